Source: an optimization exercise on an open RTL-to-GDS flow (aim: small area, a short achievable clock period and few clock cycles). Production flows keep margins and buffers that such runs may drop. The RTL was checked by simulation tests, not by an equivalence proof against the original design. Runs are listed by start time; runs that overlapped did not see each other's results, and the first one shown may already differ from the original design. Not every run is shown, and edits may drop behaviour that the tests do not exercise.

File: flow/constraint.sdc
create_clock -name core_clock -period 12.0 [get_ports {clk}]
set_input_delay 2.4000 -clock core_clock [delete_from_list [all_inputs] [get_ports {clk}]]
set_output_delay 2.4000 -clock core_clock [all_outputs]
set_load 0.01 [all_outputs]
File: flow/design.v
module seq_calculator #(
  parameter int NB = 48
) (
  input  logic          clk,
  input  logic          rst,
  input  logic          start,
  input  logic [2:0]    operand,
  input  logic [NB-1:0] a,
  input  logic [NB-1:0] b,
  output logic          busy,
  output logic          done,
  output logic [NB-1:0] result,
  output logic          err_div0,
  output logic          err_op
);
  localparam logic [1:0] IDLE = 2'd0;
  localparam logic [1:0] EXEC = 2'd1;
  localparam logic [1:0] FIN  = 2'd2;
  localparam logic [2:0] OP_ADD = 3'd0;
  localparam logic [2:0] OP_SUB = 3'd1;
  localparam logic [2:0] OP_MUL = 3'd2;
  localparam logic [2:0] OP_DIV = 3'd3;
  localparam logic [2:0] OP_POW = 3'd4;
  localparam int            CW   = $clog2(NB + 1);
  localparam logic [CW-1:0] LAST = CW'(NB);
  logic [1:0]    state_reg;
  logic [2:0]    op_reg;
  logic [NB-1:0] a_reg;
  logic [NB-1:0] b_reg;
  logic [CW-1:0] cnt_reg;
  logic [NB-1:0] res_reg;
  logic          e0_reg;
  logic          eo_reg;
  logic [NB-1:0] quo_reg;
  logic [NB-1:0] dvs_reg;
  logic [NB-1:0] rem_reg;
  logic          neg_reg;
  logic [NB-1:0] a_mag;
  logic [NB-1:0] b_mag;
  logic [NB:0]   rem_shift;
  logic [NB:0]   div_trial;
  always_comb begin
    a_mag     = a[NB-1] ? -a : a;
    b_mag     = b[NB-1] ? -b : b;
    rem_shift = {rem_reg, quo_reg[NB-1]};
    div_trial = rem_shift - {1'b0, dvs_reg};
  end
  localparam logic [NB-1:0] ONE = NB'(1);
  logic [NB-1:0] acc_reg;
  logic [NB-1:0] base_reg;
  logic [NB-1:0] exp_reg;
  logic [NB-1:0] acc_mul;
  logic [NB-1:0] base_sq;
  assign acc_mul = acc_reg * base_reg;
  assign base_sq = base_reg * base_reg;
  always_ff @(posedge clk) begin
    if (rst) begin
      state_reg <= IDLE;
      cnt_reg   <= '0;
      res_reg   <= '0;
      e0_reg    <= 1'b0;
      eo_reg    <= 1'b0;
    end else begin
      case (state_reg)
        IDLE, FIN: begin
          if (start) begin
            state_reg <= EXEC;
            op_reg    <= operand;
            a_reg     <= a;
            b_reg     <= b;
            cnt_reg   <= '0;
            e0_reg    <= 1'b0;
            eo_reg    <= 1'b0;
            quo_reg   <= a_mag;
            dvs_reg   <= b_mag;
            rem_reg   <= '0;
            neg_reg   <= a[NB-1] ^ b[NB-1];
            acc_reg   <= ONE;
            base_reg  <= a;
            exp_reg   <= b;
          end else begin
            state_reg <= IDLE;
          end
        end
        EXEC: begin
          case (op_reg)
            OP_ADD: begin
              res_reg   <= a_reg + b_reg;
              state_reg <= FIN;
            end
            OP_SUB: begin
              res_reg   <= a_reg - b_reg;
              state_reg <= FIN;
            end
            OP_MUL: begin
              res_reg   <= NB'({{NB{a_reg[NB-1]}}, a_reg} * {{NB{b_reg[NB-1]}}, b_reg});
              state_reg <= FIN;
            end
            OP_DIV: begin
              if (b_reg == '0) begin
                res_reg   <= '0;
                e0_reg    <= 1'b1;
                state_reg <= FIN;
              end else if (cnt_reg != LAST) begin
                if (!div_trial[NB]) begin
                  rem_reg <= div_trial[NB-1:0];
                  quo_reg <= {quo_reg[NB-2:0], 1'b1};
                end else begin
                  rem_reg <= rem_shift[NB-1:0];
                  quo_reg <= {quo_reg[NB-2:0], 1'b0};
                end
                cnt_reg <= cnt_reg + 1'b1;
              end else begin
                res_reg   <= neg_reg ? -quo_reg : quo_reg;
                state_reg <= FIN;
              end
            end
            OP_POW: begin
              if (cnt_reg != LAST) begin
                if (exp_reg[0]) begin
                  acc_reg <= acc_mul;
                end
                base_reg <= base_sq;
                exp_reg  <= {1'b0, exp_reg[NB-1:1]};
                cnt_reg  <= cnt_reg + 1'b1;
              end else begin
                if (b_reg[NB-1] && (a_reg != ONE) && (a_reg != '1)) begin
                  res_reg <= '0;
                end else begin
                  res_reg <= acc_reg;
                end
                state_reg <= FIN;
              end
            end
            default: begin
              res_reg   <= '0;
              eo_reg    <= 1'b1;
              state_reg <= FIN;
            end
          endcase
        end
        default: state_reg <= IDLE;
      endcase
    end
  end
  assign busy     = (state_reg == EXEC);
  assign done     = (state_reg == FIN);
  assign result   = res_reg;
  assign err_div0 = e0_reg;
  assign err_op   = eo_reg;
endmodule
File: flow/run.sh
#!/bin/bash
# synth_recipe.tcl (not shown) runs the flow's synth.tcl, then flattens the netlist and writes it again
# the make line also repeats each setting of config.mk as NAME=value (left out here)
make -C /OpenROAD-flow-scripts/flow DESIGN_CONFIG=/design/flow/config.mk WORK_HOME=/design/flow/orfs CLKGATE_MAP_FILE= SYNTH_SCRIPT=/design/flow/synth_recipe.tcl finish
File: flow/config.mk
export PLATFORM = sky130hd
export DESIGN_NAME = seq_calculator
export DESIGN_NICKNAME = seq_calculator
export VERILOG_FILES = /design/flow/design.v
export SDC_FILE = /design/flow/constraint.sdc
export NUM_CORES = 4
export LEC_CHECK = 0
export CAP_MARGIN = 20
export CORE_MARGIN = 2
export CORE_UTILIZATION = 45
export SLEW_MARGIN = 20
==> impl_metrics.ini, run 1 <==
[sta]
max_clock_freq_ghz = 0.09965
fin_tns_setup_ns = 0
worst-slew-pin-transition_ns = 1.328
finalSetupViolCount = 0
rsz0062_at_grt = no
finalHoldViolations = 0
skew_ns = 0.1003
period_share_pct = 83.63
slew-limit-headroom_pct = 10.88
min_period_ns = 10.04
report.final.slew_viol_count = 0

[setup_path]
r2r-start = b_reg[11]
worst_r2r_endpoint = res_reg[47]
worstPathMaxFanout = 25
worstSetupStartpoint = b_reg[11]
cp-end-kind = flip-flop
cp-start-kind = flip-flop
critPathRequiredTime_ns = 12.50
critical_path_class = flip-flop to flip-flop
r2r_slack_ns = 1.96
reg2reg_depth = 25
arrival_ns = 10.53
cp-endpoint = res_reg[47]

[clock_tree]
clk_latency_ns = 0.73
cts_sinks = 445
htreeDepth = 2
ctsHoldBuffers = 0
clk_path_buf_depth = 3
cts_tree = built
numCtsBuffers = 54
cts_root_buffer = clkbuf_16
post-cts-setup-buffers = 0
cts_resized = 0
clk_pin_slew_ns = 0.07

[placement]
routabilityCongestion = 1.036
dpl.cell_count = 17341
portBuffers = 153
dp_hpwl_mm = 328.5

[synthesis]
synth_edf_count = 387
synth_top_area_cell = fa_1
async_flop_share_pct = 0
post_synth_instance_area_mm2 = 0.1278
synthCells = 13967
syn_area_per_cell_um2 = 9.150
synthFlopType = edfxtp_1
ys_top_cells_by_area = fa_1 45%, inv_1 9.8%, edfxtp_1 9.1%
synth_commonest_cells = 3,327 x inv_1, 2,895 x fa_1, 2,088 x nand2_1
synth_fp_nets = 17734
synth_top_cell_area_share_pct = 45.35
netlist-cell-type-count = 87
ys_seq_area_share_pct = 10.00
yosysMostFrequentCell = inv_1
yosysWarningCount = 1
ys_ff_latch = 445

[layout]
instances_no_fill = 17476
fin_nets = 17422
area_delta_synth_final_pct = 5.867
drive_gt1_share_pct = 2.774
regArea_mm2 = 0.01278
nFillCells = 27143
multi_input_area_mm2 = 0.09979

[detailed_routing]
vias = 95041
viasPerCell = 5.438
drc_errors = 0
wl_mm = 422.9
firstDrtPassIters = 9
drt_first_iter_violations = 8607
ant_nets = 0
wl_per_cell_um = 24.20

[floorplanning]
die_area_mm2 = 0.2883
fp.dieW_um = 536.9
coreArea_mm2 = 0.2823
rows = 195
die_h_um = 536.9
initial_core_util_pct = 45.27
io_pins = 154

[global_route]
grt_max_degree = 171
grt_pass1_vias = 100815
track_usage_pct = 30.21
antenna_found_initial = 54
grt_overflow_total = 0
grt_pass1_wl_mm = 647.0

[status]
status = no timing/DRC/antenna violations

[flow_run]
maxCapViolCount = 0

[worst_hold_path]
hold_class = flip-flop to flip-flop
layer usage:
layer	global-route usage (%)	routed length, um
met5	0	117
met3	5.817	38470
met2	47.14	189400
met1	40.85	171400
met4	13.63	23480
per-stage QoR:
stage	util, %	hold WS [ns]	worst slack [ns]	area (um2)
after floorplan	-	0.4585	1.464	127800
after global placement	47.20	0.4541	2.390	133200
after detailed placement	47.22	0.4581	2.295	133300
after CTS	47.89	0.4694	2.159	135200
after global routing	47.92	0.4921	1.794	135300
final	47.93	0.4682	1.964	135300
area by class of cell:
type                       count  share of cell area (%)
antenna                       32                 0.05918
inverter                    3331                   9.247
clock buffer                  63                   1.024
sequential                   445                   9.447
multi-input combinational   9438                   73.76
clock inverter                39                  0.3939
tap                         3743                   3.461
timing repair buffer         385                   2.610
cell families after synthesis:
| family | share of synthesized area, % |
|---|---|
| xor+xnor | 4.180 |
| mux | 0.1253 |
| buf+inv | 12.00 |
| simple gates | 15.23 |
| fa+ha+maj | 52.89 |
| compound gates | 5.577 |
| flops | 10.00 |
how the worst min path moves through the flow:
| stage | slack, ns | cells after the start | end | startpoint |
|---|---|---|---|---|
| global route | 0.49 | 2 | res_reg[27] | res_reg[27] |
| CTS | 0.47 | 2 | res_reg[27] | res_reg[27] |
| finish | 0.47 | 2 | res_reg[27] | res_reg[27] |
| detailed placement | 0.46 | 2 | e0_reg | e0_reg |
| global placement | 0.45 | 2 | e0_reg | e0_reg |
| floorplan | 0.46 | 2 | cnt_reg[5] | cnt_reg[5] |
cell usage in the layout (no fill, tap or decap), types with 19 or more instances in the layout:
cell / instances
o21bai_1: 32
buf_12: 19
a31oi_1: 27
o31ai_1: 68
o21ai_0: 303
a21oi_1: 239
clkdlybuf4s50_1: 150
dfxtp_1: 58
o41ai_1: 27
o21a_1: 48
edfxtp_1: 387
buf_4: 210
o211ai_1: 23
xor2_1: 213
fa_1: 2895
nor2_1: 250
a21o_1: 125
a221oi_1: 25
nor4_1: 32
or4_1: 29
ha_1: 770
clkbuf_16: 54
nand4_1: 51
nand2_1: 2088
nor2b_1: 27
diode_2: 32
or3_1: 33
nand3_1: 84
and3_1: 21
nand2b_1: 36
xnor2_1: 396
inv_1: 3326
and2_1: 1266
a211oi_1: 48
nor3_1: 52
critical path, stage by stage (launching register included):
cell	delay [ns]
edfxtp_1	1.17
buf_4	0.46
and2_1	0.19
fa_1	0.43
fa_1	0.49
fa_1	0.52
fa_1	0.53
inv_1	0.05
fa_1	0.49
inv_1	0.06
fa_1	0.48
fa_1	0.57
fa_1	0.46
fa_1	0.47
ha_1	0.35
nand2_1	0.10
o21ai_0	0.11
o31a_1	0.25
nor4_1	0.41
o21bai_1	0.17
o21ai_0	0.89
a2bb2oi_1	0.38
a31oi_1	0.21
xnor2_1	0.19
a221oi_1	0.26
o21ai_0	0.11
Testbench counts, summed over its fixed seeds: cycles 102,672.
Power of run 1 is left out: the tool's default activity adds up to more than one toggle a clock period on the data nets, which glitch-free logic cannot reach.
==> run 2: too many edits to list; what changed since run 1 <==
flow/design.v: 151 -> 2063 lines; modules unchanged: 0
  seq_calculator: edited, 151 -> 185 lines
  mul_lo: new, 1878 lines, shown in part
==> module seq_calculator as of run 2 <==
module seq_calculator #(
  parameter int NB = 48
) (
  input  logic          clk,
  input  logic          rst,
  input  logic          start,
  input  logic [2:0]    operand,
  input  logic [NB-1:0] a,
  input  logic [NB-1:0] b,
  output logic          busy,
  output logic          done,
  output logic [NB-1:0] result,
  output logic          err_div0,
  output logic          err_op
);
  localparam logic [2:0] OP_ADD = 3'd0;
  localparam logic [2:0] OP_SUB = 3'd1;
  localparam logic [2:0] OP_MUL = 3'd2;
  localparam logic [2:0] OP_DIV = 3'd3;
  localparam logic [2:0] OP_POW = 3'd4;
  localparam int R  = 2;              
  localparam int DW = NB + R - 1;     
  localparam int LW = $clog2(NB + 1);
  localparam int GW = $clog2(NB / R + 1);
  localparam logic [NB-1:0] ONE = NB'(1);
  logic          busy_reg;
  logic          done_reg;
  logic          pow_reg;     
  logic [NB-1:0] oa_reg;      
  logic [NB-1:0] ob_reg;      
  logic          cin_reg;     
  logic [NB-1:0] x_reg;       
  logic [DW-1:0] d_reg;       
  logic [LW-1:0] idx_reg;     
  logic          mstep_reg;   
  logic [GW-1:0] cnt_reg;     
  logic          neg_reg;     
  logic          e0_reg;
  logic          eo_reg;
  wire accept = start && !busy_reg;
  logic [NB:0] sum_x;
  logic [NB-1:0] sum;
  assign sum_x = {oa_reg, 1'b1} + {ob_reg, cin_reg};
  assign sum   = sum_x[NB:1];
  function automatic logic [LW-1:0] bitlen(input logic [NB-1:0] v);
    bitlen = '0;
    for (int i = 0; i < NB; i++)
      if (v[i]) bitlen = i + 1;
  endfunction
  function automatic logic [LW-1:0] maglen(input logic [NB-1:0] v);
    logic [NB-1:0] x;
    x = v ^ {NB{v[NB-1]}};
    maglen = bitlen(x) + LW'(v[NB-1] && (((x >> 1) & ~x) == '0));
  endfunction
  logic [NB-1:0] a_mag, b_mag;
  assign a_mag = a[NB-1] ? -a : a;
  assign b_mag = b[NB-1] ? -b : b;
  logic [LW-1:0] la, lb, kdiff, kshift;
  logic [GW-1:0] kgrp;
  logic          q_zero;
  logic [DW-1:0] d_aligned;
  assign la        = maglen(a);
  assign lb        = maglen(b);
  assign q_zero    = la < lb;
  assign kdiff     = la - lb;
  assign kgrp      = GW'(kdiff / R);
  assign kshift    = LW'(kgrp * R + (R - 1));
  assign d_aligned = {{(R-1){1'b0}}, b_mag} << kshift;
  logic [NB-1:0] mul_x, mul_y, mul_s, mul_c;
  assign mul_x = busy_reg ? sum : a;
  assign mul_y = busy_reg ? (mstep_reg ? x_reg : sum) : b;
  mul_lo u_mul (.x(mul_x), .y(mul_y), .s(mul_s), .c(mul_c));
  logic [NB-1:0] rem_s [R+1];
  logic [R-1:0]  qbits;
  always_comb begin
    rem_s[0] = x_reg;
    for (int j = 0; j < R; j++) begin
      logic [DW:0] t;
      t = {1'b0, {(R-1){1'b0}}, rem_s[j]} - {1'b0, (d_reg >> j)};
      qbits[R-1-j] = !t[DW];
      rem_s[j+1]   = t[DW] ? rem_s[j] : t[NB-1:0];
    end
  end
  logic [NB-1:0] pow_neg_res;
  always_comb begin
    if (a == ONE)        pow_neg_res = ONE;
    else if (a == '1)    pow_neg_res = b[0] ? '1 : ONE;
    else                 pow_neg_res = '0;
  end
  wire ebit = d_reg[idx_reg];
  always_ff @(posedge clk) begin
    if (rst) begin
      busy_reg <= 1'b0;
      done_reg <= 1'b0;
    end else if (accept) begin
      done_reg <= 1'b1;
      busy_reg <= 1'b0;
      e0_reg   <= 1'b0;
      eo_reg   <= 1'b0;
      oa_reg   <= '0;
      ob_reg   <= '0;
      cin_reg  <= 1'b0;
      case (operand)
        OP_ADD: begin
          oa_reg <= a;
          ob_reg <= b;
        end
        OP_SUB: begin
          oa_reg  <= a;
          ob_reg  <= ~b;
          cin_reg <= 1'b1;
        end
        OP_MUL: begin
          oa_reg <= mul_s;
          ob_reg <= mul_c;
        end
        OP_DIV: begin
          x_reg   <= a_mag;
          d_reg   <= d_aligned;
          cnt_reg <= kgrp;
          neg_reg <= a[NB-1] ^ b[NB-1];
          pow_reg <= 1'b0;
          if (b == '0) begin
            e0_reg   <= 1'b1;
          end else if (!q_zero) begin
            oa_reg   <= {NB{a[NB-1] ^ b[NB-1]}};
            cin_reg  <= a[NB-1] ^ b[NB-1];
            done_reg <= 1'b0;
            busy_reg <= 1'b1;
          end
        end
        OP_POW: begin
          x_reg     <= a;
          d_reg     <= DW'(b);
          idx_reg   <= lb - LW'(2);
          mstep_reg <= 1'b0;
          pow_reg   <= 1'b1;
          if (b[NB-1]) begin
            oa_reg <= pow_neg_res;
          end else if (b[NB-1:1] == '0) begin
            oa_reg <= b[0] ? a : ONE;
          end else begin
            oa_reg   <= a;
            done_reg <= 1'b0;
            busy_reg <= 1'b1;
          end
        end
        default: begin
          eo_reg <= 1'b1;
        end
      endcase
    end else if (busy_reg) begin
      if (pow_reg) begin
        oa_reg <= mul_s;
        ob_reg <= mul_c;
        if (!mstep_reg && ebit) begin
          mstep_reg <= 1'b1;
        end else begin
          mstep_reg <= 1'b0;
          idx_reg   <= idx_reg - 1'b1;
          if (idx_reg == '0) begin
            busy_reg <= 1'b0;
            done_reg <= 1'b1;
          end
        end
      end else begin
        x_reg   <= rem_s[R];
        oa_reg  <= {oa_reg[NB-R-1:0], qbits ^ {R{neg_reg}}};
        d_reg   <= d_reg >> R;
        cnt_reg <= cnt_reg - 1'b1;
        if (cnt_reg == '0) begin
          busy_reg <= 1'b0;
          done_reg <= 1'b1;
        end
      end
    end else begin
      done_reg <= 1'b0;
    end
  end
  assign busy     = busy_reg;
  assign done     = done_reg;
  assign result   = sum;
  assign err_div0 = e0_reg;
  assign err_op   = eo_reg;
endmodule
==> module mul_lo as of run 2, first 35 of 1878 lines <==
module mul_lo (
  input  logic [47:0] x,
  input  logic [47:0] y,
  output logic [47:0] s,
  output logic [47:0] c
);
  wire bneg0 = y[1];
  wire bone0 = y[0] ^ 1'b0;
  wire btwo0 = (y[1] & ~y[0] & ~1'b0) | (~y[1] & y[0] & 1'b0);
  wire pp0_0 = ((bone0 & x[0]) | (btwo0 & 1'b0)) ^ bneg0;
  wire pp0_1 = ((bone0 & x[1]) | (btwo0 & x[0])) ^ bneg0;
  wire pp0_2 = ((bone0 & x[2]) | (btwo0 & x[1])) ^ bneg0;
  wire pp0_3 = ((bone0 & x[3]) | (btwo0 & x[2])) ^ bneg0;
  wire pp0_4 = ((bone0 & x[4]) | (btwo0 & x[3])) ^ bneg0;
  wire pp0_5 = ((bone0 & x[5]) | (btwo0 & x[4])) ^ bneg0;
  wire pp0_6 = ((bone0 & x[6]) | (btwo0 & x[5])) ^ bneg0;
  wire pp0_7 = ((bone0 & x[7]) | (btwo0 & x[6])) ^ bneg0;
  wire pp0_8 = ((bone0 & x[8]) | (btwo0 & x[7])) ^ bneg0;
  wire pp0_9 = ((bone0 & x[9]) | (btwo0 & x[8])) ^ bneg0;
  wire pp0_10 = ((bone0 & x[10]) | (btwo0 & x[9])) ^ bneg0;
  wire pp0_11 = ((bone0 & x[11]) | (btwo0 & x[10])) ^ bneg0;
  wire pp0_12 = ((bone0 & x[12]) | (btwo0 & x[11])) ^ bneg0;
  wire pp0_13 = ((bone0 & x[13]) | (btwo0 & x[12])) ^ bneg0;
  wire pp0_14 = ((bone0 & x[14]) | (btwo0 & x[13])) ^ bneg0;
  wire pp0_15 = ((bone0 & x[15]) | (btwo0 & x[14])) ^ bneg0;
  wire pp0_16 = ((bone0 & x[16]) | (btwo0 & x[15])) ^ bneg0;
  wire pp0_17 = ((bone0 & x[17]) | (btwo0 & x[16])) ^ bneg0;
  wire pp0_18 = ((bone0 & x[18]) | (btwo0 & x[17])) ^ bneg0;
  wire pp0_19 = ((bone0 & x[19]) | (btwo0 & x[18])) ^ bneg0;
  wire pp0_20 = ((bone0 & x[20]) | (btwo0 & x[19])) ^ bneg0;
  wire pp0_21 = ((bone0 & x[21]) | (btwo0 & x[20])) ^ bneg0;
  wire pp0_22 = ((bone0 & x[22]) | (btwo0 & x[21])) ^ bneg0;
  wire pp0_23 = ((bone0 & x[23]) | (btwo0 & x[22])) ^ bneg0;
  wire pp0_24 = ((bone0 & x[24]) | (btwo0 & x[23])) ^ bneg0;
  wire pp0_25 = ((bone0 & x[25]) | (btwo0 & x[24])) ^ bneg0;
--- a/flow/config.mk
+++ b/flow/config.mk
@@ -5,7 +5,9 @@
 export SDC_FILE = /design/flow/constraint.sdc
 export NUM_CORES = 4
 export LEC_CHECK = 0
+export ABC_AREA = 1
 export CAP_MARGIN = 20
 export CORE_MARGIN = 2
 export CORE_UTILIZATION = 45
+export SETUP_SLACK_MARGIN = 3
 export SLEW_MARGIN = 20
==> run 2 against run 1 <==
Against the previous run:
- largest cell class unchanged
- first-iteration DRC count is 5.0% lower
- synthesized area is 58% lower
- routed wire length down 31%
- worst hold slack gained 0.0040 ns
- global-route usage up 16 points
==> impl_metrics.ini, run 2 <==
[setup_path]
critPathRequiredTime_ns = 12.35
max_stage_delay_ns = 0.69
critical_path_class = input pin to flip-flop
cpLargestDelayFamily = adder cells
crit_path_top_delay_cell = clkdlybuf4s50_1
reg2reg_depth = 30
crit_buf_inv = 7
path_depth = 25
crit_top_cell = fa_1
arrival_ns = 9.23
worstPathMaxFanout = 27
cp-end-kind = flip-flop
cp-start-kind = input pin

[floorplanning]
initial_core_util_pct = 45.48
die_h_um = 349.7
fp.dieW_um = 349.7
coreArea_mm2 = 0.1182
rows = 126
die_area_mm2 = 0.1223
io_pins = 154

[synthesis]
ys_ff_latch = 212
synth-xor-area-share_pct = 14.19
post_synth_instance_area_mm2 = 0.05377
ys_top_cells_by_area = fa_1 18%, edfxtp_1 12%, xor2_1 11%
synth_edf_count = 210
syn_area_per_cell_um2 = 7.058
async_flop_share_pct = 0
ys_seq_area_share_pct = 11.80
synth-simple-area-share_pct = 17.64
synthFlopType = edfxtp_1
yosysWarningCount = 2
synth_commonest_cells = 1,370 x nand2_1, 1,066 x inv_1, 679 x xor2_1
synth_top_cell_area_share_pct = 17.61
synth_compound_area_share_pct = 21.61
synth_top_area_cell = fa_1
synth-adder-area-share_pct = 22.45
yosysMostFrequentCell = nand2_1
synth_comb_area_leader = adder cells
synthCells = 7618
synth_fp_nets = 8401
netlist-cell-type-count = 83
synth_mux_area_share_pct = 0.5422

[clock_tree]
cts_sinks = 212
htreeDepth = 1
cts_root_buffer = clkbuf_16
ctsHoldBuffers = 0
clk_latency_ns = 0.63
numCtsBuffers = 29
clk_path_buf_depth = 3
cts_tree = built
clk_pin_slew_ns = 0.06

[detailed_routing]
drc_errors = 0
firstDrtPassIters = 9
viasPerCell = 6.373
ant_nets = 0
wl_per_cell_um = 31.84
vias = 58024
wl_mm = 289.9
drt_first_iter_violations = 8180

[sta]
fin_tns_setup_ns = 0
rsz0062_at_grt = no
slew-limit-headroom_pct = 15.32
fin_ws_ns = 3.115
finalHoldViolations = 0
period_share_pct = 74.04
finalSetupViolCount = 0
max_clock_freq_ghz = 0.1125
skew_ns = 0.01961
min_period_ns = 8.885
worst-slew-pin-transition_ns = 1.266
report.final.slew_viol_count = 0

[layout]
mostFrequentLayoutCell = nand2_1
nFillCells = 11976
final_cell_mix = 1,354 x nand2_1, 1,053 x inv_1, 674 x xor2_1
drive_gt1_share_pct = 7.826
fin_nets = 8326
area_delta_synth_final_pct = 9.617
largest_reg_flops = 49

[worst_hold_path]
hold_class = flip-flop to flip-flop
hold_depth = 2

[flow_run]
maxCapViolCount = 0

[placement]
dp_hpwl_mm = 227.7
portBuffers = 153
pre_cts_slack_ns = 1.643
routabilityCongestion = 1.054

[global_route]
antenna_found_initial = 12
track_usage_pct = 46.23
grt_max_degree = 116
grt_pass1_vias = 54585
grt_pass1_wl_mm = 403.6
grt_overflow_total = 0

[status]
status = no timing/DRC/antenna violations
## run 2: cell types whose count changed in the layout (fill, tap and decap cells not counted), moves of 114 or more
| cell | delta |
|---|---|
| fa_1 | -2423 |
| xnor2_1 | -249 |
| and2_1 | -1259 |
| inv_1 | -2273 |
| nor2_1 | +148 |
| edfxtp_1 | -177 |
| ha_1 | -569 |
| o22ai_1 | +561 |
| o21ai_0 | +258 |
| nand3_1 | +150 |
| a21o_1 | -114 |
| nand2_1 | -734 |
| xor2_1 | +461 |
## run 2: path summary, 6_finish.rpt
| kind | slack, ns | to | startpoint |
|---|---|---|---|
| worst max-delay path | 3.11 | ob_reg[47] | a[21] |
| worst min-delay path | 0.47 | done_reg | done_reg |
| worst max register to register | 3.20 | ob_reg[47] | ob_reg[20] |
| worst min register to register | 0.47 | done_reg | done_reg |
## run 2: worst min-delay path, stage by stage (launching register included)
cell and delay, ns:
dfxtp_1 0.31, nand2_1 0.06, a21oi_1 0.05
## run 2: kinds of logic (layout without fill, tap and decap cells)
kind of cell / after synthesis / count (layout)
fa+ha+maj: 681 / 681
mux: 29 / 29
xor+xnor: 852 / 853
simple gates: 2274 / 2275
buf+inv: 1629 / 1573
compound gates: 1941 / 1942
other cells: 0 / 4
flops: 212 / 212
## run 2: area by class of cell
class	count	area (um2)	area share (%)
Inverter	1118	4262	7.230
Timing Repair inverter	1	5.005	0.008491
Timing Repair Buffer	401	3575	6.065
Tap cell	1536	1922	3.261
Clock buffer	30	729.5	1.238
Sequential cell	212	6350	10.77
Multi-Input combinational cell	5780	41850	71.00
Clock inverter	23	239.0	0.4055
Antenna cell	4	10.01	0.01698
## run 2: metrics by stage
stage,area (um2),instances,hold slack (ns),util (%)
floorplan,53770,7618,0.4818,-
global placement,56930,8989,0.4691,48.15
detailed placement,56930,8989,0.4664,48.15
CTS,58130,9060,0.4760,49.17
global route,58930,9101,0.4902,49.84
finish,58940,9105,0.4721,49.85
## run 2: repair_timing
action | in CTS | in global routing
setup endpoints to repair | 94 | 118
setup buffers | 16 | 39
pin swaps | 6 | 13
gates resized for setup | 37 | 135
cloned | 2 | 2
## run 2: routing by layer
metal  global-route usage (%)  vias to the layer above  wire, um
li1                         -                    25163         -
met1                    56.82                    27660    105000
met2                    68.80                     4127    120200
met3                    10.78                     1066     33540
met4                    38.49                        8     31060
met5                        0                        -        57
Testbench counts for the RTL of run 2, summed over its fixed seeds: cycles 12,191.
Power of run 2 is left out for the same reason.
==> run 3: changes to the inputs <==
--- a/flow/config.mk
+++ b/flow/config.mk
@@ -9,5 +9,5 @@
 export CAP_MARGIN = 20
 export CORE_MARGIN = 2
 export CORE_UTILIZATION = 45
-export SETUP_SLACK_MARGIN = 3
+export SETUP_SLACK_MARGIN = 4
 export SLEW_MARGIN = 20
==> run 3 against run 2 <==
Against the previous run:
- die area stayed put
- routed wire length is 4.5% higher
- worst hold slack worse by 0.0057 ns
- cell area is 7.5% higher
- final cell count is 2.2% higher
- critical path type is now flip-flop to flip-flop
- highest routed layer unchanged
==> impl_metrics.ini, run 3 <==
[status]
status = no timing/DRC/antenna violations

[synthesis]
yosysWarningCount = 2
netlist-cell-type-count = 83
ys_seq_area_share_pct = 11.80
synth_edf_count = 210
synth_fp_nets = 8401
ys_ff_latch = 212
async_flop_share_pct = 0
synth_commonest_cells = 1,370 x nand2_1, 1,066 x inv_1, 679 x xor2_1
post_synth_instance_area_mm2 = 0.05377
synth_top_cell_area_share_pct = 17.61
yosysMostFrequentCell = nand2_1
synth_top_area_cell = fa_1
synthFlopType = edfxtp_1
ys_top_cells_by_area = fa_1 18%, edfxtp_1 12%, xor2_1 11%
syn_area_per_cell_um2 = 7.058
synthCells = 7618

[layout]
instances_no_fill = 9302
final_core_util_pct = 53.58
fin_nets = 8520
multi_input_area_mm2 = 0.04356
largest_reg_flops = 49
mostFrequentLayoutCell = nand2_1
area_delta_synth_final_pct = 17.83
drive_gt1_share_pct = 13.91
final_cell_mix = 1,289 x nand2_1, 1,020 x inv_1, 666 x xor2_1
regArea_mm2 = 0.006350
nFillCells = 11644

[setup_path]
crit_path_top_delay_cell = fa_2
r2r_slack_ns = 3.83
cpLargestDelayFamily = adder cells
cp-start-kind = flip-flop
critical_path_class = flip-flop to flip-flop
worstPathMaxFanout = 4
max_stage_delay_ns = 0.55
cp-end-kind = flip-flop
arrival_ns = 8.54
reg2reg_depth = 36
crit_buf_inv = 7
critPathRequiredTime_ns = 12.37
path_depth = 36

[clock_tree]
cts_root_buffer = clkbuf_16
htreeDepth = 1
clk_path_buf_depth = 3
numCtsBuffers = 29
clk_pin_slew_ns = 0.07
cts_sinks = 212
clk_latency_ns = 0.64
cts_tree = built

[global_route]
grt_overflow_total = 0
antenna_found_initial = 15
grt_pass1_wl_mm = 417.7
track_usage_pct = 47.81
grt_pass1_vias = 56536
grt_max_degree = 67

[worst_hold_path]
hold_class = flip-flop to flip-flop
hold_depth = 2

[detailed_routing]
vias = 60302
drc_errors = 0
ant_nets = 0
viasPerCell = 6.483
drt_first_iter_violations = 8626
firstDrtPassIters = 7
wl_per_cell_um = 32.58
wl_mm = 303.1

[placement]
dpl.cell_count = 8997
routabilityCongestion = 1.094
dp_hpwl_mm = 227.0
portBuffers = 153

[sta]
rsz0062_at_grt = yes
min_period_ns = 8.174
max_clock_freq_ghz = 0.1223
finalHoldViolations = 0
report.final.slew_viol_count = 0
fin_tns_setup_ns = 0
finalSetupViolCount = 0
period_share_pct = 68.12
worst-slew-pin-transition_ns = 1.091
slew-limit-headroom_pct = 26.62
skew_ns = 0.01637

[floorplanning]
initial_core_util_pct = 45.48
fp.dieW_um = 349.7
io_pins = 154
die_area_mm2 = 0.1223
coreArea_mm2 = 0.1182
die_h_um = 349.7
rows = 126

[flow_run]
maxCapViolCount = 0
[run 3: stage by stage]
step / worst slack (ns) / hold WS (ns) / instance area (um2)
final: 3.826 / 0.4664 / 63360
after floorplan: 3.811 / 0.4818 / 54110
after detailed placement: 1.736 / 0.4556 / 57150
after CTS: 3.937 / 0.4653 / 61300
after global routing: 3.614 / 0.4821 / 63340
after global placement: 1.806 / 0.4601 / 57100
[run 3: layout make-up]
| type | instances | area share (%) |
|---|---|---|
| Antenna cell | 7 | 0.02765 |
| Clock buffer | 34 | 1.175 |
| Clock inverter | 19 | 0.2745 |
| Inverter | 1118 | 7.033 |
| Multi-Input combinational cell | 5782 | 68.75 |
| Sequential cell | 212 | 10.02 |
| Tap cell | 1536 | 3.033 |
| Timing Repair Buffer | 586 | 9.582 |
| Timing Repair inverter | 8 | 0.1047 |
[run 3: final timing paths]
check	end	start
setup / recovery	ob_reg[47]	oa_reg[8]
hold / removal	done_reg	done_reg
setup reg to reg	ob_reg[47]	oa_reg[8]
hold reg to reg	done_reg	done_reg
[run 3: cells by family (layout without fill, tap and decap cells)]
group	count (synthesis)	in the layout	synth area share, %
compound gates	1941	1943	21.61
xor+xnor	852	852	14.19
fa+ha+maj	681	681	22.45
buf+inv	1629	1765	11.77
flops	212	212	11.80
mux	29	29	0.5422
other cells	0	7	0
simple gates	2274	2277	17.64
[run 3: worst register-to-register path: cells and delay by family (launching register included)]
family	cells	cell delay (ns)
adders and majority gates	8	3.33
AOI/OAI and AO/OA	7	1.42
xor gates and xnor gates	7	1.07
and+or+nand+nor	7	0.99
buffers and inverters	7	0.63
DFF	1	0.46
[run 3: what timing repair did]
item	in CTS	in global routing
gates resized for setup	506	339
setup buffers	130	84
hold buffers	0	0
endpoints found under the setup margin	175	159
pin swaps	65	82
cloned	20	11
[run 3: layer usage]
layer,share of wire [%],GRT usage [%]
met4,11,40.10
met1,35,57.81
met5,0.020,0
met2,41,71.19
met3,12,12.45
Power of run 3 is left out for the same reason.
==> run 4: changes to the inputs <==
--- a/flow/config.mk
+++ b/flow/config.mk
@@ -8,6 +8,6 @@
 export ABC_AREA = 1
 export CAP_MARGIN = 20
 export CORE_MARGIN = 2
-export CORE_UTILIZATION = 45
-export SETUP_SLACK_MARGIN = 4
+export CORE_UTILIZATION = 60
+export SETUP_SLACK_MARGIN = 3
 export SLEW_MARGIN = 20
==> run 4 against run 3 <==
Against the previous run:
- setup slack worse by 0.91 ns
- register-to-register slack lost 0.91 ns
- worst hold slack improved by 0.060 ns
- global-route usage increased by 9.8 points
- count of clock-buffer cells in the layout decreased by 7
- synthesized cell count stayed put
- critical endpoint is now oa_reg[31]
- final cell count down 6.1%
==> impl_metrics.ini, run 4 <==
[status]
status = no timing/DRC/antenna violations

[placement]
dpl-instance-area_mm2 = 0.05636
dpl.cell_count = 8603
portBuffers = 153
routabilityCongestion = 1.133
dp_hpwl_mm = 208.1

[synthesis]
post_synth_instance_area_mm2 = 0.05377
synth_fp_nets = 8401
ys_top_cells_by_area = fa_1 18%, edfxtp_1 12%, xor2_1 11%
yosysMostFrequentCell = nand2_1
ys_ff_latch = 212
synthFlopType = edfxtp_1
syn_area_per_cell_um2 = 7.058
synth_top_area_cell = fa_1
ys_seq_area_share_pct = 11.80
synth_edf_count = 210
synthCells = 7618
synth_commonest_cells = 1,370 x nand2_1, 1,066 x inv_1, 679 x xor2_1
netlist-cell-type-count = 83
synth_top_cell_area_share_pct = 17.61
yosysWarningCount = 2
async_flop_share_pct = 0

[layout]
drive_gt1_share_pct = 7.607
final_area_mm2 = 0.05840
nFillCells = 7894
regArea_mm2 = 0.006350
fin_nets = 8309
mostFrequentLayoutCell = nand2_1
instances_no_fill = 8736
largest_reg_flops = 49
multi_input_area_mm2 = 0.04185
area_delta_synth_final_pct = 8.608
final_cell_mix = 1,341 x nand2_1, 1,051 x inv_1, 672 x xor2_1

[clock_tree]
ctsHoldBuffers = 0
cts_tree = built
cts_root_buffer = clkbuf_16
clk_pin_slew_ns = 0.07
clk_path_buf_depth = 3
cts_sinks = 212
clk_latency_ns = 0.62
htreeDepth = 1
numCtsBuffers = 26

[floorplanning]
initial_core_util_pct = 60.65
die_h_um = 303.4
io_pins = 154
rows = 109
die_area_mm2 = 0.09202
fp.dieW_um = 303.4
coreArea_mm2 = 0.08865

[setup_path]
arrival_ns = 9.40
worstPathMaxFanout = 32
crit_top_cell = fa_1
r2r-start = ob_reg[0]
critical_path_class = flip-flop to flip-flop
cp-start-kind = flip-flop
crit_path_top_delay_cell = fa_1
max_stage_delay_ns = 0.63
cp-end-kind = flip-flop
critPathRequiredTime_ns = 12.31
worstSetupStartpoint = ob_reg[0]

[sta]
rsz0062_at_grt = yes
worst-slew-pin-transition_ns = 1.270
skew_ns = 0.06339
period_share_pct = 75.68
fin_tns_setup_ns = 0
finalHoldViolations = 0
report.final.slew_viol_count = 0
finalSetupViolCount = 0
slew-limit-headroom_pct = 14.76
min_period_ns = 9.082
max_clock_freq_ghz = 0.1101

[flow_run]
maxCapViolCount = 0

[detailed_routing]
ant_nets = 0
wl_per_cell_um = 31.19
viasPerCell = 6.977
vias = 60953
drc_errors = 0
drt_first_iter_violations = 12679
firstDrtPassIters = 14
wl_mm = 272.5

[global_route]
grt_max_degree = 105
grt_overflow_total = 0
antenna_found_initial = 34
grt_pass1_vias = 56277
grt_pass1_wl_mm = 383.0
track_usage_pct = 57.61

[worst_hold_path]
hold_class = flip-flop to flip-flop
min-delay-start = done_reg
-- run 4: cell counts after synthesis --
No cell type changed its count.
-- run 4: kinds of logic (layout without fill, tap and decap cells) --
| group | after synthesis | in the layout | share of synthesized area [%] |
|---|---|---|---|
| DFF | 212 | 212 | 11.80 |
| other | 0 | 25 | 0 |
| muxes | 29 | 29 | 0.5422 |
| AOI/OAI and AO/OA | 1941 | 1942 | 21.61 |
| xor gates and xnor gates | 852 | 852 | 14.19 |
| and+or+nand+nor | 2274 | 2274 | 17.64 |
| buffers and inverters | 1629 | 1556 | 11.77 |
| adders and majority gates | 681 | 681 | 22.45 |
-- run 4: final timing paths --
| kind | cells after the start | end | slack (ns) |
|---|---|---|---|
| setup / recovery | 33 | oa_reg[31] | 2.92 |
| hold / removal | 2 | done_reg | 0.53 |
| hold reg to reg | 2 | done_reg | 0.53 |
| setup reg to reg | 33 | oa_reg[31] | 2.92 |
-- run 4: metrics by stage --
step	hold WS (ns)	utilization (%)	setup WS, ns
after floorplan	0.4818	-	3.282
after global placement	0.4604	63.53	1.700
after detailed placement	0.4851	63.58	1.734
after CTS	0.5180	64.87	2.913
after global routing	0.5390	65.83	2.756
final	0.5264	65.88	2.918
-- run 4: critical path: cells and delay by family (launching register included) --
kind / cells / cell delay [ns]
XOR/XNOR: 2 / 0.34
adder cells (fa/ha/maj): 7 / 3.76
AND/OR/NAND/NOR: 8 / 1.20
flip-flops: 1 / 0.54
AO/OA/AOI/OAI: 6 / 1.17
buffers and inverters: 10 / 1.72
-- run 4: final cells by class --
class | instances | area share (%)
Multi-Input combinational cell | 5778 | 71.67
Inverter | 1118 | 7.328
Clock inverter | 21 | 0.3707
Timing Repair Buffer | 389 | 6.029
Tap cell | 1165 | 2.496
Timing Repair inverter | 1 | 0.008570
Antenna cell | 25 | 0.1071
Clock buffer | 27 | 1.121
Sequential cell | 212 | 10.87
-- run 4: timing repair --
item | CTS | global route
pin swaps | 6 | 14
gates cloned | 1 | 1
setup endpoints to repair | 76 | 131
setup buffers | 12 | 46
resized for setup | 49 | 131
-- run 4: metal layers --
| metal | global-route usage [%] | share of wire [%] | vias up |
|---|---|---|---|
| li1 | - | - | 25095 |
| met1 | 67.39 | 32 | 27830 |
| met2 | 76.63 | 37 | 6101 |
| met3 | 33.85 | 20 | 1887 |
| met4 | 42.03 | 10 | 40 |
| met5 | 7.091 | 0.49 | - |
Power of run 4 is left out for the same reason.
==> run 5: changes to the inputs <==
--- a/flow/design.v
+++ b/flow/design.v
@@ -66,9 +66,11 @@
   assign kgrp      = GW'(kdiff / R);
   assign kshift    = LW'(kgrp * R + (R - 1));
   assign d_aligned = {{(R-1){1'b0}}, b_mag} << kshift;
+  logic          idle_sq;
+  assign idle_sq = (operand == OP_POW);
   logic [NB-1:0] mul_x, mul_y, mul_s, mul_c;
   assign mul_x = busy_reg ? sum : a;
-  assign mul_y = busy_reg ? (mstep_reg ? x_reg : sum) : b;
+  assign mul_y = busy_reg ? (mstep_reg ? x_reg : sum) : (idle_sq ? a : b);
   mul_lo u_mul (.x(mul_x), .y(mul_y), .s(mul_s), .c(mul_c));
   logic [NB-1:0] rem_s [R+1];
   logic [R-1:0]  qbits;
@@ -132,17 +134,25 @@
         OP_POW: begin
           x_reg     <= a;
           d_reg     <= DW'(b);
-          idx_reg   <= lb - LW'(2);
-          mstep_reg <= 1'b0;
           pow_reg   <= 1'b1;
           if (b[NB-1]) begin
             oa_reg <= pow_neg_res;
           end else if (b[NB-1:1] == '0) begin
             oa_reg <= b[0] ? a : ONE;
           end else begin
-            oa_reg   <= a;
-            done_reg <= 1'b0;
-            busy_reg <= 1'b1;
+            oa_reg <= mul_s;
+            ob_reg <= mul_c;
+            if (b[lb - LW'(2)]) begin
+              idx_reg   <= lb - LW'(2);
+              mstep_reg <= 1'b1;
+              done_reg  <= 1'b0;
+              busy_reg  <= 1'b1;
+            end else if (lb != LW'(2)) begin
+              idx_reg   <= lb - LW'(3);
+              mstep_reg <= 1'b0;
+              done_reg  <= 1'b0;
+              busy_reg  <= 1'b1;
+            end
           end
         end
         default: begin
--- a/flow/config.mk
+++ b/flow/config.mk
@@ -8,6 +8,6 @@
 export ABC_AREA = 1
 export CAP_MARGIN = 20
 export CORE_MARGIN = 2
-export CORE_UTILIZATION = 60
+export CORE_UTILIZATION = 45
 export SETUP_SLACK_MARGIN = 3
 export SLEW_MARGIN = 20
==> run 5 against run 4 <==
Against the previous run:
- setup slack gained 0.16 ns
- global-route usage shrank 8.3 points
- core utilization shrank 14 points
- worst hold slack gained 0.044 ns
- sequential cell count is the same
- synthesized area grew 2.8%
- final cell count grew 12%
- critical endpoint is now oa_reg[37]
==> impl_metrics.ini, run 5 <==
[detailed_routing]
m1WireLength_mm = 113.7
viasPerCell = 6.415
vias = 62806
drt_first_iter_violations = 9628
wl_per_cell_um = 32.67
ant_nets = 0
routed-wl-met2_mm = 130.6
wl_met3_mm = 41.85
wl_mm = 319.9
topRoutingLayerUsed = met5
drc_errors = 0
firstDrtPassIters = 9

[clock_tree]
clk_pin_slew_ns = 0.07
numCtsBuffers = 34
cts_root_buffer = clkbuf_16
clk_latency_ns = 0.63
clk_path_buf_depth = 3
cts_tree = built
cts_sinks = 212
htreeDepth = 2
ctsHoldBuffers = 0

[setup_path]
critical_path_class = flip-flop to flip-flop
critPathRequiredTime_ns = 12.35
arrival_ns = 9.27
cp-start-kind = flip-flop
worstPathMaxFanout = 40
cp-end-kind = flip-flop
reg2reg_depth = 27
worstSetupStartpoint = oa_reg[0]
cp-endpoint = oa_reg[37]
worst_r2r_endpoint = oa_reg[37]
r2r_slack_ns = 3.08
r2r-start = oa_reg[0]

[global_route]
grt_overflow_total = 0
grt_pass1_wl_mm = 442.3
grt_pass1_vias = 58101
grt_max_degree = 115
track_usage_pct = 49.34
antenna_found_initial = 27

[synthesis]
post_synth_instance_area_mm2 = 0.05526
netlist-cell-type-count = 73
synth_top_area_cell = fa_1
ys_top_cells_by_area = fa_1 17%, edfxtp_1 11%, xor2_1 11%
synth_top_cell_area_share_pct = 17.14
syn_area_per_cell_um2 = 6.842
synth_commonest_cells = 1,382 x nand2_1, 1,122 x inv_1, 705 x o21ai_0
synthFlopType = edfxtp_1
ys_ff_latch = 212
synth_fp_nets = 8863
async_flop_share_pct = 0
yosysMostFrequentCell = nand2_1
ys_seq_area_share_pct = 11.48
yosysWarningCount = 2
synthCells = 8076
synth_edf_count = 210

[sta]
finalHoldWorstSlack_ns = 0.5700
report.final.slew_viol_count = 0
slew-limit-headroom_pct = 15.17
skew_ns = 0.03151
fin_tns_setup_ns = 0
rsz0062_at_grt = yes
period_share_pct = 74.36
max_clock_freq_ghz = 0.1121
finalSetupViolCount = 0
finalHoldViolations = 0
min_period_ns = 8.923
worst-slew-pin-transition_ns = 1.263

[layout]
area_delta_synth_final_pct = 14.20
mostFrequentLayoutCell = nand2_1
final_core_util_pct = 51.78
instances_no_fill = 9790
multi_input_area_mm2 = 0.04342
final_cell_mix = 1,345 x nand2_1, 1,055 x inv_1, 672 x xor2_1
drive_gt1_share_pct = 10.31
fin_nets = 8909
nFillCells = 12492
regArea_mm2 = 0.006350
largest_reg_flops = 49

[flow_run]
maxCapViolCount = 0

[floorplanning]
coreArea_mm2 = 0.1219
die_h_um = 354.4
fp.dieW_um = 354.4
die_area_mm2 = 0.1256
initial_core_util_pct = 45.34
io_pins = 154
rows = 128

[worst_hold_path]
hold_class = flip-flop to flip-flop

[placement]
dp_hpwl_mm = 241.2
routabilityCongestion = 1.077
portBuffers = 153
dpl.cell_count = 9526

[status]
status = no timing/DRC/antenna violations
[run 5: how the worst min path moves through the flow]
stage | startpoint | end | slack [ns] | cells after the start
3_3_place_gp | done_reg | done_reg | 0.54 | 2
3_5_place_dp | done_reg | done_reg | 0.56 | 2
2_1_floorplan | d_reg[2] | d_reg[0] | 0.53 | 2
5_1_grt | done_reg | done_reg | 0.60 | 2
4_1_cts | done_reg | done_reg | 0.58 | 2
6_report | done_reg | done_reg | 0.57 | 2
[run 5: cell families (layout without fill, tap and decap cells)]
logic type      count (synthesis)  count (layout)  share of synthesized area (%)
compound gates               2134            2134                          22.38
xor+xnor                      844             844                          13.46
fa+ha+maj                     685             685                          21.94
buf+inv                      1721            1792                          11.87
flops                         212             212                          11.48
mux                            18              18                         0.3283
other cells                     0              17                              0
simple gates                 2462            2463                          18.54
[run 5: final cells by class]
class	count	share of cell area (%)
diodes	17	0.06741
clock buffers	40	1.416
multi-input cells	6144	68.80
clock inverters	22	0.4719
repair buffers	545	8.389
repair inverters	8	0.09517
flip-flops and latches	212	10.06
inverters	1177	7.477
well taps	1625	3.222
[run 5: per-layer routing]
metal	GRT usage, %	up-vias
met5	0	-
met3	15.91	1315
met4	39.27	23
met2	71.17	4679
met1	60.41	29841
li1	-	26948
[run 5: critical path, cell delays in order (launching register included)]
cell and delay, ns:
edfxtp_1 0.48, fa_1 0.47, nand2_1 0.14, o21ai_4 0.12, nand2_1 0.09, nand2_1 0.10, xnor2_1 0.99, inv_1 0.46
nand2_1 0.14, o21ai_0 0.20, buf_2 0.27, inv_1 0.09, buf_4 0.49, o22ai_1 0.21, xor2_1 0.20, fa_1 0.56
fa_1 0.54, fa_1 0.46, fa_1 0.55, inv_1 0.07, fa_1 0.48, fa_1 0.58, inv_1 0.17, o21ai_0 0.10
o21ai_0 0.20, nand2_1 0.07, o21ai_0 0.21, o211ai_1 0.11
[run 5: per-stage QoR]
step | instance area [um2] | setup slack [ns]
after global placement | 58650 | 0.9833
after detailed placement | 58660 | 1.028
after CTS | 61200 | 2.934
after global routing | 63070 | 2.925
final | 63100 | 3.077
after floorplan | 55270 | 3.003
[run 5: timing repair]
action,in CTS,in global routing
resized for setup,204,305
setup buffers,60,103
setup endpoints to repair,98,106
pin swaps,22,55
cloned,15,6
Testbench counts for the RTL of run 5, summed over its fixed seeds: cycles 11,604.
Power of run 5 is left out for the same reason.
==> run 6: changes to the inputs <==
--- a/flow/design.v
+++ b/flow/design.v
@@ -66,11 +66,9 @@
   assign kgrp      = GW'(kdiff / R);
   assign kshift    = LW'(kgrp * R + (R - 1));
   assign d_aligned = {{(R-1){1'b0}}, b_mag} << kshift;
-  logic          idle_sq;
-  assign idle_sq = (operand == OP_POW);
   logic [NB-1:0] mul_x, mul_y, mul_s, mul_c;
   assign mul_x = busy_reg ? sum : a;
-  assign mul_y = busy_reg ? (mstep_reg ? x_reg : sum) : (idle_sq ? a : b);
+  assign mul_y = busy_reg ? (mstep_reg ? x_reg : sum) : b;
   mul_lo u_mul (.x(mul_x), .y(mul_y), .s(mul_s), .c(mul_c));
   logic [NB-1:0] rem_s [R+1];
   logic [R-1:0]  qbits;
@@ -134,25 +132,17 @@
         OP_POW: begin
           x_reg     <= a;
           d_reg     <= DW'(b);
+          idx_reg   <= lb - LW'(2);
+          mstep_reg <= 1'b0;
           pow_reg   <= 1'b1;
           if (b[NB-1]) begin
             oa_reg <= pow_neg_res;
           end else if (b[NB-1:1] == '0) begin
             oa_reg <= b[0] ? a : ONE;
           end else begin
-            oa_reg <= mul_s;
-            ob_reg <= mul_c;
-            if (b[lb - LW'(2)]) begin
-              idx_reg   <= lb - LW'(2);
-              mstep_reg <= 1'b1;
-              done_reg  <= 1'b0;
-              busy_reg  <= 1'b1;
-            end else if (lb != LW'(2)) begin
-              idx_reg   <= lb - LW'(3);
-              mstep_reg <= 1'b0;
-              done_reg  <= 1'b0;
-              busy_reg  <= 1'b1;
-            end
+            oa_reg   <= a;
+            done_reg <= 1'b0;
+            busy_reg <= 1'b1;
           end
         end
         default: begin
--- a/flow/config.mk
+++ b/flow/config.mk
@@ -9,5 +9,5 @@
 export CAP_MARGIN = 20
 export CORE_MARGIN = 2
 export CORE_UTILIZATION = 45
-export SETUP_SLACK_MARGIN = 3
+export SETUP_SLACK_MARGIN = 5
 export SLEW_MARGIN = 20
==> run 6 against run 5 <==
Against the previous run:
- maximum frequency grew 8.0%
- final cell count down 1.5%
- sequential share of layout area down 1.2 points
==> impl_metrics.ini, run 6 <==
[synthesis]
synth-simple-area-share_pct = 17.64
synth_top_area_cell = fa_1
netlist-cell-type-count = 83
synth_compound_area_share_pct = 21.61
synthFlopType = edfxtp_1
ys_seq_area_share_pct = 11.80
synth_commonest_cells = 1,370 x nand2_1, 1,066 x inv_1, 679 x xor2_1
ys_top_cells_by_area = fa_1 18%, edfxtp_1 12%, xor2_1 11%
synthCells = 7618
syn_area_per_cell_um2 = 7.058
synth-adder-area-share_pct = 22.45
ys_ff_latch = 212
synth_comb_area_leader = adder cells
synth-xor-area-share_pct = 14.19
yosysWarningCount = 2
synth_top_cell_area_share_pct = 17.61
async_flop_share_pct = 0
yosysMostFrequentCell = nand2_1
synth_mux_area_share_pct = 0.5422
synth_edf_count = 210
synth_fp_nets = 8401
post_synth_instance_area_mm2 = 0.05377

[floorplanning]
die_area_mm2 = 0.1223
fp.dieW_um = 349.7
coreArea_mm2 = 0.1182
initial_core_util_pct = 45.48
die_h_um = 349.7
rows = 126
io_pins = 154

[setup_path]
arrival_ns = 8.61
critPathRequiredTime_ns = 12.35
crit_path_top_delay_cell = fa_2
cp-start-kind = flip-flop
cpLargestDelayFamily = adder cells
cp-end-kind = flip-flop
critical_path_class = flip-flop to flip-flop
worstPathMaxFanout = 16
max_stage_delay_ns = 0.54
crit_buf_inv = 7

[detailed_routing]
firstDrtPassIters = 13
drc_errors = 0
wl_per_cell_um = 34.00
ant_nets = 0
wl_mm = 327.7
vias = 63879
drt_first_iter_violations = 9741
viasPerCell = 6.627

[layout]
nFillCells = 10576
area_delta_synth_final_pct = 32.99
final_cell_mix = 1,141 x nand2_1, 968 x inv_1, 635 x xor2_1
largest_reg_flops = 49
final_core_util_pct = 60.48
mostFrequentLayoutCell = nand2_1
drive_gt1_share_pct = 25.65
fin_nets = 8847

[sta]
worst-slew-pin-transition_ns = 1.341
min_period_ns = 8.263
finalHoldViolations = 0
fin_tns_setup_ns = 0
period_share_pct = 68.86
report.final.slew_viol_count = 0
finalSetupViolCount = 0
skew_ns = 0.03756
rsz0062_at_grt = yes
slew-limit-headroom_pct = 10.29
max_clock_freq_ghz = 0.1210

[placement]
routabilityCongestion = 1.105
dp_hpwl_mm = 227.6
portBuffers = 153

[clock_tree]
ctsHoldBuffers = 0
htreeDepth = 1
clk_latency_ns = 0.64
clk_path_buf_depth = 3
cts_tree = built
numCtsBuffers = 29
clk_pin_slew_ns = 0.07
cts_sinks = 212
cts_root_buffer = clkbuf_16

[global_route]
grt_overflow_total = 0
grt_max_degree = 108
antenna_found_initial = 23
grt_pass1_vias = 59810
track_usage_pct = 51.26
grt_pass1_wl_mm = 446.5

[worst_hold_path]
hold_class = flip-flop to flip-flop

[flow_run]
maxCapViolCount = 0

[status]
status = no timing/DRC/antenna violations
[run 6: cell count changes in the layout (fill, tap and decap cells not counted), moves of 87 or more]
| cell | change |
|---|---|
| o21ai_0 | -269 |
| nand2_1 | -204 |
| buf_4 | +174 |
| o22ai_1 | -157 |
| nor2_1 | -114 |
| nand3_1 | -111 |
| nand2_2 | +104 |
| a21oi_1 | -93 |
| fa_1 | -91 |
| fa_2 | +91 |
| inv_1 | -87 |
[run 6: path summary, 6_finish.rpt]
path,startpoint,end,slack (ns),cells past startpoint
worst max-delay path,oa_reg[7],ob_reg[47],3.74,34
worst min-delay path,done_reg,done_reg,0.47,2
worst max register to register,oa_reg[7],ob_reg[47],3.74,34
worst min register to register,done_reg,done_reg,0.47,2
[run 6: cells by family after synthesis]
kind of cell,count (synthesis)
AO/OA/AOI/OAI,1941
XOR/XNOR,852
adder cells (fa/ha/maj),681
buffers and inverters,1629
flip-flops,212
multiplexers,29
AND/OR/NAND/NOR,2274
[run 6: stage by stage]
step | setup WS, ns | instance area (um2) | cells | hold slack (ns)
floorplan | 3.813 | 55200 | 7618 | 0.4818
global placement | 1.956 | 57630 | 8973 | 0.4572
detailed placement | 1.942 | 57630 | 8973 | 0.4610
CTS | 4.178 | 67490 | 9460 | 0.4713
global route | 3.582 | 71470 | 9624 | 0.5039
finish | 3.737 | 71510 | 9639 | 0.4709
[run 6: timing repair]
item / in CTS / in global routing
endpoints found under the setup margin: 193 / 178
pin swaps: 350 / 281
setup buffers: 374 / 152
gates resized for setup: 1299 / 596
gates cloned: 60 / 8
[run 6: final cells by class]
type / instances / area [um2] / area share (%)
Clock buffer: 38 / 759.5 / 1.062
Clock inverter: 15 / 172.7 / 0.2415
Timing Repair inverter: 14 / 188.9 / 0.2642
Timing Repair Buffer: 893 / 9594 / 13.42
Antenna cell: 17 / 42.54 / 0.05949
Multi-Input combinational cell: 5796 / 47870 / 66.95
Inverter: 1118 / 4604 / 6.439
Sequential cell: 212 / 6350 / 8.880
Tap cell: 1536 / 1922 / 2.688
[run 6: routing by layer]
metal / up-vias / part of all wire (%) / GRT usage, %
li1: 26253 / - / -
met5: - / 0.099 / 1.295
met1: 30215 / 33 / 58.93
met2: 5485 / 40 / 73.64
met3: 1904 / 14 / 18.63
met4: 22 / 13 / 47.82
[run 6: tightest hold or removal path, cell delays in order, from the launching register on]
cell     delay [ns]
dfxtp_1        0.31
nand2_1        0.06
a21oi_1        0.05
Testbench counts for the RTL of run 6, summed over its fixed seeds: cycles 12,191.
Power of run 6 is left out for the same reason.
==> run 7: changes to the inputs <==
--- a/flow/config.mk
+++ b/flow/config.mk
@@ -6,8 +6,8 @@
 export NUM_CORES = 4
 export LEC_CHECK = 0
 export ABC_AREA = 1
-export CAP_MARGIN = 20
+export CAP_MARGIN = 10
 export CORE_MARGIN = 2
 export CORE_UTILIZATION = 45
-export SETUP_SLACK_MARGIN = 5
-export SLEW_MARGIN = 20
+export SETUP_SLACK_MARGIN = 4
+export SLEW_MARGIN = 10
==> run 7 against run 6 <==
Against the previous run:
- die area is the same
- via count fell by 6.2%
- worst hold slack got worse by 0.0016 ns
- setup slack gained 0.11 ns
- synthesized cell count stayed put
- critical path depth is 3 higher
- global-route usage shrank 4.3 points
- cell area fell by 11%
- core utilization is 6.7 points lower
- count of clock-buffer cells in the layout is 5 lower
- critical path type unchanged
==> impl_metrics.ini, run 7 <==
[sta]
finalHoldViolations = 0
rsz0062_at_grt = yes
fin_tns_setup_ns = 0
report.final.slew_viol_count = 0
skew_ns = 0.03461
finalSetupViolCount = 0
min_period_ns = 8.149
worst-slew-pin-transition_ns = 1.206
max_clock_freq_ghz = 0.1227
slew-limit-headroom_pct = 18.54
period_share_pct = 67.91

[synthesis]
synth_top_area_cell = fa_1
yosysMostFrequentCell = nand2_1
post_synth_instance_area_mm2 = 0.05377
synthFlopType = edfxtp_1
synth_commonest_cells = 1,370 x nand2_1, 1,066 x inv_1, 679 x xor2_1
yosysWarningCount = 2
ys_seq_area_share_pct = 11.80
netlist-cell-type-count = 83
synth_top_cell_area_share_pct = 17.61
synth_edf_count = 210
synthCells = 7618
syn_area_per_cell_um2 = 7.058
ys_ff_latch = 212
synth_fp_nets = 8401
ys_top_cells_by_area = fa_1 18%, edfxtp_1 12%, xor2_1 11%
async_flop_share_pct = 0

[floorplanning]
io_pins = 154
fp.dieW_um = 349.7
die_h_um = 349.7
initial_core_util_pct = 45.48
coreArea_mm2 = 0.1182
rows = 126
die_area_mm2 = 0.1223

[detailed_routing]
viasPerCell = 6.437
firstDrtPassIters = 6
drc_errors = 0
drt_first_iter_violations = 8778
wl_mm = 301.9
ant_nets = 0
vias = 59916
wl_per_cell_um = 32.44

[layout]
final_area_mm2 = 0.06358
nFillCells = 11606
fin_nets = 8529
final_cell_mix = 1,282 x nand2_1, 1,015 x inv_1, 665 x xor2_1
area_delta_synth_final_pct = 18.25
drive_gt1_share_pct = 14.41
mostFrequentLayoutCell = nand2_1
largest_reg_flops = 49
final_core_util_pct = 53.77

[global_route]
antenna_found_initial = 10
grt_max_degree = 67
grt_pass1_wl_mm = 410.8
track_usage_pct = 46.97
grt_overflow_total = 0
grt_pass1_vias = 55896

[clock_tree]
cts_tree = built
clk_latency_ns = 0.66
clk_pin_slew_ns = 0.06
ctsHoldBuffers = 0
htreeDepth = 1
clk_path_buf_depth = 3
cts_root_buffer = clkbuf_16
numCtsBuffers = 29
cts_sinks = 212

[worst_hold_path]
hold_class = flip-flop to flip-flop
min-delay-start = done_reg

[setup_path]
arrival_ns = 8.51
cp-end-kind = flip-flop
crit_buf_inv = 8
crit_path_top_delay_cell = fa_1
critPathRequiredTime_ns = 12.36
max_stage_delay_ns = 0.57
crit_top_cell = fa_1
worstSetupStartpoint = oa_reg[5]
worstPathMaxFanout = 6
cpLargestDelayFamily = adder cells
r2r-start = oa_reg[5]
cp-start-kind = flip-flop
critical_path_class = flip-flop to flip-flop

[placement]
dpl-instance-area_mm2 = 0.05710
routabilityCongestion = 1.094
portBuffers = 153
dp_hpwl_mm = 226.9

[status]
status = no timing/DRC/antenna violations

[flow_run]
maxCapViolCount = 0
## run 7: cell counts after synthesis
Identical to the previous run, type by type.
## run 7: final timing paths
kind / endpoint / slack (ns) / cells past startpoint
worst max-delay path: ob_reg[47] / 3.85 / 37
worst min-delay path: done_reg / 0.47 / 2
worst max register to register: ob_reg[47] / 3.85 / 37
worst min register to register: done_reg / 0.47 / 2
## run 7: what timing repair did
action                                  4_1_cts  5_1_grt
setup buffers                                89      131
pin swaps                                    45      132
endpoints found under the setup margin      174      162
gates resized for setup                     373      546
gates cloned                                 12       23
## run 7: kinds of logic after synthesis
kind of cell	after synthesis	share of synthesized area, %
AO/OA/AOI/OAI	1941	21.61
XOR/XNOR	852	14.19
adder cells (fa/ha/maj)	681	22.45
buffers and inverters	1629	11.77
flip-flops	212	11.80
multiplexers	29	0.5422
AND/OR/NAND/NOR	2274	17.64
## run 7: tightest hold or removal path, stage by stage (launching register included)
cell     delay [ns]
dfxtp_1        0.31
nand2_1        0.06
a21oi_1        0.06
## run 7: per-stage QoR
stage,hold slack [ns],setup slack (ns),std cells
2_1_floorplan,0.4818,3.811,7618
5_1_grt,0.4874,3.589,9305
6_report,0.4693,3.851,9308
3_5_place_dp,0.4555,1.735,8995
3_3_place_gp,0.4601,1.806,8995
4_1_cts,0.4654,3.756,9149
## run 7: area by class of cell
class	instances	area, um2	share of cell area [%]
clock buffers	33	740.7	1.165
diodes	4	10.01	0.01574
multi-input cells	5783	43770	68.85
well taps	1536	1922	3.023
inverters	1118	4442	6.986
clock inverters	20	202.7	0.3188
flip-flops and latches	212	6350	9.987
repair buffers	595	6083	9.568
repair inverters	7	56.30	0.08855
## run 7: metal layers
layer	global-route usage [%]	wire [um]	part of all wire, %	vias to the layer above
met5	0	147	0.049	-
met4	37.87	33380	11	6
met3	12.00	37290	12	1329
met2	70.94	125500	42	4460
met1	56.68	105700	35	28541
li1	-	-	-	25580
Power of run 7 is left out for the same reason.
==> run 8: changes to the inputs <==
--- a/flow/design.v
+++ b/flow/design.v
@@ -1941,29 +1941,29 @@
   wire tx548 = tx543 ^ tx544;
   wire tx549 = tx545 ^ tx546;
   wire tx550 = tx547 ^ tx548;
-  wire tx551 = tx550 ^ tx549;
+  wire tx551 = tx549 ^ tx550;
   wire tx552 = fc30 ^ fc31;
   wire tx553 = fc32 ^ fc33;
   wire tx554 = fc34 ^ hc35;
   wire tx555 = fc138 ^ fc139;
-  wire tx556 = fc140 ^ fc141;
-  wire tx557 = fc142 ^ fc143;
-  wire tx558 = fc252 ^ fc253;
-  wire tx559 = fc254 ^ fc255;
-  wire tx560 = fc358 ^ fc359;
-  wire tx561 = fc360 ^ fc439;
-  wire tx562 = fc440 ^ fc483;
-  wire tx563 = tx552 ^ tx553;
-  wire tx564 = tx554 ^ tx555;
-  wire tx565 = tx556 ^ tx557;
-  wire tx566 = tx558 ^ tx559;
-  wire tx567 = tx560 ^ tx561;
-  wire tx568 = tx562 ^ fc528;
-  wire tx569 = tx563 ^ tx564;
-  wire tx570 = tx565 ^ tx566;
-  wire tx571 = tx567 ^ tx568;
-  wire tx572 = tx569 ^ tx570;
-  wire tx573 = tx572 ^ tx571;
+  wire tx556 = tx552 ^ tx553;
+  wire tx557 = tx554 ^ tx555;
+  wire tx558 = tx556 ^ tx557;
+  wire tx559 = fc140 ^ fc141;
+  wire tx560 = fc142 ^ fc143;
+  wire tx561 = fc252 ^ tx558;
+  wire tx562 = tx559 ^ tx560;
+  wire tx563 = tx561 ^ tx562;
+  wire tx564 = fc253 ^ fc254;
+  wire tx565 = fc255 ^ tx563;
+  wire tx566 = tx564 ^ tx565;
+  wire tx567 = tx566 ^ fc358;
+  wire tx568 = fc359 ^ fc360;
+  wire tx569 = tx567 ^ tx568;
+  wire tx570 = tx569 ^ fc439;
+  wire tx571 = fc440 ^ tx570;
+  wire tx572 = tx571 ^ fc483;
+  wire tx573 = tx572 ^ fc528;
   assign s[0] = pp0_0;
   assign c[0] = bneg0;
   assign s[1] = pp0_1;
--- a/flow/config.mk
+++ b/flow/config.mk
@@ -6,8 +6,8 @@
 export NUM_CORES = 4
 export LEC_CHECK = 0
 export ABC_AREA = 1
-export CAP_MARGIN = 10
+export CAP_MARGIN = 20
 export CORE_MARGIN = 2
 export CORE_UTILIZATION = 45
 export SETUP_SLACK_MARGIN = 4
-export SLEW_MARGIN = 10
+export SLEW_MARGIN = 20
==> run 8 against run 7 <==
Against the previous run:
- critical endpoint unchanged
- maximum frequency grew 2.3%
- synthesized area shrank 0.37%
- register-to-register slack gained 0.21 ns
==> impl_metrics.ini, run 8 <==
[sta]
fin_tns_setup_ns = 0
report.final.slew_viol_count = 0
worst-slew-pin-transition_ns = 1.294
rsz0062_at_grt = yes
min_period_ns = 7.966
slew-limit-headroom_pct = 12.79
period_share_pct = 66.39
finalSetupViolCount = 0
finalHoldWorstSlack_ns = 0.4648
finalHoldViolations = 0
skew_ns = 0.03608
max_clock_freq_ghz = 0.1255

[clock_tree]
clk_path_buf_depth = 3
numCtsBuffers = 29
htreeDepth = 1
clk_pin_slew_ns = 0.06
cts_sinks = 212
clk_latency_ns = 0.66
cts_tree = built
ctsHoldBuffers = 0
cts_root_buffer = clkbuf_16

[global_route]
grt_overflow_total = 0
grt_pass1_wl_mm = 434.4
grt_max_degree = 61
grt_pass1_vias = 56843
antenna_found_initial = 12
track_usage_pct = 50.20

[floorplanning]
die_area_mm2 = 0.1218
rows = 126
io_pins = 154
initial_core_util_pct = 45.37
fp.dieW_um = 349.0
die_h_um = 349.0
coreArea_mm2 = 0.1181

[setup_path]
cp-end-kind = flip-flop
arrival_ns = 8.30
max_stage_delay_ns = 0.83
worstPathMaxFanout = 22
crit_path_top_delay_cell = dlygate4sd2_1
cp_cell_sequence = dlygate4sd2_1, o21ai_2, nand2_1, nand2_1, nand2_1, buf_8, o22ai_1, xor2_1, ha_1, fa_1, inv_1, fa_1, fa_1, inv_1, fa_2, inv_2, fa_1, fa_2, xor2_1, xnor2_1, xnor2_1, xor2_1, nand2_1, o21ai_0
critPathRequiredTime_ns = 12.34
critical_path_class = input pin to flip-flop
crit_buf_inv = 5
cp-start-kind = input pin
cpLargestDelayFamily = adder cells

[synthesis]
yosysWarningCount = 2
synth_mux_area_share_pct = 0.6189
synthFlopType = edfxtp_1
synth_top_area_cell = fa_1
synth_comb_area_leader = adder cells
synth_commonest_cells = 1,397 x nand2_1, 1,073 x inv_1, 689 x xor2_1
ys_top_cells_by_area = fa_1 18%, edfxtp_1 12%, xor2_1 11%
async_flop_share_pct = 0
synth-simple-area-share_pct = 17.43
synth-adder-area-share_pct = 22.53
synth-xor-area-share_pct = 13.89
synth_compound_area_share_pct = 21.99
syn_area_per_cell_um2 = 6.985
ys_seq_area_share_pct = 11.85
netlist-cell-type-count = 73
synth_edf_count = 210
synthCells = 7669
yosysMostFrequentCell = nand2_1
post_synth_instance_area_mm2 = 0.05357
synth_fp_nets = 8452
synth_top_cell_area_share_pct = 17.68
ys_ff_latch = 212

[layout]
final_cell_mix = 1,329 x nand2_1, 1,012 x inv_1, 675 x xor2_1
nFillCells = 11745
final_area_mm2 = 0.06365
drive_gt1_share_pct = 14.18
largest_reg_flops = 49
area_delta_synth_final_pct = 18.81
mostFrequentLayoutCell = nand2_1
fin_nets = 8640

[placement]
dp_hpwl_mm = 237.6
portBuffers = 153
dpl-instance-area_mm2 = 0.05699
routabilityCongestion = 1.086

[detailed_routing]
vias = 61524
drc_errors = 0
ant_nets = 0
viasPerCell = 6.528
firstDrtPassIters = 7
wl_mm = 320.2
wl_per_cell_um = 33.97
drt_first_iter_violations = 9346

[flow_run]
maxCapViolCount = 0

[worst_hold_path]
hold_class = flip-flop to flip-flop

[status]
status = no timing/DRC/antenna violations
run 8: kinds of logic after synthesis:
| logic type | count (synthesis) |
|---|---|
| simple gates | 2268 |
| compound gates | 1997 |
| buf+inv | 1632 |
| xor+xnor | 846 |
| fa+ha+maj | 681 |
| flops | 212 |
| mux | 33 |
run 8: routing by layer:
layer | vias to the layer above | global-route usage, % | part of all wire [%]
met3 | 1274 | 20.82 | 16
li1 | 25848 | - | -
met4 | 14 | 38.43 | 10
met1 | 29484 | 61.16 | 35
met2 | 4904 | 69.78 | 39
met5 | - | 0.8403 | 0.072
run 8: layout make-up:
type,count,area (um2),share of cell area [%]
inverters,1113,4457,7.002
repair buffers,662,6510,10.23
repair inverters,8,58.81,0.09239
well taps,1536,1922,3.019
diodes,11,27.53,0.04325
clock inverters,13,130.1,0.2044
multi-input cells,5831,43430,68.23
clock buffers,39,763.2,1.199
flip-flops and latches,212,6350,9.976
run 8: worst reg2reg max path: stages, from the launching register on:
cell,delay [ns]
edfxtp_1,0.50
fa_2,0.44
xor2_1,0.29
o21ai_0,0.87
o21ai_4,0.16
buf_12,0.20
or2_2,0.39
nand2_8,0.21
buf_4,0.40
o22ai_1,0.19
xor2_1,0.18
fa_1,0.54
inv_1,0.06
fa_1,0.50
inv_1,0.05
fa_1,0.47
inv_1,0.05
fa_1,0.49
fa_1,0.53
fa_2,0.37
xor2_1,0.16
xnor2_1,0.20
xnor2_1,0.11
xor2_1,0.16
nand2_1,0.06
o21ai_0,0.08
run 8: stage by stage:
stage	setup slack (ns)	std cells	utilization [%]
floorplan	3.995	7669	-
global placement	1.750	9062	48.26
detailed placement	1.687	9062	48.26
CTS	3.966	9239	51.11
global route	3.927	9417	53.89
finish	4.034	9425	53.90
run 8: timing repair:
action	4_1_cts	5_1_grt
gates cloned	14	19
setup buffers	111	156
gates resized for setup	406	486
pin swaps	34	125
setup endpoints to repair	178	163
run 8: worst paths after layout:
| check | from | endpoint | slack, ns | cells past startpoint |
|---|---|---|---|---|
| worst max register to register | ob_reg[0] | ob_reg[47] | 4.06 | 25 |
| worst min register to register | done_reg | done_reg | 0.46 | 2 |
| worst min-delay path | done_reg | done_reg | 0.46 | 2 |
| worst max-delay path | b[24] | ob_reg[47] | 4.03 | 24 |
Testbench counts for the RTL of run 8, summed over its fixed seeds: cycles 12,191.
Power of run 8 is left out for the same reason.

==> what the ideal ports hide <==
How much do the figures lean on ideal ports? The routed layouts below were timed once more, with nothing changed but the port constraints. Step 1: set_driving_cell puts a clkbuf_16 on clk and a buf_2 on each other input, an assumption about the parent block. Step 2 moves the port delays by t, midway between the first and last clock arrival at a register: inputs arrive t later, outputs are due t later. That takes back most of the time a late clock gives input paths. a / b / c = ideal ports / drivers / drivers and shift; a / b = the first two.
run | shift t [ns] | slack for setup (ns) | worst setup path after step 2 | worst register clock-pin slew, ns
run 1 | 0.746 | 1.964 / 1.964 / 1.964 | register to register | 0.07 / 0.07
run 2 | 0.684 | 3.115 / 3.151 / 2.467 | input to register | 0.07 / 0.07
run 3 | 0.716 | 3.826 / 3.826 / 3.223 | input to register | 0.07 / 0.07
run 4 | 0.644 | 2.918 / 2.918 / 2.325 | input to register | 0.08 / 0.08
run 5 | 0.698 | 3.077 / 3.077 / 2.477 | input to register | 0.07 / 0.07
run 6 | 0.704 | 3.737 / 3.737 / 3.395 | input to register | 0.08 / 0.08
run 7 | 0.727 | 3.851 / 3.851 / 3.204 | input to register | 0.07 / 0.07
run 8 | 0.694 | 4.034 / 4.062 / 3.372 | input to register | 0.07 / 0.07
After both steps setup and hold are still met in every run listed. The setup slack of run 8, which loses most, moves by +0.028 ns with the drivers and by -0.662 ns with both steps.
